From an optimization exercise on the open Yosys and OpenROAD flow, aimed at a short achievable clock period and few clock cycles; shortcuts taken in it are not production practice. In this exercise RTL edits were held to simulation tests only and were not proved equivalent to the original. Runs are listed by start time; runs that overlapped did not see each other's results, and the first one shown may already differ from the original design. Some runs may be left out. An edit can pass the tests and still lose a function that they never use. No activity file was given, so power comes from the tool's default toggle rates.

==> flow/design.v <==
`default_nettype none
package rv_lite_pkg;
  parameter int XLEN = 32;
  typedef logic [XLEN-1:0] word_t;
  typedef enum logic [6:0] {
    OP      = 7'b0110011,
    OP_IMM  = 7'b0010011,
    LUI     = 7'b0110111,
    AUIPC   = 7'b0010111,
    JAL     = 7'b1101111,
    JALR    = 7'b1100111,
    BRANCH  = 7'b1100011,
    LOAD    = 7'b0000011,
    STORE   = 7'b0100011,
    ILLEGAL = 7'b0000000    
  } opcode_t;
  typedef enum logic [3:0] {
    ALU_ADD   = 4'd0,
    ALU_SUB   = 4'd1,
    ALU_SLL   = 4'd2,
    ALU_SLT   = 4'd3,
    ALU_SLTU  = 4'd4,
    ALU_XOR   = 4'd5,
    ALU_SRL   = 4'd6,
    ALU_SRA   = 4'd7,
    ALU_OR    = 4'd8,
    ALU_AND   = 4'd9,
    ALU_PASSB = 4'd10    
  } alu_op_t;
  typedef enum logic [1:0] {
    MS_BYTE = 2'd0,
    MS_HALF = 2'd1,
    MS_WORD = 2'd2
  } mem_size_t;
  typedef enum logic [1:0] {
    ST_FETCH = 2'd0,
    ST_EXEC  = 2'd1,
    ST_MEM   = 2'd2
  } state_t;
endpackage
`default_nettype wire
`default_nettype none
module rv_lite_regfile
#(
  parameter int NREGS = 16
) (
  input  logic       clk,
  input  logic [3:0] i_rs1_addr,
  input  logic [3:0] i_rs2_addr,
  output rv_lite_pkg::word_t      o_rs1_data,
  output rv_lite_pkg::word_t      o_rs2_data,
  input  logic       i_we,         
  input  logic [3:0] i_rd_addr,
  input  rv_lite_pkg::word_t      i_rd_data
);
  rv_lite_pkg::word_t regs [1:NREGS-1];
  rv_lite_pkg::word_t rd1, rd2;
  always_comb begin
    rd1 = '0;
    rd2 = '0;
    for (int i = 1; i < NREGS; i++) begin
      if (i_rs1_addr == 4'(i)) rd1 = regs[i];
      if (i_rs2_addr == 4'(i)) rd2 = regs[i];
    end
  end
  assign o_rs1_data = (i_we && i_rd_addr == i_rs1_addr) ? i_rd_data : rd1;
  assign o_rs2_data = (i_we && i_rd_addr == i_rs2_addr) ? i_rd_data : rd2;
  always_ff @(posedge clk) begin
    for (int i = 1; i < NREGS; i++)
      if (i_we && i_rd_addr == 4'(i))
        regs[i] <= i_rd_data;
  end
endmodule
`default_nettype wire
`default_nettype none
module rv_lite_core
#(
  parameter int    NREGS    = 16,
  parameter logic [31:0] RESET_PC = '0
) (
  input  logic       clk,
  input  logic       xreset,
  output logic       o_imem_valid,
  output rv_lite_pkg::word_t      o_imem_addr,
  input  logic       i_imem_ready,
  input  rv_lite_pkg::word_t      i_imem_rdata,
  output logic       o_dmem_valid,
  output logic       o_dmem_we,
  output rv_lite_pkg::word_t      o_dmem_addr,
  output rv_lite_pkg::word_t      o_dmem_wdata,
  output logic [3:0] o_dmem_strb,
  input  logic       i_dmem_ready,
  input  rv_lite_pkg::word_t      i_dmem_rdata
);
  typedef logic [31:0] word_t;
  word_t      f_pc;
  logic       d_valid;
  word_t      d_ir;
  word_t      d_pc;
  logic       e_valid;
  word_t      e_a, e_b, e_sd, e_alt;
  logic       e_fa_m, e_fa_w, e_fb_m, e_fb_w, e_fs_m, e_fs_w;
  logic       e_add, e_sub, e_sll, e_srl, e_sra, e_slt, e_sltu, e_xor, e_or, e_and, e_link;
  logic       e_br, e_pred, e_jalr, e_load, e_store;
  logic       e_beq, e_bne, e_blt, e_bge, e_bltu, e_bgeu;
  logic [2:0] e_f3;
  logic [3:0] e_rd;
  logic       e_wen;
  logic       m_req, m_we, m_load, m_wen;
  word_t      m_addr, m_res, m_wdata;
  logic [3:0] m_strb;
  logic [2:0] m_f3;
  logic [3:0] m_rd;
  logic       w_wen;
  logic [3:0] w_rd;
  word_t      w_res;
  logic mstall;        
  logic lu_stall;      
  logic e_redir;       
  word_t e_tgt;
  logic d_redir;       
  word_t d_tgt;
  logic d_go;
  assign mstall = m_req && !i_dmem_ready;
  logic [6:0] op;
  logic [2:0] f3;
  logic [3:0] rs1, rs2, rd;
  logic is_op, is_opimm, is_lui, is_auipc, is_jal, is_jalr, is_br, is_load, is_store;
  logic use1, use2, d_wen;
  word_t imm_i, imm_s, imm_b, imm_u, imm_j;
  word_t rf1, rf2;
  word_t d_pc4, d_pcimm;
  assign op  = d_ir[6:0];
  assign f3  = d_ir[14:12];
  assign rd  = d_ir[10:7];
  assign rs1 = d_ir[18:15];
  assign rs2 = d_ir[23:20];
  assign is_op    = (op == 7'b0110011);
  assign is_opimm = (op == 7'b0010011);
  assign is_lui   = (op == 7'b0110111);
  assign is_auipc = (op == 7'b0010111);
  assign is_jal   = (op == 7'b1101111);
  assign is_jalr  = (op == 7'b1100111);
  assign is_br    = (op == 7'b1100011);
  assign is_load  = (op == 7'b0000011);
  assign is_store = (op == 7'b0100011);
  assign use1  = is_op || is_opimm || is_jalr || is_br || is_load || is_store;
  assign use2  = is_op || is_br || is_store;
  assign d_wen = (is_op || is_opimm || is_lui || is_auipc || is_jal || is_jalr || is_load) &&
                 (rd != 4'd0);
  assign imm_i = {{20{d_ir[31]}}, d_ir[31:20]};
  assign imm_s = {{20{d_ir[31]}}, d_ir[31:25], d_ir[11:7]};
  assign imm_b = {{19{d_ir[31]}}, d_ir[31], d_ir[7], d_ir[30:25], d_ir[11:8], 1'b0};
  assign imm_u = {d_ir[31:12], 12'h000};
  assign imm_j = {{11{d_ir[31]}}, d_ir[31], d_ir[19:12], d_ir[20], d_ir[30:21], 1'b0};
  assign d_pc4   = d_pc + 32'd4;
  assign d_pcimm = d_pc + (is_jal ? imm_j : imm_b);
  logic d_pred;
  assign d_pred  = is_br && d_ir[31];
  assign d_redir = d_go && (d_pred || (is_jal && imm_j != 32'd4));
  assign d_tgt   = d_pcimm;
  rv_lite_regfile #(.NREGS(NREGS)) u_regfile (
    .clk        (clk),
    .i_rs1_addr (rs1),   .i_rs2_addr (rs2),
    .o_rs1_data (rf1),   .o_rs2_data (rf2),
    .i_we       (w_wen), .i_rd_addr  (w_rd),  .i_rd_data (w_res)
  );
  logic h1_e, h1_m, h2_e, h2_m;
  assign h1_e = e_valid && e_wen && (e_rd == rs1);
  assign h1_m = m_wen && (m_rd == rs1);
  assign h2_e = e_valid && e_wen && (e_rd == rs2);
  assign h2_m = m_wen && (m_rd == rs2);
  assign lu_stall = d_valid && e_valid && e_load && e_wen &&
                    ((use1 && e_rd == rs1) || (use2 && e_rd == rs2));
  assign d_go = d_valid && !mstall && !lu_stall && !e_redir;
  word_t a, b, sd;
  word_t r_add, r_sub, r_sll, r_srl, r_sra, r_res;
  logic  eq, lt, ltu, taken;
  assign a  = e_fa_m ? m_res : e_fa_w ? w_res : e_a;
  assign b  = e_fb_m ? m_res : e_fb_w ? w_res : e_b;
  assign sd = e_fs_m ? m_res : e_fs_w ? w_res : e_sd;
  assign r_add = a + b;
  assign r_sub = a - b;
  assign r_sll = a << b[4:0];
  assign r_srl = a >> b[4:0];
  assign r_sra = word_t'($signed(a) >>> b[4:0]);
  assign eq    = (a == b);
  assign lt    = ($signed(a) < $signed(b));
  assign ltu   = (a < b);
  assign r_res = ({32{e_add}}  & r_add) |
                 ({32{e_sub}}  & r_sub) |
                 ({32{e_sll}}  & r_sll) |
                 ({32{e_srl}}  & r_srl) |
                 ({32{e_sra}}  & r_sra) |
                 ({32{e_slt}}  & {31'd0, lt}) |
                 ({32{e_sltu}} & {31'd0, ltu}) |
                 ({32{e_xor}}  & (a ^ b)) |
                 ({32{e_or}}   & (a | b)) |
                 ({32{e_and}}  & (a & b)) |
                 ({32{e_link}} & e_alt);
  assign taken = (e_beq && eq) || (e_bne && !eq) || (e_blt && lt) || (e_bge && !lt) ||
                 (e_bltu && ltu) || (e_bgeu && !ltu);
  assign e_redir = e_valid && !mstall && (e_jalr || (e_br && (taken != e_pred)));
  assign e_tgt   = e_jalr ? {r_add[31:1], 1'b0} : e_alt;
  word_t      st_data;
  logic [3:0] st_strb;
  always_comb begin
    case (e_f3[1:0])
      2'd0: begin
        st_data = {4{sd[7:0]}};
        st_strb = 4'b0001 << r_add[1:0];
      end
      2'd1: begin
        st_data = {2{sd[15:0]}};
        st_strb = r_add[1] ? 4'b1100 : 4'b0011;
      end
      default: begin
        st_data = sd;
        st_strb = 4'b1111;
      end
    endcase
  end
  assign o_imem_valid = 1'b1;
  assign o_imem_addr  = f_pc;
  assign o_dmem_valid = m_req;
  assign o_dmem_we    = m_we;
  assign o_dmem_addr  = m_addr;
  assign o_dmem_wdata = m_wdata;
  assign o_dmem_strb  = m_strb;
  logic [7:0]  ld_byte;
  logic [15:0] ld_half;
  word_t       ld_data;
  always_comb begin
    case (m_addr[1:0])
      2'd0:    ld_byte = i_dmem_rdata[7:0];
      2'd1:    ld_byte = i_dmem_rdata[15:8];
      2'd2:    ld_byte = i_dmem_rdata[23:16];
      default: ld_byte = i_dmem_rdata[31:24];
    endcase
    ld_half = m_addr[1] ? i_dmem_rdata[31:16] : i_dmem_rdata[15:0];
    case (m_f3[1:0])
      2'd0:    ld_data = {{24{ld_byte[7] & !m_f3[2]}}, ld_byte};
      2'd1:    ld_data = {{16{ld_half[15] & !m_f3[2]}}, ld_half};
      default: ld_data = i_dmem_rdata;
    endcase
  end
  always_ff @(posedge clk) begin
    if (!xreset) begin
      f_pc    <= RESET_PC;
      d_valid <= 1'b0;
      e_valid <= 1'b0;
      m_req   <= 1'b0;
      m_wen   <= 1'b0;
      w_wen   <= 1'b0;
    end else if (!mstall) begin
      if (e_redir)
        f_pc <= e_tgt;
      else if (lu_stall)
        f_pc <= f_pc;
      else if (d_redir)
        f_pc <= d_tgt;
      else if (i_imem_ready)
        f_pc <= f_pc + 32'd4;
      if (e_redir)
        d_valid <= 1'b0;
      else if (!lu_stall)
        d_valid <= i_imem_ready && !d_redir;
      e_valid <= d_go;
      m_req  <= e_valid && (e_load || e_store);
      m_wen  <= e_valid && e_wen;
      w_wen  <= m_wen;
    end
  end
  always_ff @(posedge clk) begin
    if (!mstall) begin
      if (!lu_stall || e_redir) begin
        d_ir <= i_imem_rdata;
        d_pc <= f_pc;
      end
      if (!lu_stall) begin
        e_a     <= is_lui ? 32'd0 : (is_auipc || is_jal) ? d_pc : rf1;
        e_b     <= (is_op || is_br) ? rf2 :
                   is_store ? imm_s :
                   (is_lui || is_auipc) ? imm_u :
                   is_jal ? 32'd4 : imm_i;
        e_sd    <= rf2;
        e_alt   <= (is_br && !d_pred) ? d_pcimm : d_pc4;
        e_fa_m  <= use1 && h1_e;
        e_fa_w  <= use1 && !h1_e && h1_m;
        e_fb_m  <= use2 && !is_store && h2_e;
        e_fb_w  <= use2 && !is_store && !h2_e && h2_m;
        e_fs_m  <= h2_e;
        e_fs_w  <= !h2_e && h2_m;
        e_add   <= !(is_op || is_opimm || is_jalr) || ((is_op || is_opimm) && f3 == 3'd0 && !(is_op && d_ir[30]));
        e_sub   <= is_op && f3 == 3'd0 && d_ir[30];
        e_sll   <= (is_op || is_opimm) && f3 == 3'd1;
        e_slt   <= (is_op || is_opimm) && f3 == 3'd2;
        e_sltu  <= (is_op || is_opimm) && f3 == 3'd3;
        e_xor   <= (is_op || is_opimm) && f3 == 3'd4;
        e_srl   <= (is_op || is_opimm) && f3 == 3'd5 && !d_ir[30];
        e_sra   <= (is_op || is_opimm) && f3 == 3'd5 && d_ir[30];
        e_or    <= (is_op || is_opimm) && f3 == 3'd6;
        e_and   <= (is_op || is_opimm) && f3 == 3'd7;
        e_link  <= is_jalr;
        e_br    <= is_br;
        e_pred  <= d_pred;
        e_jalr  <= is_jalr;
        e_load  <= is_load;
        e_store <= is_store;
        e_beq   <= f3 == 3'd0;
        e_bne   <= f3 == 3'd1;
        e_blt   <= f3 == 3'd4;
        e_bge   <= f3 == 3'd5;
        e_bltu  <= f3 == 3'd6;
        e_bgeu  <= f3 == 3'd7;
        e_f3    <= f3;
        e_rd    <= rd;
        e_wen   <= d_wen;
      end
      m_we    <= e_store;
      m_load  <= e_load;
      m_addr  <= r_add;
      m_res   <= r_res;
      m_wdata <= st_data;
      m_strb  <= e_store ? st_strb : 4'b0000;
      m_f3    <= e_f3;
      m_rd    <= e_rd;
      w_res   <= m_load ? ld_data : m_res;
      w_rd    <= m_rd;
    end
  end
endmodule
`default_nettype wire
==> flow/run.sh <==
#!/bin/bash
# synth_recipe.tcl (not shown) runs the flow's synth.tcl, then flattens the netlist and writes it again
# the make line also repeats each setting of config.mk as NAME=value (left out here)
make -C /OpenROAD-flow-scripts/flow DESIGN_CONFIG=/design/flow/config.mk WORK_HOME=/design/flow/orfs CLKGATE_MAP_FILE= SYNTH_SCRIPT=/design/flow/synth_recipe.tcl finish
==> flow/config.mk <==
export PLATFORM = sky130hd
export DESIGN_NAME = rv_lite_core
export DESIGN_NICKNAME = rv_lite_core
export VERILOG_FILES = /design/flow/design.v
export SDC_FILE = /design/flow/constraint.sdc
export NUM_CORES = 4
export LEC_CHECK = 0
export CAP_MARGIN = 20
export CORE_MARGIN = 2
export CORE_UTILIZATION = 40
export PLACE_DENSITY = 0.6
export SETUP_SLACK_MARGIN = 0.5
export SLEW_MARGIN = 20
==> flow/constraint.sdc <==
create_clock -name core_clock -period 10.0 [get_ports {clk}]
set_input_delay 2.0000 -clock core_clock [delete_from_list [all_inputs] [get_ports {clk}]]
set_output_delay 2.0000 -clock core_clock [all_outputs]
set_load 0.01 [all_outputs]
==> reports/results.txt, run 1 <==
Number of distinct standard cells referenced by the synthesized netlist - 89
Critical setup path kind - register to register
Number of max-slew violations in the final report - 0
Largest net degree at the start of global routing - 150
Cts hold-fix bufs - 0
Final Routed Wirelength - 230 mm
Number of clock sinks - 889
Largest driver fanout on the critical path - 47
Post-synthesis async set-or-reset flop share - 0%
Status - finished clean
Max Buffers Root-to-Sink - 3
RSZ-0062 raised after global routing - no
DRC marker count from the first detailed-route iteration - 7710
Area share of the largest cell type after synthesis - 50.1%
Number of global-route vias before repair - 41600
Highest achievable clock rate - 155 MHz
Number of CTS-inserted buffers - 98
Routed len/inst - 34.4 um
Final setup vio count - 0
CP arrival - 7.11 ns
Clock transition at path regs - 0.06 ns
Num rows - 131
Top-level port count - 171
Source-to-sink clock delay at the later pin of the worst-skew pair - 0.74 ns
Number of buffers added for setup after CTS - 0
Root buffer selected by CTS - sky130_fd_sc_hd__clkbuf_16
Layout Cells excl Fill - 6686
Vertical extent of the die - 361 um
Pwr dens - 189 mW/mm2
Sequential-to-total area share from yosys stat - 51.5%
Worst rel slew slack - 13.5%
Number of antenna violations at the first check in global routing - 9
Overflow after GRT - 0
Flops & latches, synth - 889
Growth of design area from synthesis to finish - 13.4%
Most common cell in the synthesized netlist - sky130_fd_sc_hd__edfxtp_1
Actual transition at the worst max-transition pin - 1.28 ns
Count of TritonRoute iterations in the first routing pass - 6
Library cell with the largest summed area after synthesis - sky130_fd_sc_hd__edfxtp_1
Cells after synthesis - 4885
Final estimated routing congestion in global placement - 1.06
Mapped Avg Cell Area - 10.5 um2
Deepest level of the CTS H-tree - 3
Startpoint types - register
Required @ worst endpoint - 10.65 ns
Ratio of routed vias to standard cells - 6.69
Number of flops mapped to enable cells by yosys - 852
Layout Skew - 0.0440 ns
Number of nets still failing antenna checks after routing - 0
Fraction of the core area covered by cells at the end of the flow - 45.5%
Initial Utilization - 40.2%
Share of post-route cells with drive strength above 1 - 8.78%
Netlist area before placement - 0.0511 mm2
Number of hold violations in the final report - 0
TritonCTS clock tree - done
Net count, final - 5144
Post-Route Setup TNS - 0 ns
Count of maximum capacitance violations - 0
Aggregate global-route resource usage - 34.2%
Worst VDD drop - 0.142 mV
Die area - 0.131 mm2
Top FF cell, synth - sky130_fd_sc_hd__edfxtp_1
Cells taking the most area after synthesis - sky130_fd_sc_hd__edfxtp_1 50%, sky130_fd_sc_hd__mux2i_1 4.4%, sky130_fd_sc_hd__a21oi_1 3.6%
Total placed cells including tap cells - 6506
Tightest Hold Check Type - register to register
Warnings, synthesis - 3
Core Box Area - 0.127 mm2
Final routed DRC violation total - 0
Via count - 44700
Die Span X - 361 um
Final period utilization - 64.5%
Leakage component of the power - 20.5 nW
Capturing element type of the critical path - register
Fill cell count - 11800
Post-CTS sizing - 0
Wire length of the first global-routing pass - 320 mm
Post-synthesis net count - 5085
Buffers added on ports - 169
Most frequent cells after synthesis - 852 x sky130_fd_sc_hd__edfxtp_1, 448 x sky130_fd_sc_hd__nand2_1, 443 x sky130_fd_sc_hd__nor2_1
Min Tclk post-route - 6.45 ns
Placed wire-length estimate - 162 mm
==> worst max-delay path, cell delays in order, from the launching register on <==
cell and delay, ns:
sky130_fd_sc_hd__edfxtp_1 0.87, sky130_fd_sc_hd__mux2i_1 0.17, sky130_fd_sc_hd__o21a_2 0.48, sky130_fd_sc_hd__buf_4 0.38
sky130_fd_sc_hd__inv_1 0.09, sky130_fd_sc_hd__buf_4 0.45, sky130_fd_sc_hd__ha_1 0.39, sky130_fd_sc_hd__a211oi_1 0.10
sky130_fd_sc_hd__o21ai_0 0.39, sky130_fd_sc_hd__a31oi_1 0.27, sky130_fd_sc_hd__nor4b_1 0.73, sky130_fd_sc_hd__o41ai_1 0.19
sky130_fd_sc_hd__a21oi_1 0.46, sky130_fd_sc_hd__a21o_1 0.19, sky130_fd_sc_hd__a21oi_1 0.07, sky130_fd_sc_hd__xnor2_1 0.63
sky130_fd_sc_hd__o2bb2a_1 0.33, sky130_fd_sc_hd__a21oi_1 0.16
==> power breakdown <==
| part | internal [mW] | switching (mW) | total [mW] |
|---|---|---|---|
| logic | 0.737 | 1.44 | 2.18 |
| clock network | 1.97 | 1.61 | 3.58 |
| registers | 4.61 | 0.564 | 5.17 |
==> area by class of cell <==
type                            count  area (um2)  area share, %
Antenna cell                        2        5.00        0.00864
Clock buffer                      120        2560           4.43
Clock inverter                     58         537          0.927
Inverter                          148         561          0.968
Multi-Input combinational cell   3502       23100           39.9
Sequential cell                   889       26300           45.5
Tap cell                         1662        2080           3.59
Timing Repair Buffer              305        2730           4.71
==> registers in the layout, indices dropped and copies added (netlist names), 3 cells and up <==
name and count:
d_ir 32, d_pc 32, e_a 32, e_alt 32
e_b 32, e_f3 3, e_rd 4, e_sd 32
f_pc 32, m_addr 32, m_f3 3, m_rd 4
m_res 32, m_strb 4, m_wdata 32, u_regfile.regs 480
w_rd 4, w_res 32
==> cell families (layout without fill, tap and decap cells) <==
kind of cell	Yosys count	count (layout)	share of synthesized area (%)
mux	308	308	6.88
buf+inv	494	631	3.72
simple gates	1350	1350	11.8
fa+ha+maj	132	132	3.28
flops	889	889	51.5
other cells	1	3	0.00734
compound gates	1569	1569	20.4
xor+xnor	142	142	2.44
==> through the flow <==
step                hold WS, ns  power [mW]  instance area, um2  setup slack [ns]
CTS                       0.426        10.8               57900              3.89
floorplan                 0.400        6.06               51100             0.814
global route              0.453        11.2               57900              3.42
detailed placement        0.406        7.30               54800              3.93
global placement          0.413        7.31               54800              3.84
finish                    0.424        10.9               57900              3.55
==> path summary, 6_finish.rpt <==
kind	end	cells after the start	from	slack [ns]
setup / recovery	f_pc[30]	17	w_res[2]	3.55
hold reg to reg	m_f3[2]	0	e_f3[2]	0.42
hold / removal	m_f3[2]	0	e_f3[2]	0.42
setup reg to reg	f_pc[30]	17	w_res[2]	3.55
==> layout by cell type (no fill, tap or decap), drive strengths merged, types with 19 or more instances in the layout <==
cell,n
a22oi,184
dfxtp,37
a221o,31
a31oi,54
a22o,22
ha,129
o211ai,100
nand4,32
mux4,29
nand2b,28
o21bai,23
buf,136
nor3,93
a21o,37
o31ai,19
o21a,71
nor2b,38
edfxtp,852
a222oi,43
a21oi,366
o21ai,342
clkinv,46
a211oi,43
xnor2,87
nand2,448
and3,30
o22ai,37
mux2,56
o221ai,31
xor2,55
clkdlybuf4s50,169
mux2i,223
a221oi,53
nand3,144
and2,24
nor2,443
clkbuf,120
inv,152
==> per-layer routing <==
metal,up-vias,global-route usage [%],wire [um],part of all wire (%)
met5,-,0,69,0.030
met4,12,17.9,14500,6.3
met3,657,9.67,30100,13
met2,3343,50.8,98100,43
met1,22000,45.5,87500,38
li1,18800,-,-,-
Testbench counts, summed over its fixed seeds: cycles 9,235.
==> inputs of run 2 (changes only) <==
--- a/flow/design.v
+++ b/flow/design.v
@@ -94,14 +94,17 @@
 );
   typedef logic [31:0] word_t;
   word_t      f_pc;
+  logic       bt_valid;
+  logic [31:2] bt_pc, bt_tgt;
   logic       d_valid;
   word_t      d_ir;
   word_t      d_pc;
+  logic       d_bp;        
   logic       e_valid;
   word_t      e_a, e_b, e_sd, e_alt;
-  logic       e_fa_m, e_fa_w, e_fb_m, e_fb_w, e_fs_m, e_fs_w;
+  logic       e_fa_m, e_fb_m, e_fs_m;
   logic       e_add, e_sub, e_sll, e_srl, e_sra, e_slt, e_sltu, e_xor, e_or, e_and, e_link;
-  logic       e_br, e_pred, e_jalr, e_load, e_store;
+  logic       e_br, e_pred, e_jalr, e_load, e_store, e_skip1;
   logic       e_beq, e_bne, e_blt, e_bge, e_bltu, e_bgeu;
   logic [2:0] e_f3;
   logic [3:0] e_rd;
@@ -121,7 +124,13 @@
   logic d_redir;       
   word_t d_tgt;
   logic d_go;
+  logic e_skip;        
+  logic bt_hit;
   assign mstall = m_req && !i_dmem_ready;
+  logic [7:0]  ld_byte;
+  logic [15:0] ld_half;
+  word_t       ld_data;
+  assign bt_hit = bt_valid && (bt_pc == f_pc[31:2]);
   logic [6:0] op;
   logic [2:0] f3;
   logic [3:0] rs1, rs2, rd;
@@ -157,8 +166,8 @@
   assign d_pcimm = d_pc + (is_jal ? imm_j : imm_b);
   logic d_pred;
   assign d_pred  = is_br && d_ir[31];
-  assign d_redir = d_go && (d_pred || (is_jal && imm_j != 32'd4));
-  assign d_tgt   = d_pcimm;
+  assign d_redir = d_go && (d_bp ? !d_pred : (d_pred || (is_jal && imm_j != 32'd4)));
+  assign d_tgt   = (is_jal || (d_pred && !d_bp)) ? d_pcimm : d_pc4;
   rv_lite_regfile #(.NREGS(NREGS)) u_regfile (
     .clk        (clk),
     .i_rs1_addr (rs1),   .i_rs2_addr (rs2),
@@ -166,19 +175,23 @@
     .i_we       (w_wen), .i_rd_addr  (w_rd),  .i_rd_data (w_res)
   );
   logic h1_e, h1_m, h2_e, h2_m;
+  word_t m_val, op1, op2;
   assign h1_e = e_valid && e_wen && (e_rd == rs1);
   assign h1_m = m_wen && (m_rd == rs1);
   assign h2_e = e_valid && e_wen && (e_rd == rs2);
   assign h2_m = m_wen && (m_rd == rs2);
+  assign m_val = m_load ? ld_data : m_res;
+  assign op1 = h1_m ? m_val : rf1;
+  assign op2 = h2_m ? m_val : rf2;
   assign lu_stall = d_valid && e_valid && e_load && e_wen &&
                     ((use1 && e_rd == rs1) || (use2 && e_rd == rs2));
-  assign d_go = d_valid && !mstall && !lu_stall && !e_redir;
+  assign d_go = d_valid && !mstall && !lu_stall && !e_redir && !e_skip;
   word_t a, b, sd;
   word_t r_add, r_sub, r_sll, r_srl, r_sra, r_res;
   logic  eq, lt, ltu, taken;
-  assign a  = e_fa_m ? m_res : e_fa_w ? w_res : e_a;
-  assign b  = e_fb_m ? m_res : e_fb_w ? w_res : e_b;
-  assign sd = e_fs_m ? m_res : e_fs_w ? w_res : e_sd;
+  assign a  = e_fa_m ? m_res : e_a;
+  assign b  = e_fb_m ? m_res : e_b;
+  assign sd = e_fs_m ? m_res : e_sd;
   assign r_add = a + b;
   assign r_sub = a - b;
   assign r_sll = a << b[4:0];
@@ -200,7 +213,8 @@
                  ({32{e_link}} & e_alt);
   assign taken = (e_beq && eq) || (e_bne && !eq) || (e_blt && lt) || (e_bge && !lt) ||
                  (e_bltu && ltu) || (e_bgeu && !ltu);
-  assign e_redir = e_valid && !mstall && (e_jalr || (e_br && (taken != e_pred)));
+  assign e_skip  = e_valid && !mstall && e_br && e_skip1 && d_valid && taken;
+  assign e_redir = e_valid && !mstall && (e_jalr || (e_br && (e_pred ? !taken : (taken && !(e_skip1 && d_valid)))));
   assign e_tgt   = e_jalr ? {r_add[31:1], 1'b0} : e_alt;
   word_t      st_data;
   logic [3:0] st_strb;
@@ -227,9 +241,6 @@
   assign o_dmem_addr  = m_addr;
   assign o_dmem_wdata = m_wdata;
   assign o_dmem_strb  = m_strb;
-  logic [7:0]  ld_byte;
-  logic [15:0] ld_half;
-  word_t       ld_data;
   always_comb begin
     case (m_addr[1:0])
       2'd0:    ld_byte = i_dmem_rdata[7:0];
@@ -247,6 +258,7 @@
   always_ff @(posedge clk) begin
     if (!xreset) begin
       f_pc    <= RESET_PC;
+      bt_valid <= 1'b0;
       d_valid <= 1'b0;
       e_valid <= 1'b0;
       m_req   <= 1'b0;
@@ -260,7 +272,9 @@
       else if (d_redir)
         f_pc <= d_tgt;
       else if (i_imem_ready)
-        f_pc <= f_pc + 32'd4;
+        f_pc <= bt_hit ? {bt_tgt, 2'b00} : f_pc + 32'd4;
+      if (d_go && d_pred && !d_bp)
+        bt_valid <= 1'b1;
       if (e_redir)
         d_valid <= 1'b0;
       else if (!lu_stall)
@@ -276,21 +290,24 @@
       if (!lu_stall || e_redir) begin
         d_ir <= i_imem_rdata;
         d_pc <= f_pc;
+        d_bp <= bt_hit;
+      end
+      if (d_go && d_pred && !d_bp) begin
+        bt_pc  <= d_pc[31:2];
+        bt_tgt <= d_pcimm[31:2];
       end
       if (!lu_stall) begin
-        e_a     <= is_lui ? 32'd0 : (is_auipc || is_jal) ? d_pc : rf1;
-        e_b     <= (is_op || is_br) ? rf2 :
+        e_a     <= is_lui ? 32'd0 : (is_auipc || is_jal) ? d_pc : op1;
+        e_b     <= (is_op || is_br) ? op2 :
                    is_store ? imm_s :
                    (is_lui || is_auipc) ? imm_u :
                    is_jal ? 32'd4 : imm_i;
-        e_sd    <= rf2;
+        e_sd    <= op2;
         e_alt   <= (is_br && !d_pred) ? d_pcimm : d_pc4;
         e_fa_m  <= use1 && h1_e;
-        e_fa_w  <= use1 && !h1_e && h1_m;
         e_fb_m  <= use2 && !is_store && h2_e;
-        e_fb_w  <= use2 && !is_store && !h2_e && h2_m;
         e_fs_m  <= h2_e;
-        e_fs_w  <= !h2_e && h2_m;
+        e_skip1 <= !d_pred && (imm_b == 32'd8);
         e_add   <= !(is_op || is_opimm || is_jalr) || ((is_op || is_opimm) && f3 == 3'd0 && !(is_op && d_ir[30]));
         e_sub   <= is_op && f3 == 3'd0 && d_ir[30];
         e_sll   <= (is_op || is_opimm) && f3 == 3'd1;
--- a/flow/config.mk
+++ b/flow/config.mk
@@ -5,9 +5,10 @@
 export SDC_FILE = /design/flow/constraint.sdc
 export NUM_CORES = 4
 export LEC_CHECK = 0
+export ABC_CLOCK_PERIOD_IN_PS = 2500
 export CAP_MARGIN = 20
 export CORE_MARGIN = 2
 export CORE_UTILIZATION = 40
 export PLACE_DENSITY = 0.6
-export SETUP_SLACK_MARGIN = 0.5
+export SETUP_SLACK_MARGIN = 5
 export SLEW_MARGIN = 20
==> reports/results.txt, run 2 <==
Final estimated routing congestion in global placement - 1.03 (was 1.06)
Startpoint types - input port (was register)
Number of nets still failing antenna checks after routing - 0 (unchanged)
Top FF cell, synth - sky130_fd_sc_hd__edfxtp_1 (unchanged)
Max Buffers Root-to-Sink - 3 (unchanged)
Die area - 0.137 mm2 (was 0.131 mm2)
Switch Pwr - 4.01 mW (was 3.62 mW)
Number of CTS-inserted buffers - 104 (was 98)
Worst rel slew slack - 9.87% (was 13.5%)
Worst VDD drop - 0.220 mV (was 0.142 mV)
Number of distinct standard cells referenced by the synthesized netlist - 100 (was 89)
Most frequent cells after synthesis - 911 x sky130_fd_sc_hd__edfxtp_1, 455 x sky130_fd_sc_hd__nor2_1, 433 x sky130_fd_sc_hd__nand2_1 (was 852 x sky130_fd_sc_hd__edfxtp_1, 448 x sky130_fd_sc_hd__nand2_1, 443 x sky130_fd_sc_hd__nor2_1)
Proportion of total power due to net switching - 33.4% (was 33.1%)
Count of maximum capacitance violations - 0 (unchanged)
Critical setup path kind - input port to register (was register to register)
Root buffer selected by CTS - sky130_fd_sc_hd__clkbuf_16 (unchanged)
Top library cells by usage in the layout, fill and taps aside - 911 x sky130_fd_sc_hd__edfxtp_1, 432 x sky130_fd_sc_hd__nand2_1, 432 x sky130_fd_sc_hd__nor2_1 (was 852 x sky130_fd_sc_hd__edfxtp_1, 446 x sky130_fd_sc_hd__nand2_1, 424 x sky130_fd_sc_hd__nor2_1)
Die Span X - 370 um (was 361 um)
Aggregate global-route resource usage - 36.6% (was 34.2%)
Mapped Avg Cell Area - 10.5 um2 (about the same)
Ratio of routed vias to standard cells - 6.76 (was 6.69)
Flops & latches, synth - 949 (was 889)
Number of global-route vias before repair - 43700 (was 41600)
TritonCTS clock tree - done (unchanged)
Proportion of power drawn by flip-flops and latches - 46.2% (was 47.3%)
Layout Skew - 0.0707 ns (was 0.0440 ns)
Post-Route Setup TNS - 0 ns (unchanged)
Post-synthesis async set-or-reset flop share - 0% (unchanged)
Number of hold violations in the final report - 0 (unchanged)
Worst reg-to-reg path cell count - 16 (was 17)
Overflow after GRT - 0 (unchanged)
Vertical extent of the die - 370 um (was 361 um)
Final Routed Wirelength - 258 mm (was 230 mm)
Post-synthesis net count - 5288 (was 5085)
Proportion of power drawn by combinational gates - 20.0% (about the same)
Highest achievable clock rate - 198 MHz (was 155 MHz)
Most common cell in the synthesized netlist - sky130_fd_sc_hd__edfxtp_1 (unchanged)
Capturing element type of the critical path - register (unchanged)
Clock share of power - 33.8% (was 32.7%)
Buffers added on ports - 169 (unchanged)
Fill cell count - 12400 (was 11800)
Actual transition at the worst max-transition pin - 1.35 ns (was 1.28 ns)
Leakage component of the power - 22.2 nW (was 20.5 nW)
Min Tclk post-route - 5.06 ns (was 6.45 ns)
Cells taking the most area after synthesis - sky130_fd_sc_hd__edfxtp_1 51%, sky130_fd_sc_hd__a21oi_1 4.0%, sky130_fd_sc_hd__o21ai_0 3.5% (was sky130_fd_sc_hd__edfxtp_1 50%, sky130_fd_sc_hd__mux2i_1 4.4%, sky130_fd_sc_hd__a21oi_1 3.6%)
Top-level port count - 171 (unchanged)
Status - finished clean (unchanged)
Wire length of the first global-routing pass - 353 mm (was 320 mm)
Via count - 47700 (was 44700)
Placed wire-length estimate - 187 mm (was 162 mm)
Worst slack, placed - 3.53 ns (was 3.93 ns)
RSZ-0062 raised after global routing - yes (was no)
Tightest Hold Check Type - register to register (unchanged)
Number of flops mapped to enable cells by yosys - 911 (was 852)
Cells after synthesis - 5088 (was 4885)
Final period utilization - 50.6% (was 64.5%)
Clock transition at path regs - 0.06 ns (about the same)
Minimum setup slack in the final design - 4.94 ns (was 3.55 ns)
Count of TritonRoute iterations in the first routing pass - 9 (was 6)
Required @ worst endpoint - 10.48 ns (was 10.65 ns)
Register bank with the most flops - u_regfile.regs (unchanged)
Net count, final - 5393 (was 5144)
Source-to-sink clock delay at the later pin of the worst-skew pair - 0.77 ns (was 0.74 ns)
Largest driver fanout on the critical path - 16 (was 47)
Growth of design area from synthesis to finish - 15.7% (was 13.4%)
Share of post-route cells with drive strength above 1 - 10.7% (was 8.78%)
Core Box Area - 0.133 mm2 (was 0.127 mm2)
Netlist area before placement - 0.0537 mm2 (was 0.0511 mm2)
Initial Utilization - 40.3% (was 40.2%)
CP arrival - 5.54 ns (was 7.11 ns)
Pwr dens - 193 mW/mm2 (was 189 mW/mm2)
Num rows - 134 (was 131)
Area share of the largest cell type after synthesis - 51.0% (was 50.1%)
Number of max-slew violations in the final report - 0 (unchanged)
Sequential-to-total area share from yosys stat - 52.4% (was 51.5%)
Warnings, synthesis - 3 (unchanged)
DRC marker count from the first detailed-route iteration - 8550 (was 7710)
Number of antenna violations at the first check in global routing - 17 (was 9)
Cts hold-fix bufs - 0 (unchanged)
Library cell with the largest summed area after synthesis - sky130_fd_sc_hd__edfxtp_1 (unchanged)
Number of clock sinks - 949 (was 889)
Most common cell after layout, fill and taps aside - sky130_fd_sc_hd__edfxtp_1 (unchanged)
Routed len/inst - 36.6 um (was 34.4 um)
Final routed DRC violation total - 0 (unchanged)
Final setup vio count - 0 (unchanged)
Largest net degree at the start of global routing - 99 (was 150)
Internal Dissipation - 7.99 mW (was 7.31 mW)
Deepest level of the CTS H-tree - 3 (unchanged)
Hold Crit Depth - 0 (unchanged)
Flip-flop count of the largest register, all copies and words added - 480 (unchanged)
## run 2: worst paths after layout
check / from / end / slack, ns
hold / removal: e_f3[2] / m_f3[2] / 0.43
hold reg to reg: e_f3[2] / m_f3[2] / 0.43
setup / recovery: i_dmem_rdata[31] / e_b[25] / 4.94
setup reg to reg: e_fa_m / bt_tgt[3] / 5.03
## run 2: timing repair
action	CTS	global route
setup buffers	10	21
resized for setup	64	52
cloned	5	4
setup endpoints to repair	204	251
pin swaps	6	8
## run 2: cell type report
class,instances,area (um2),share of cell area (%)
sequential,949,28100,45.3
multi-input combinational,3643,24300,39.2
timing repair buffer,347,3270,5.27
clock buffer,124,2730,4.40
tap,1768,2210,3.56
clock inverter,67,790,1.27
inverter,148,583,0.940
antenna,5,12.5,0.0202
## run 2: power by group through the flow
stage,clock (mW),combinational [mW],sequential (mW)
after global routing,4.21,2.48,5.54
after floorplan,0,1.18,5.23
after global placement,0,2.23,5.57
final,4.06,2.40,5.54
after detailed placement,0,2.22,5.57
after CTS,4.06,2.26,5.50
## run 2: logic make-up (layout without fill, tap and decap cells)
family | after synthesis | in the layout | synth area share, %
buffers and inverters | 501 | 686 | 3.63
other | 1 | 6 | 0.00699
DFF | 949 | 949 | 52.4
and+or+nand+nor | 1380 | 1384 | 11.6
adders and majority gates | 132 | 132 | 3.12
AOI/OAI and AO/OA | 1700 | 1701 | 21.1
muxes | 246 | 246 | 5.19
xor gates and xnor gates | 179 | 179 | 2.92
## run 2: layer usage
| layer | wire length [um] | up-vias | track usage (%) |
|---|---|---|---|
| met4 | 16900 | 10 | 20.7 |
| li1 | - | 19800 | - |
| met3 | 33700 | 686 | 10.5 |
| met2 | 109000 | 3702 | 53.1 |
| met1 | 98600 | 23500 | 48.9 |
| met5 | 87 | - | 0 |
## run 2: critical path, stage by stage
cell and delay, ns:
sky130_fd_sc_hd__clkdlybuf4s50_1 0.58, sky130_fd_sc_hd__mux4_2 0.53, sky130_fd_sc_hd__and2_1 0.19, sky130_fd_sc_hd__o21ai_0 0.17, sky130_fd_sc_hd__nand2_1 0.38, sky130_fd_sc_hd__a21o_1 0.33, sky130_fd_sc_hd__o21ai_0 0.43, sky130_fd_sc_hd__o21ai_0 0.52
sky130_fd_sc_hd__a221o_1 0.40
## run 2: through the flow
| stage | instance area (um2) | total power [mW] | util (%) | cells | hold slack (ns) |
|---|---|---|---|---|---|
| final | 62100 | 12.0 | 46.6 | 7051 | 0.426 |
| after global routing | 62100 | 12.2 | 46.6 | 7048 | 0.444 |
| after CTS | 61600 | 11.8 | 46.2 | 7021 | 0.429 |
| after detailed placement | 57600 | 7.79 | 43.2 | 6815 | 0.415 |
| after global placement | 57600 | 7.80 | 43.2 | 6815 | 0.405 |
| after floorplan | 53700 | 6.41 | - | 5088 | 0.400 |
Testbench counts for the RTL of run 2, summed over its fixed seeds: cycles 8,871.
==> inputs of run 3 (changes only) <==
==> flow/flow/run.sh (new file) <==
#!/bin/bash
set -euo pipefail
MARGIN=${MARGIN:-7}
sed -e "s/SETUP_SLACK_MARGIN=[0-9.]*/SETUP_SLACK_MARGIN=$MARGIN/" standard.sh > standard_margin.sh
bash standard_margin.sh > standard.log 2>&1
==> flow/standard.sh (new file) <==
#!/bin/bash
# synth_recipe.tcl (not shown) runs the flow's synth.tcl, then flattens the netlist and writes it again
# the make line also repeats each setting of config.mk as NAME=value (left out here)
make -C /OpenROAD-flow-scripts/flow DESIGN_CONFIG=/design/flow/config.mk WORK_HOME=/design/flow/orfs CLKGATE_MAP_FILE= SYNTH_SCRIPT=/design/flow/synth_recipe.tcl "${@:-finish}"
removed: flow/run.sh
==> reports/results.txt, run 3 <==
Largest net degree at the start of global routing - 81 (was 99)
CP arrival - 5.11 ns (was 5.54 ns)
Overall power of the completed layout - 13.1 mW (was 12.0 mW)
Min Tclk post-route - 4.65 ns (was 5.06 ns)
Source of the worst hold timing path - e_f3[2] (unchanged)
Simple-gate portion of the synthesized area - 11.6% (unchanged)
Actual transition at the worst max-transition pin - 1.23 ns (was 1.35 ns)
End of the worst register-to-register path - bt_tgt[27] (was bt_tgt[3])
Synthesized-area fraction occupied by ao, oa, aoi and oai cells - 21.1% (unchanged)
Deepest level of the CTS H-tree - 3 (unchanged)
Minimum setup slack in the final design - 5.35 ns (was 4.94 ns)
RSZ-0062 raised after global routing - yes (unchanged)
Share of post-route cells with drive strength above 1 - 32.9% (was 10.7%)
Worst slack, placed - 3.49 ns (was 3.53 ns)
Share of synthesized cell area in full adder, half adder and majority cells - 3.12% (unchanged)
Post-synthesis async set-or-reset flop share - 0% (unchanged)
Final routed DRC violation total - 0 (unchanged)
Max Buffers Root-to-Sink - 3 (unchanged)
Cts hold-fix bufs - 0 (unchanged)
Netlist area before placement - 0.0537 mm2 (unchanged)
Post-synthesis net count - 5288 (unchanged)
Overflow after GRT - 0 (unchanged)
Capturing element type of the critical path - register (unchanged)
Clock transition at path regs - 0.06 ns (about the same)
Net count, final - 5968 (was 5393)
Number of max-slew violations in the final report - 0 (unchanged)
Number of CTS-inserted buffers - 103 (was 104)
Most common cell in the synthesized netlist - sky130_fd_sc_hd__edfxtp_1 (unchanged)
Startpoint types - register (was input port)
Placed wire-length estimate - 184 mm (was 187 mm)
Die area - 0.137 mm2 (unchanged)
Layout Cells excl Fill - 7624 (was 7051)
Final Routed Wirelength - 285 mm (was 258 mm)
Number of distinct standard cells referenced by the synthesized netlist - 100 (unchanged)
Via count - 52800 (was 47700)
Top FF cell, synth - sky130_fd_sc_hd__edfxtp_1 (unchanged)
Most common cell after layout, fill and taps aside - sky130_fd_sc_hd__edfxtp_1 (unchanged)
Number of flops mapped to enable cells by yosys - 911 (unchanged)
Core Box Area - 0.133 mm2 (unchanged)
Sequential-to-total area share from yosys stat - 52.4% (unchanged)
Number of hold violations in the final report - 0 (unchanged)
Pwr dens - 177 mW/mm2 (was 193 mW/mm2)
Cells after synthesis - 5088 (unchanged)
TritonCTS clock tree - done (unchanged)
Layout Skew - 0.0727 ns (was 0.0707 ns)
Mapped Avg Cell Area - 10.5 um2 (unchanged)
Total placed cells including tap cells - 6800 (was 6815)
Wire length of the first global-routing pass - 383 mm (was 353 mm)
Root buffer selected by CTS - sky130_fd_sc_hd__clkbuf_16 (unchanged)
Source-to-sink clock delay at the later pin of the worst-skew pair - 0.75 ns (was 0.77 ns)
Number of nets still failing antenna checks after routing - 0 (unchanged)
Mux cell area share after synthesis - 5.19% (unchanged)
DRC marker count from the first detailed-route iteration - 9705 (was 8550)
Warnings, synthesis - 3 (unchanged)
Final period utilization - 46.5% (was 50.6%)
Buffers added on ports - 169 (unchanged)
Combinational family with the most area after synthesis - compound AO/OA/AOI/OAI gates (unchanged)
Top-level port count - 171 (unchanged)
Die Span X - 370 um (unchanged)
Worst flop-to-flop path startpoint - e_fb_m (was e_fa_m)
Area share of the largest cell type after synthesis - 51.0% (unchanged)
Highest achievable clock rate - 215 MHz (was 198 MHz)
Ratio of routed vias to standard cells - 6.92 (was 6.76)
Growth of design area from synthesis to finish - 38.0% (was 15.7%)
Routed len/inst - 37.4 um (was 36.6 um)
Number of antenna violations at the first check in global routing - 13 (was 17)
Count of maximum capacitance violations - 0 (unchanged)
Initial Utilization - 40.3% (unchanged)
Final estimated routing congestion in global placement - 1.07 (was 1.03)
Cells taking the most area after synthesis - sky130_fd_sc_hd__edfxtp_1 51%, sky130_fd_sc_hd__a21oi_1 4.0%, sky130_fd_sc_hd__o21ai_0 3.5% (unchanged)
Library cell with the largest summed area after synthesis - sky130_fd_sc_hd__edfxtp_1 (unchanged)
Largest driver fanout on the critical path - 8 (was 16)
Num rows - 134 (unchanged)
Final setup vio count - 0 (unchanged)
Flops & latches, synth - 949 (unchanged)
R2R Setup Slk - 5.35 ns (was 5.03 ns)
Endpoint of the most critical setup path - bt_tgt[27] (was e_b[25])
Top library cells by usage in the layout, fill and taps aside - 911 x sky130_fd_sc_hd__edfxtp_1, 403 x sky130_fd_sc_hd__buf_4, 393 x sky130_fd_sc_hd__nand2_1 (was 911 x sky130_fd_sc_hd__edfxtp_1, 432 x sky130_fd_sc_hd__nand2_1, 432 x sky130_fd_sc_hd__nor2_1)
Number of global-route vias before repair - 47600 (was 43700)
Flip-flop count of the largest register, all copies and words added - 480 (unchanged)
Required @ worst endpoint - 10.47 ns (was 10.48 ns)
Worst reg-to-reg path cell count - 18 (was 16)
Aggregate global-route resource usage - 39.7% (was 36.6%)
Register bank with the most flops - u_regfile.regs (unchanged)
Vertical extent of the die - 370 um (unchanged)
Worst rel slew slack - 18.3% (was 9.87%)
Worst VDD drop - 0.160 mV (was 0.220 mV)
Status - finished clean (unchanged)
Most frequent cells after synthesis - 911 x sky130_fd_sc_hd__edfxtp_1, 455 x sky130_fd_sc_hd__nor2_1, 433 x sky130_fd_sc_hd__nand2_1 (unchanged)
CP startpoint - e_fb_m (was i_dmem_rdata[31])
Critical setup path kind - register to register (was input port to register)
Post-Route Setup TNS - 0 ns (unchanged)
Share of the synthesized netlist area taken by xor and xnor gates - 2.92% (unchanged)
Leakage component of the power - 27.3 nW (was 22.2 nW)
Count of TritonRoute iterations in the first routing pass - 12 (was 9)
Tightest Hold Check Type - register to register (unchanged)
Number of clock sinks - 949 (unchanged)
==> run 3: worst min path at each step <==
stage	endpoint	slack, ns	cells after the start
after floorplan	m_f3[2]	0.40	0
after global placement	m_f3[2]	0.40	0
after detailed placement	m_f3[2]	0.41	0
after CTS	m_f3[2]	0.42	0
after global routing	m_f3[2]	0.43	0
final	m_f3[2]	0.42	0
==> run 3: routing by layer <==
metal	track usage (%)	part of all wire, %
met1	51.4	35
met2	56.4	41
met3	13.0	15
met4	26.4	8.7
met5	0.385	0.053
==> run 3: critical path: stages, from the launching register on <==
cell and delay [ns]:
sky130_fd_sc_hd__edfxtp_1 0.40, sky130_fd_sc_hd__buf_6 0.17, sky130_fd_sc_hd__buf_12 0.19, sky130_fd_sc_hd__mux2i_4 0.31
sky130_fd_sc_hd__ha_4 0.24, sky130_fd_sc_hd__or4_4 0.54, sky130_fd_sc_hd__nand4b_1 0.37, sky130_fd_sc_hd__nor4_4 0.27
sky130_fd_sc_hd__mux2i_1 0.21, sky130_fd_sc_hd__and3_1 0.17, sky130_fd_sc_hd__o31a_1 0.17, sky130_fd_sc_hd__o21a_4 0.18
sky130_fd_sc_hd__buf_12 0.12, sky130_fd_sc_hd__o211ai_4 0.11, sky130_fd_sc_hd__nor4_4 0.33, sky130_fd_sc_hd__buf_6 0.19
sky130_fd_sc_hd__buf_6 0.11, sky130_fd_sc_hd__buf_6 0.12, sky130_fd_sc_hd__buf_16 0.14
==> run 3: where the power goes <==
part	internal (mW)	total [mW]	switching [mW]
sequential	4.90	5.55	0.654
combinational	1.49	3.59	2.11
clock	2.20	3.96	1.76
total	8.59	13.1	4.52
==> run 3: metrics by stage <==
| stage | util [%] | instance area (um2) | hold WS (ns) |
|---|---|---|---|
| final | 55.5 | 74000 | 0.421 |
| after global routing | 55.5 | 74000 | 0.428 |
| after CTS | 52.9 | 70500 | 0.420 |
| after detailed placement | 43.6 | 58100 | 0.405 |
| after global placement | 43.6 | 58100 | 0.403 |
| after floorplan | - | 54900 | 0.400 |
==> run 3: layout make-up <==
| class | instances | area (um2) |
|---|---|---|
| timing repair inverter | 3 | 48.8 |
| tap | 1768 | 2210 |
| inverter | 148 | 629 |
| clock inverter | 68 | 762 |
| multi-input combinational | 3651 | 29500 |
| clock buffer | 121 | 2660 |
| fill | 11100 | 59300 |
| antenna | 4 | 10.0 |
| sequential | 949 | 28200 |
| timing repair buffer | 912 | 9990 |
==> run 3: kinds of logic (layout without fill, tap and decap cells) <==
family | Yosys count | in the layout
xor gates and xnor gates | 179 | 179
other | 1 | 5
muxes | 246 | 246
AOI/OAI and AO/OA | 1700 | 1701
buffers and inverters | 501 | 1252
DFF | 949 | 949
adders and majority gates | 132 | 132
and+or+nand+nor | 1380 | 1392
==> run 3: what timing repair did <==
| action | in CTS | in global routing |
|---|---|---|
| pin swaps | 273 | 228 |
| gates cloned | 56 | 17 |
| setup buffers | 373 | 185 |
| setup endpoints to repair | 745 | 676 |
| resized for setup | 1551 | 376 |
| endpoints found under the hold margin | 0 | 0 |
==> inputs of run 4 (changes only) <==
--- a/flow/design.v
+++ b/flow/design.v
@@ -99,10 +99,14 @@
   logic       d_valid;
   word_t      d_ir;
   word_t      d_pc;
+  word_t      e_pc;
   logic       d_bp;        
+  logic [21:0] d_pcj_lo;               
+  logic [13:0] d_pcb_lo;               
+  word_t      d_pc4r;                  
+  logic       d_jal, d_brb, d_jfar;    
   logic       e_valid;
   word_t      e_a, e_b, e_sd, e_alt;
-  logic       e_fa_m, e_fb_m, e_fs_m;
   logic       e_add, e_sub, e_sll, e_srl, e_sra, e_slt, e_sltu, e_xor, e_or, e_and, e_link;
   logic       e_br, e_pred, e_jalr, e_load, e_store, e_skip1;
   logic       e_beq, e_bne, e_blt, e_bge, e_bltu, e_bgeu;
@@ -131,6 +135,24 @@
   logic [15:0] ld_half;
   word_t       ld_data;
   assign bt_hit = bt_valid && (bt_pc == f_pc[31:2]);
+  word_t f_ir, f_pc4;
+  logic [21:0] f_pcj_lo;
+  logic [13:0] f_pcb_lo;
+  assign f_ir  = i_imem_rdata;
+  assign f_pcj_lo = {1'b0, f_pc[20:0]} + {1'b0, f_ir[31], f_ir[19:12], f_ir[20], f_ir[30:21], 1'b0};
+  assign f_pcb_lo = {1'b0, f_pc[12:0]} + {1'b0, f_ir[31], f_ir[7], f_ir[30:25], f_ir[11:8], 1'b0};
+  assign f_pc4 = f_pc + 32'd4;
+  word_t f_seq;
+  always_comb begin
+    if (lu_stall)
+      f_seq = f_pc;
+    else if (d_want)
+      f_seq = d_tgt;
+    else if (i_imem_ready)
+      f_seq = bt_hit ? {bt_tgt, 2'b00} : f_pc4;
+    else
+      f_seq = f_pc;
+  end
   logic [6:0] op;
   logic [2:0] f3;
   logic [3:0] rs1, rs2, rd;
@@ -162,12 +184,31 @@
   assign imm_b = {{19{d_ir[31]}}, d_ir[31], d_ir[7], d_ir[30:25], d_ir[11:8], 1'b0};
   assign imm_u = {d_ir[31:12], 12'h000};
   assign imm_j = {{11{d_ir[31]}}, d_ir[31], d_ir[19:12], d_ir[20], d_ir[30:21], 1'b0};
-  assign d_pc4   = d_pc + 32'd4;
-  assign d_pcimm = d_pc + (is_jal ? imm_j : imm_b);
+  assign d_pc4   = d_pc4r;
+  word_t d_pcj, d_pcb;
+  logic [31:21] d_hj;
+  logic [31:13] d_hb;
+  always_comb begin
+    case ({d_pcj_lo[21], d_ir[31]})
+      2'b10:   d_hj = d_pc[31:21] + 11'd1;
+      2'b01:   d_hj = d_pc[31:21] - 11'd1;
+      default: d_hj = d_pc[31:21];
+    endcase
+    case ({d_pcb_lo[13], d_ir[31]})
+      2'b10:   d_hb = d_pc[31:13] + 19'd1;
+      2'b01:   d_hb = d_pc[31:13] - 19'd1;
+      default: d_hb = d_pc[31:13];
+    endcase
+  end
+  assign d_pcj   = {d_hj, d_pcj_lo[20:0]};
+  assign d_pcb   = {d_hb, d_pcb_lo[12:0]};
+  assign d_pcimm = d_jal ? d_pcj : d_pcb;
   logic d_pred;
-  assign d_pred  = is_br && d_ir[31];
-  assign d_redir = d_go && (d_bp ? !d_pred : (d_pred || (is_jal && imm_j != 32'd4)));
-  assign d_tgt   = (is_jal || (d_pred && !d_bp)) ? d_pcimm : d_pc4;
+  assign d_pred  = d_brb;
+  logic d_want;        
+  assign d_want  = d_valid && (d_bp ? !d_pred : (d_pred || d_jfar));
+  assign d_redir = d_go && d_want;
+  assign d_tgt   = (d_jal || (d_pred && !d_bp)) ? d_pcimm : d_pc4;
   rv_lite_regfile #(.NREGS(NREGS)) u_regfile (
     .clk        (clk),
     .i_rs1_addr (rs1),   .i_rs2_addr (rs2),
@@ -185,13 +226,13 @@
   assign op2 = h2_m ? m_val : rf2;
   assign lu_stall = d_valid && e_valid && e_load && e_wen &&
                     ((use1 && e_rd == rs1) || (use2 && e_rd == rs2));
-  assign d_go = d_valid && !mstall && !lu_stall && !e_redir && !e_skip;
+  assign d_go = d_valid && !lu_stall && !e_redir && !e_skip;
   word_t a, b, sd;
   word_t r_add, r_sub, r_sll, r_srl, r_sra, r_res;
   logic  eq, lt, ltu, taken;
-  assign a  = e_fa_m ? m_res : e_a;
-  assign b  = e_fb_m ? m_res : e_b;
-  assign sd = e_fs_m ? m_res : e_sd;
+  assign a  = e_a;
+  assign b  = e_b;
+  assign sd = e_sd;
   assign r_add = a + b;
   assign r_sub = a - b;
   assign r_sll = a << b[4:0];
@@ -213,8 +254,10 @@
                  ({32{e_link}} & e_alt);
   assign taken = (e_beq && eq) || (e_bne && !eq) || (e_blt && lt) || (e_bge && !lt) ||
                  (e_bltu && ltu) || (e_bgeu && !ltu);
-  assign e_skip  = e_valid && !mstall && e_br && e_skip1 && d_valid && taken;
-  assign e_redir = e_valid && !mstall && (e_jalr || (e_br && (e_pred ? !taken : (taken && !(e_skip1 && d_valid)))));
+  logic e_skip_ok;
+  assign e_skip_ok = e_skip1 && d_valid && !d_want;
+  assign e_skip  = e_valid && e_br && e_skip_ok && taken;
+  assign e_redir = e_valid && (e_jalr || (e_br && (e_pred ? !taken : (taken && !e_skip_ok))));
   assign e_tgt   = e_jalr ? {r_add[31:1], 1'b0} : e_alt;
   word_t      st_data;
   logic [3:0] st_strb;
@@ -255,96 +298,97 @@
       default: ld_data = i_dmem_rdata;
     endcase
   end
+  word_t rpc;
+  assign rpc = e_valid ? e_pc : d_valid ? d_pc : f_pc;
   always_ff @(posedge clk) begin
     if (!xreset) begin
-      f_pc    <= RESET_PC;
+      f_pc     <= RESET_PC;
       bt_valid <= 1'b0;
-      d_valid <= 1'b0;
-      e_valid <= 1'b0;
-      m_req   <= 1'b0;
-      m_wen   <= 1'b0;
-      w_wen   <= 1'b0;
-    end else if (!mstall) begin
-      if (e_redir)
-        f_pc <= e_tgt;
-      else if (lu_stall)
-        f_pc <= f_pc;
-      else if (d_redir)
-        f_pc <= d_tgt;
-      else if (i_imem_ready)
-        f_pc <= bt_hit ? {bt_tgt, 2'b00} : f_pc + 32'd4;
-      if (d_go && d_pred && !d_bp)
+      d_valid  <= 1'b0;
+      e_valid  <= 1'b0;
+      m_req    <= 1'b0;
+      m_wen    <= 1'b0;
+      w_wen    <= 1'b0;
+    end else begin
+      f_pc <= mstall ? rpc : e_redir ? e_tgt : f_seq;
+      if (d_valid && d_pred && !d_bp)
         bt_valid <= 1'b1;
-      if (e_redir)
+      if (mstall || e_redir)
         d_valid <= 1'b0;
       else if (!lu_stall)
-        d_valid <= i_imem_ready && !d_redir;
-      e_valid <= d_go;
-      m_req  <= e_valid && (e_load || e_store);
-      m_wen  <= e_valid && e_wen;
-      w_wen  <= m_wen;
+        d_valid <= i_imem_ready && !d_want;
+      e_valid <= d_go && !mstall;
+      if (!mstall) begin
+        m_req <= e_valid && (e_load || e_store);
+        m_wen <= e_valid && e_wen;
+      end
+      w_wen <= m_wen && !mstall;
     end
   end
   always_ff @(posedge clk) begin
+    if (!lu_stall) begin
+      d_ir <= i_imem_rdata;
+      d_pc <= f_pc;
+      d_bp <= bt_hit;
+      d_pcj_lo <= f_pcj_lo;
+      d_pcb_lo <= f_pcb_lo;
+      d_pc4r <= f_pc4;
+      d_jal  <= f_ir[6:0] == 7'b1101111;
+      d_brb  <= f_ir[6:0] == 7'b1100011 && f_ir[31];
+      d_jfar <= f_ir[6:0] == 7'b1101111 && f_ir[31:12] != 20'h00400;
+    end
+    if (d_valid && d_pred && !d_bp) begin
+      bt_pc  <= d_pc[31:2];
+      bt_tgt <= d_pcimm[31:2];
+    end
+    e_pc    <= d_pc;
+    e_a     <= (use1 && h1_e) ? r_res :
+               is_lui ? 32'd0 : (is_auipc || is_jal) ? d_pc : op1;
+    e_b     <= (use2 && !is_store && h2_e) ? r_res :
+               (is_op || is_br) ? op2 :
+               is_store ? imm_s :
+               (is_lui || is_auipc) ? imm_u :
+               is_jal ? 32'd4 : imm_i;
+    e_sd    <= h2_e ? r_res : op2;
+    e_alt   <= (is_br && !d_pred) ? d_pcimm : d_pc4;
+    e_skip1 <= !d_pred && (imm_b == 32'd8);
+    e_add   <= !(is_op || is_opimm || is_jalr) || ((is_op || is_opimm) && f3 == 3'd0 && !(is_op && d_ir[30]));
+    e_sub   <= is_op && f3 == 3'd0 && d_ir[30];
+    e_sll   <= (is_op || is_opimm) && f3 == 3'd1;
+    e_slt   <= (is_op || is_opimm) && f3 == 3'd2;
+    e_sltu  <= (is_op || is_opimm) && f3 == 3'd3;
+    e_xor   <= (is_op || is_opimm) && f3 == 3'd4;
+    e_srl   <= (is_op || is_opimm) && f3 == 3'd5 && !d_ir[30];
+    e_sra   <= (is_op || is_opimm) && f3 == 3'd5 && d_ir[30];
+    e_or    <= (is_op || is_opimm) && f3 == 3'd6;
+    e_and   <= (is_op || is_opimm) && f3 == 3'd7;
+    e_link  <= is_jalr;
+    e_br    <= is_br;
+    e_pred  <= d_pred;
+    e_jalr  <= is_jalr;
+    e_load  <= is_load;
+    e_store <= is_store;
+    e_beq   <= f3 == 3'd0;
+    e_bne   <= f3 == 3'd1;
+    e_blt   <= f3 == 3'd4;
+    e_bge   <= f3 == 3'd5;
+    e_bltu  <= f3 == 3'd6;
+    e_bgeu  <= f3 == 3'd7;
+    e_f3    <= f3;
+    e_rd    <= rd;
+    e_wen   <= d_wen;
     if (!mstall) begin
-      if (!lu_stall || e_redir) begin
-        d_ir <= i_imem_rdata;
-        d_pc <= f_pc;
-        d_bp <= bt_hit;
-      end
-      if (d_go && d_pred && !d_bp) begin
-        bt_pc  <= d_pc[31:2];
-        bt_tgt <= d_pcimm[31:2];
-      end
-      if (!lu_stall) begin
-        e_a     <= is_lui ? 32'd0 : (is_auipc || is_jal) ? d_pc : op1;
-        e_b     <= (is_op || is_br) ? op2 :
-                   is_store ? imm_s :
-                   (is_lui || is_auipc) ? imm_u :
-                   is_jal ? 32'd4 : imm_i;
-        e_sd    <= op2;
-        e_alt   <= (is_br && !d_pred) ? d_pcimm : d_pc4;
-        e_fa_m  <= use1 && h1_e;
-        e_fb_m  <= use2 && !is_store && h2_e;
-        e_fs_m  <= h2_e;
-        e_skip1 <= !d_pred && (imm_b == 32'd8);
-        e_add   <= !(is_op || is_opimm || is_jalr) || ((is_op || is_opimm) && f3 == 3'd0 && !(is_op && d_ir[30]));
-        e_sub   <= is_op && f3 == 3'd0 && d_ir[30];
-        e_sll   <= (is_op || is_opimm) && f3 == 3'd1;
-        e_slt   <= (is_op || is_opimm) && f3 == 3'd2;
-        e_sltu  <= (is_op || is_opimm) && f3 == 3'd3;
-        e_xor   <= (is_op || is_opimm) && f3 == 3'd4;
-        e_srl   <= (is_op || is_opimm) && f3 == 3'd5 && !d_ir[30];
-        e_sra   <= (is_op || is_opimm) && f3 == 3'd5 && d_ir[30];
-        e_or    <= (is_op || is_opimm) && f3 == 3'd6;
-        e_and   <= (is_op || is_opimm) && f3 == 3'd7;
-        e_link  <= is_jalr;
-        e_br    <= is_br;
-        e_pred  <= d_pred;
-        e_jalr  <= is_jalr;
-        e_load  <= is_load;
-        e_store <= is_store;
-        e_beq   <= f3 == 3'd0;
-        e_bne   <= f3 == 3'd1;
-        e_blt   <= f3 == 3'd4;
-        e_bge   <= f3 == 3'd5;
-        e_bltu  <= f3 == 3'd6;
-        e_bgeu  <= f3 == 3'd7;
-        e_f3    <= f3;
-        e_rd    <= rd;
-        e_wen   <= d_wen;
-      end
       m_we    <= e_store;
       m_load  <= e_load;
       m_addr  <= r_add;
-      m_res   <= r_res;
       m_wdata <= st_data;
       m_strb  <= e_store ? st_strb : 4'b0000;
       m_f3    <= e_f3;
       m_rd    <= e_rd;
-      w_res   <= m_load ? ld_data : m_res;
-      w_rd    <= m_rd;
     end
+    m_res   <= r_res;
+    w_res   <= m_load ? ld_data : m_res;
+    w_rd    <= m_rd;
   end
 endmodule
 `default_nettype wire
==> flow/flow/run.sh (replaced) <==
#!/bin/bash
set -euo pipefail
MARGIN=${MARGIN:-7}
sed -e "s/SETUP_SLACK_MARGIN=[0-9.]*/SETUP_SLACK_MARGIN=$MARGIN \"BUFFER_PORTS_ARGS=-buffer_cell sky130_fd_sc_hd__buf_4\"/" standard.sh > standard_tuned.sh
bash standard_tuned.sh > standard.log 2>&1
==> reports/results.txt, run 4 <==
Status - finished clean (unchanged)
R2R Setup Slk - 6.10 ns (was 5.35 ns)
TritonCTS clock tree - done (unchanged)
Num rows - 136 (was 134)
Cts hold-fix bufs - 0 (unchanged)
Library cell with the largest summed area after synthesis - sky130_fd_sc_hd__edfxtp_1 (unchanged)
Vertical extent of the die - 376 um (was 370 um)
Overflow after GRT - 0 (unchanged)
Root buffer selected by CTS - sky130_fd_sc_hd__clkbuf_16 (unchanged)
Pwr dens - 183 mW/mm2 (was 177 mW/mm2)
Total placed cells including tap cells - 6980 (was 6800)
Top FF cell, synth - sky130_fd_sc_hd__edfxtp_1 (unchanged)
Worst reg-to-reg path cell count - 16 (was 18)
Clock share of power - 32.9% (was 30.2%)
Number of max-slew violations in the final report - 0 (unchanged)
Initial Utilization - 40.2% (was 40.3%)
Slowest cell on the critical path - sky130_fd_sc_hd__ha_1 (was sky130_fd_sc_hd__or4_4)
Warnings, synthesis - 3 (unchanged)
Netlist area before placement - 0.0553 mm2 (was 0.0537 mm2)
Buffers added on ports - 169 (unchanged)
Number of global-route vias before repair - 47700 (was 47600)
Placement Cell Area - 0.0592 mm2 (was 0.0581 mm2)
Final period utilization - 39.0% (was 46.5%)
Share of post-route cells with drive strength above 1 - 32.9% (about the same)
End of the worst register-to-register path - f_pc[24] (was bt_tgt[27])
Worst flop-to-flop path startpoint - e_b[0] (was e_fb_m)
Flops & latches, synth - 1045 (was 949)
Tightest Hold Check Type - register to register (unchanged)
Most frequent cells after synthesis - 749 x sky130_fd_sc_hd__edfxtp_1, 418 x sky130_fd_sc_hd__nor2_1, 387 x sky130_fd_sc_hd__nand2_1 (was 911 x sky130_fd_sc_hd__edfxtp_1, 455 x sky130_fd_sc_hd__nor2_1, 433 x sky130_fd_sc_hd__nand2_1)
Number of antenna violations at the first check in global routing - 10 (was 13)
Wire length of the first global-routing pass - 354 mm (was 383 mm)
Largest stage delay on the critical path - 0.44 ns (was 0.54 ns)
Actual transition at the worst max-transition pin - 1.12 ns (was 1.23 ns)
Internal Dissipation - 9.14 mW (was 8.59 mW)
Die Span X - 376 um (was 370 um)
Flip-flop count of the largest register, all copies and words added - 480 (unchanged)
Number of nets still failing antenna checks after routing - 0 (unchanged)
Mapped Avg Cell Area - 10.5 um2 (about the same)
DRC marker count from the first detailed-route iteration - 9057 (was 9705)
Final routed DRC violation total - 0 (unchanged)
Proportion of power drawn by combinational gates - 25.3% (was 27.4%)
Required @ worst endpoint - 10.65 ns (was 10.47 ns)
Layout Cells excl Fill - 7680 (was 7624)
Sequential-to-total area share from yosys stat - 51.4% (was 52.4%)
Core Box Area - 0.137 mm2 (was 0.133 mm2)
Max Buffers Root-to-Sink - 3 (unchanged)
Number of distinct standard cells referenced by the synthesized netlist - 101 (was 100)
Cells after synthesis - 5252 (was 5088)
Most common cell after layout, fill and taps aside - sky130_fd_sc_hd__edfxtp_1 (unchanged)
Deepest level of the CTS H-tree - 3 (unchanged)
Final setup vio count - 0 (unchanged)
Cell area after layout - 0.0735 mm2 (was 0.0740 mm2)
Routed len/inst - 33.3 um (was 37.4 um)
Worst path cell trace - buf_4 > inv_1 > ha_1 > nor2_2 > nand4_1 > nor3_4 > mux2i_2 > nand2_2 > a21oi_4 > nor2_4 > mux2_4 > buf_6 > o22ai_4 > buf_12 > a2111oi_4 > a311oi_1 (was buf_6 > buf_12 > mux2i_4 > ha_4 > or4_4 > nand4b_1 > nor4_4 > mux2i_1 > and3_1 > o31a_1 > o21a_4 > buf_12 > o211ai_4 > nor4_4 > buf_6 > buf_6 > buf_6 > buf_16)
Die area - 0.141 mm2 (was 0.137 mm2)
Min Tclk post-route - 3.90 ns (was 4.65 ns)
Count of TritonRoute iterations in the first routing pass - 7 (was 12)
Growth of design area from synthesis to finish - 33.1% (was 38.0%)
Via count - 51600 (was 52800)
Switch Pwr - 4.32 mW (was 4.52 mW)
Top-level port count - 171 (unchanged)
Aggregate global-route resource usage - 34.7% (was 39.7%)
Count of maximum capacitance violations - 0 (unchanged)
Worst rel slew slack - 24.8% (was 18.3%)
Final estimated routing congestion in global placement - 1.01 (was 1.07)
Post-synthesis net count - 5478 (was 5288)
Capturing element type of the critical path - register (unchanged)
Number of CTS-inserted buffers - 113 (was 103)
Post-Route Setup TNS - 0 ns (unchanged)
Source-to-sink clock delay at the later pin of the worst-skew pair - 0.79 ns (was 0.75 ns)
Source of the worst hold timing path - e_f3[2] (unchanged)
Net count, final - 6009 (was 5968)
Startpoint types - register (unchanged)
Top library cells by usage in the layout, fill and taps aside - 749 x sky130_fd_sc_hd__edfxtp_1, 478 x sky130_fd_sc_hd__buf_4, 359 x sky130_fd_sc_hd__nand2_1 (was 911 x sky130_fd_sc_hd__edfxtp_1, 403 x sky130_fd_sc_hd__buf_4, 393 x sky130_fd_sc_hd__nand2_1)
Hold Crit Depth - 0 (unchanged)
RSZ-0062 raised after global routing - yes (unchanged)
Critical setup path kind - register to register (unchanged)
Leakage component of the power - 27.0 nW (was 27.3 nW)
Overall power of the completed layout - 13.5 mW (was 13.1 mW)
Cells taking the most area after synthesis - sky130_fd_sc_hd__edfxtp_1 41%, sky130_fd_sc_hd__dfxtp_1 11%, sky130_fd_sc_hd__ha_1 3.4% (was sky130_fd_sc_hd__edfxtp_1 51%, sky130_fd_sc_hd__a21oi_1 4.0%, sky130_fd_sc_hd__o21ai_0 3.5%)
Proportion of power drawn by flip-flops and latches - 41.8% (was 42.4%)
Placed wire-length estimate - 161 mm (was 184 mm)
CP arrival - 4.55 ns (was 5.11 ns)
Number of flops mapped to enable cells by yosys - 749 (was 911)
Worst VDD drop - 0.169 mV (was 0.160 mV)
Largest net degree at the start of global routing - 69 (was 81)
Number of clock sinks - 1045 (was 949)
Most common cell in the synthesized netlist - sky130_fd_sc_hd__edfxtp_1 (unchanged)
Worst min-delay path endpoint - m_f3[2] (unchanged)
Highest achievable clock rate - 257 MHz (was 215 MHz)
Final Routed Wirelength - 256 mm (was 285 mm)
Area share of the largest cell type after synthesis - 40.7% (was 51.0%)
Ratio of routed vias to standard cells - 6.72 (was 6.92)
Fraction of the core area covered by cells at the end of the flow - 53.6% (was 55.5%)
Number of hold violations in the final report - 0 (unchanged)
Layout Skew - 0.0402 ns (was 0.0727 ns)
Proportion of total power due to net switching - 32.1% (was 34.5%)
Largest driver fanout on the critical path - 9 (was 8)
Post-synthesis async set-or-reset flop share - 0% (unchanged)
Clock transition at path regs - 0.06 ns (about the same)
Register bank with the most flops - u_regfile.regs (unchanged)
==> run 4: what timing repair did <==
item	in CTS	in global routing
endpoints found under the setup margin	555	306
cloned	28	3
pin swaps	198	235
gates resized for setup	948	426
setup buffers	307	144
endpoints found under the hold margin	0	0
==> run 4: power by group through the flow <==
stage / clock network (mW) / logic (mW) / registers (mW)
6_report: 4.43 / 3.40 / 5.63
5_1_grt: 4.61 / 3.51 / 5.65
4_1_cts: 4.44 / 2.95 / 5.60
3_5_place_dp: 0 / 2.19 / 5.71
3_3_place_gp: 0 / 2.19 / 5.70
2_1_floorplan: 0 / 1.33 / 5.50
==> run 4: worst max-delay path by stage <==
| stage | endpoint | start | depth (start not counted) |
|---|---|---|---|
| after global routing | f_pc[24] | e_a[0] | 18 |
| final | f_pc[24] | e_b[0] | 16 |
| after global placement | f_pc[19] | e_b[2] | 13 |
| after floorplan | f_pc[28] | d_ir[23] | 11 |
| after CTS | f_pc[25] | e_a[0] | 18 |
| after detailed placement | f_pc[29] | e_b[2] | 13 |
==> run 4: layout make-up <==
type                       count  area, um2
multi-input combinational   3636      30000
inverter                     215        876
tap                         1794       2240
clock buffer                 147       3140
sequential                  1045      28600
fill                       11500      63800
clock inverter                67        754
timing repair inverter         3       41.3
timing repair buffer         769       7840
antenna                        4       10.0
==> run 4: critical path, delay by kind of cell, from the launching register on <==
| family | cells | cell delay, ns |
|---|---|---|
| flip-flops | 1 | 0.38 |
| buffers and inverters | 4 | 0.76 |
| adder cells (fa/ha/maj) | 1 | 0.44 |
| multiplexers | 2 | 0.65 |
| AO/OA/AOI/OAI | 4 | 0.65 |
| AND/OR/NAND/NOR | 5 | 0.88 |
==> run 4: cells by family after synthesis <==
group / count (synthesis) / share of synthesized area [%]
xor gates and xnor gates: 169 / 2.68
and+or+nand+nor: 1336 / 11.2
AOI/OAI and AO/OA: 1678 / 20.6
buffers and inverters: 577 / 4.09
DFF: 1045 / 51.4
other: 1 / 0.00679
muxes: 288 / 6.29
adders and majority gates: 158 / 3.66
==> run 4: metrics by stage <==
step / setup slack (ns) / hold WS (ns)
after global placement: 4.75 / 0.396
after floorplan: 5.27 / 0.346
after global routing: 6.05 / 0.423
after detailed placement: 4.70 / 0.411
after CTS: 6.15 / 0.418
final: 6.10 / 0.417
==> run 4: per-layer routing <==
metal  global-route usage (%)  wire length [um]  vias to the layer above
met3                     10.7             38400                      800
li1                         -                 -                    21200
met4                     16.7             15400                        6
met2                     48.3            103000                     4345
met1                     48.7             99100                    25300
met5                        0                46                        -
Testbench counts for the RTL of run 4, summed over its fixed seeds: cycles 8,871.
==> inputs of run 5 (changes only) <==
--- a/flow/design.v
+++ b/flow/design.v
@@ -93,7 +93,9 @@
   input  rv_lite_pkg::word_t      i_dmem_rdata
 );
   typedef logic [31:0] word_t;
-  word_t      f_pc;
+  word_t      f_pc;        
+  word_t      f_red;       
+  logic       f_rsel;
   logic       bt_valid;
   logic [31:2] bt_pc, bt_tgt;
   logic       d_valid;
@@ -101,9 +103,11 @@
   word_t      d_pc;
   word_t      e_pc;
   logic       d_bp;        
-  logic [21:0] d_pcj_lo;               
-  logic [13:0] d_pcb_lo;               
+  logic [12:0] d_pcj_lo;               
+  logic [12:0] d_pcb_lo;               
   word_t      d_pc4r;                  
+  logic [31:12] d_hi_p1, d_hi_m1;      
+  logic [31:21] d_hj_p1, d_hj_m1;      
   logic       d_jal, d_brb, d_jfar;    
   logic       e_valid;
   word_t      e_a, e_b, e_sd, e_alt;
@@ -136,11 +140,11 @@
   word_t       ld_data;
   assign bt_hit = bt_valid && (bt_pc == f_pc[31:2]);
   word_t f_ir, f_pc4;
-  logic [21:0] f_pcj_lo;
-  logic [13:0] f_pcb_lo;
+  logic [12:0] f_pcj_lo;
+  logic [12:0] f_pcb_lo;
   assign f_ir  = i_imem_rdata;
-  assign f_pcj_lo = {1'b0, f_pc[20:0]} + {1'b0, f_ir[31], f_ir[19:12], f_ir[20], f_ir[30:21], 1'b0};
-  assign f_pcb_lo = {1'b0, f_pc[12:0]} + {1'b0, f_ir[31], f_ir[7], f_ir[30:25], f_ir[11:8], 1'b0};
+  assign f_pcj_lo = {1'b0, f_pc[11:0]} + {1'b0, f_ir[20], f_ir[30:21], 1'b0};
+  assign f_pcb_lo = {1'b0, f_pc[11:0]} + {1'b0, f_ir[7], f_ir[30:25], f_ir[11:8], 1'b0};
   assign f_pc4 = f_pc + 32'd4;
   word_t f_seq;
   always_comb begin
@@ -186,22 +190,24 @@
   assign imm_j = {{11{d_ir[31]}}, d_ir[31], d_ir[19:12], d_ir[20], d_ir[30:21], 1'b0};
   assign d_pc4   = d_pc4r;
   word_t d_pcj, d_pcb;
+  logic [9:0]   d_mj;
   logic [31:21] d_hj;
-  logic [31:13] d_hb;
+  logic [31:12] d_hb;
+  assign d_mj = {1'b0, d_pc[20:12]} + {1'b0, d_ir[31], d_ir[19:12]} + {9'd0, d_pcj_lo[12]};
   always_comb begin
-    case ({d_pcj_lo[21], d_ir[31]})
-      2'b10:   d_hj = d_pc[31:21] + 11'd1;
-      2'b01:   d_hj = d_pc[31:21] - 11'd1;
+    case ({d_mj[9], d_ir[31]})
+      2'b10:   d_hj = d_hj_p1;
+      2'b01:   d_hj = d_hj_m1;
       default: d_hj = d_pc[31:21];
     endcase
-    case ({d_pcb_lo[13], d_ir[31]})
-      2'b10:   d_hb = d_pc[31:13] + 19'd1;
-      2'b01:   d_hb = d_pc[31:13] - 19'd1;
-      default: d_hb = d_pc[31:13];
+    case ({d_pcb_lo[12], d_ir[31]})
+      2'b10:   d_hb = d_hi_p1;
+      2'b01:   d_hb = d_hi_m1;
+      default: d_hb = d_pc[31:12];
     endcase
   end
-  assign d_pcj   = {d_hj, d_pcj_lo[20:0]};
-  assign d_pcb   = {d_hb, d_pcb_lo[12:0]};
+  assign d_pcj   = {d_hj, d_mj[8:0], d_pcj_lo[11:0]};
+  assign d_pcb   = {d_hb, d_pcb_lo[11:0]};
   assign d_pcimm = d_jal ? d_pcj : d_pcb;
   logic d_pred;
   assign d_pred  = d_brb;
@@ -255,7 +261,7 @@
   assign taken = (e_beq && eq) || (e_bne && !eq) || (e_blt && lt) || (e_bge && !lt) ||
                  (e_bltu && ltu) || (e_bgeu && !ltu);
   logic e_skip_ok;
-  assign e_skip_ok = e_skip1 && d_valid && !d_want;
+  assign e_skip_ok = e_skip1 && d_valid && !d_want && !d_bp;    
   assign e_skip  = e_valid && e_br && e_skip_ok && taken;
   assign e_redir = e_valid && (e_jalr || (e_br && (e_pred ? !taken : (taken && !e_skip_ok))));
   assign e_tgt   = e_jalr ? {r_add[31:1], 1'b0} : e_alt;
@@ -303,6 +309,7 @@
   always_ff @(posedge clk) begin
     if (!xreset) begin
       f_pc     <= RESET_PC;
+      f_rsel   <= 1'b0;
       bt_valid <= 1'b0;
       d_valid  <= 1'b0;
       e_valid  <= 1'b0;
@@ -310,10 +317,11 @@
       m_wen    <= 1'b0;
       w_wen    <= 1'b0;
     end else begin
-      f_pc <= mstall ? rpc : e_redir ? e_tgt : f_seq;
+      f_pc   <= mstall ? rpc : f_rsel ? f_red : f_seq;
+      f_rsel <= e_redir && !mstall;
       if (d_valid && d_pred && !d_bp)
         bt_valid <= 1'b1;
-      if (mstall || e_redir)
+      if (mstall || e_redir || f_rsel)
         d_valid <= 1'b0;
       else if (!lu_stall)
         d_valid <= i_imem_ready && !d_want;
@@ -331,6 +339,10 @@
       d_pc <= f_pc;
       d_bp <= bt_hit;
       d_pcj_lo <= f_pcj_lo;
+      d_hi_p1  <= f_pc[31:12] + 20'd1;
+      d_hi_m1  <= f_pc[31:12] - 20'd1;
+      d_hj_p1  <= f_pc[31:21] + 11'd1;
+      d_hj_m1  <= f_pc[31:21] - 11'd1;
       d_pcb_lo <= f_pcb_lo;
       d_pc4r <= f_pc4;
       d_jal  <= f_ir[6:0] == 7'b1101111;
@@ -342,6 +354,7 @@
       bt_tgt <= d_pcimm[31:2];
     end
     e_pc    <= d_pc;
+    f_red   <= e_tgt;
     e_a     <= (use1 && h1_e) ? r_res :
                is_lui ? 32'd0 : (is_auipc || is_jal) ? d_pc : op1;
     e_b     <= (use2 && !is_store && h2_e) ? r_res :
==> reports/results.txt, run 5 <==
Register bank with the most flops - u_regfile.regs (unchanged)
Leakage component of the power - 28.0 nW (was 27.0 nW)
Routed len/inst - 35.0 um (was 33.3 um)
Cells after synthesis - 5607 (was 5252)
Family of cells with the greatest summed delay on the critical path - compound AO/OA/AOI/OAI gates (was simple AND/OR/NAND/NOR gates)
Overflow after GRT - 0 (unchanged)
Die area - 0.151 mm2 (was 0.141 mm2)
Cells taking the most area after synthesis - sky130_fd_sc_hd__edfxtp_1 41%, sky130_fd_sc_hd__dfxtp_1 11%, sky130_fd_sc_hd__a21oi_1 3.7% (was sky130_fd_sc_hd__edfxtp_1 41%, sky130_fd_sc_hd__dfxtp_1 11%, sky130_fd_sc_hd__ha_1 3.4%)
Die Span X - 388 um (was 376 um)
Slowest cell on the critical path - sky130_fd_sc_hd__edfxtp_1 (was sky130_fd_sc_hd__ha_1)
DRC marker count from the first detailed-route iteration - 10500 (was 9057)
Root buffer selected by CTS - sky130_fd_sc_hd__clkbuf_16 (unchanged)
Count of TritonRoute iterations in the first routing pass - 10 (was 7)
Number of distinct standard cells referenced by the synthesized netlist - 96 (was 101)
Flops & latches, synth - 1128 (was 1045)
Mapped Avg Cell Area - 10.5 um2 (about the same)
Post-Route Setup TNS - 0 ns (unchanged)
Source-to-sink clock delay at the later pin of the worst-skew pair - 0.78 ns (was 0.79 ns)
Highest achievable clock rate - 271 MHz (was 257 MHz)
Worst VDD drop - 0.144 mV (was 0.169 mV)
Warnings, synthesis - 3 (unchanged)
Wire length of the first global-routing pass - 386 mm (was 354 mm)
CP arrival - 4.29 ns (was 4.55 ns)
Final routed DRC violation total - 0 (unchanged)
Cell area after layout - 0.0760 mm2 (was 0.0735 mm2)
Netlist area before placement - 0.0590 mm2 (was 0.0553 mm2)
Minimum setup slack in the final design - 6.31 ns (was 6.10 ns)
Final period utilization - 36.9% (was 39.0%)
Number of max-slew violations in the final report - 0 (unchanged)
TritonCTS clock tree - done (unchanged)
Sequential-to-total area share from yosys stat - 51.8% (was 51.4%)
Layout Cells excl Fill - 8074 (was 7680)
Proportion of power drawn by combinational gates - 24.9% (was 25.3%)
Number of nets still failing antenna checks after routing - 0 (unchanged)
Clock share of power - 31.6% (was 32.9%)
Count of maximum capacitance violations - 0 (unchanged)
Most Frequent Cell on Critical Path - sky130_fd_sc_hd__a21oi_1
Layout Skew - 0.0714 ns (was 0.0402 ns)
Share of post-route cells with drive strength above 1 - 30.1% (was 32.9%)
Initial Utilization - 40.4% (was 40.2%)
Status - finished clean (unchanged)
Largest driver fanout on the critical path - 4 (was 9)
WP buf/inv - 4 (unchanged)
Switch Pwr - 4.61 mW (was 4.32 mW)
Internal Dissipation - 9.56 mW (was 9.14 mW)
Top-level port count - 171 (unchanged)
Proportion of power drawn by flip-flops and latches - 43.5% (was 41.8%)
Placement Cell Area - 0.0632 mm2 (was 0.0592 mm2)
Post-synthesis async set-or-reset flop share - 0% (unchanged)
Required @ worst endpoint - 10.60 ns (was 10.65 ns)
Placed wire-length estimate - 176 mm (was 161 mm)
Number of flops mapped to enable cells by yosys - 799 (was 749)
Number of antenna violations at the first check in global routing - 18 (was 10)
Largest stage delay on the critical path - 0.38 ns (was 0.44 ns)
Vertical extent of the die - 388 um (was 376 um)
Top FF cell, synth - sky130_fd_sc_hd__edfxtp_1 (unchanged)
Total placed cells including tap cells - 7424 (was 6980)
Capturing element type of the critical path - register (unchanged)
Largest net degree at the start of global routing - 82 (was 69)
Number of clock sinks - 1128 (was 1045)
Library cell with the largest summed area after synthesis - sky130_fd_sc_hd__edfxtp_1 (unchanged)
Most frequent cells after synthesis - 799 x sky130_fd_sc_hd__edfxtp_1, 437 x sky130_fd_sc_hd__a21oi_1, 424 x sky130_fd_sc_hd__nor2_1 (was 749 x sky130_fd_sc_hd__edfxtp_1, 418 x sky130_fd_sc_hd__nor2_1, 387 x sky130_fd_sc_hd__nand2_1)
Area share of the largest cell type after synthesis - 40.7% (about the same)
Worst rel slew slack - 26.7% (was 24.8%)
Via count - 55300 (was 51600)
Growth of design area from synthesis to finish - 28.9% (was 33.1%)
Deepest level of the CTS H-tree - 3 (unchanged)
Final Routed Wirelength - 283 mm (was 256 mm)
Cts hold-fix bufs - 0 (unchanged)
Net count, final - 6250 (was 6009)
Clock transition at path regs - 0.06 ns (about the same)
RSZ-0062 raised after global routing - yes (unchanged)
Buffers added on ports - 169 (unchanged)
Most common cell in the synthesized netlist - sky130_fd_sc_hd__edfxtp_1 (unchanged)
Most common cell after layout, fill and taps aside - sky130_fd_sc_hd__edfxtp_1 (unchanged)
Min Tclk post-route - 3.69 ns (was 3.90 ns)
Ratio of routed vias to standard cells - 6.85 (was 6.72)
Post-synthesis net count - 5811 (was 5478)
Aggregate global-route resource usage - 35.6% (was 34.7%)
Number of hold violations in the final report - 0 (unchanged)
Final estimated routing congestion in global placement - 1.04 (was 1.01)
Number of CTS-inserted buffers - 117 (was 113)
Flip-flop count of the largest register, all copies and words added - 480 (unchanged)
Tightest Hold Check Type - register to register (unchanged)
Final setup vio count - 0 (unchanged)
Proportion of total power due to net switching - 32.5% (was 32.1%)
Critical setup path kind - register to register (unchanged)
Fill cell count - 12600 (was 11500)
Pwr dens - 186 mW/mm2 (was 183 mW/mm2)
Number of global-route vias before repair - 50600 (was 47700)
Actual transition at the worst max-transition pin - 1.09 ns (was 1.12 ns)
Max Buffers Root-to-Sink - 3 (unchanged)
Num rows - 140 (was 136)
Startpoint types - register (unchanged)
Worst slack, placed - 4.94 ns (was 4.70 ns)
Top library cells by usage in the layout, fill and taps aside - 799 x sky130_fd_sc_hd__edfxtp_1, 442 x sky130_fd_sc_hd__buf_4, 386 x sky130_fd_sc_hd__nor2_1 (was 749 x sky130_fd_sc_hd__edfxtp_1, 478 x sky130_fd_sc_hd__buf_4, 359 x sky130_fd_sc_hd__nand2_1)
Worst path cell trace - buf_12 > inv_4 > fa_2 > nor2b_1 > o21a_1 > o21ai_4 > a2111oi_4 > o21ai_2 > a21bo_2 > nand2b_4 > inv_4 > ha_4 > buf_12 > a22oi_2 > o21ai_2 > a21oi_4 > nor2_1 > a21oi_1 > o221ai_1 > a21oi_1 > a21oi_1 (was buf_4 > inv_1 > ha_1 > nor2_2 > nand4_1 > nor3_4 > mux2i_2 > nand2_2 > a21oi_4 > nor2_4 > mux2_4 > buf_6 > o22ai_4 > buf_12 > a2111oi_4 > a311oi_1)
Core Box Area - 0.146 mm2 (was 0.137 mm2)
run 5: metrics by stage:
stage / power (mW) / utilization [%] / hold slack (ns)
after global placement: 8.57 / 43.2 / 0.423
after detailed placement: 8.59 / 43.2 / 0.420
final: 14.2 / 52.0 / 0.438
after CTS: 13.6 / 50.3 / 0.438
after global routing: 14.4 / 52.0 / 0.445
after floorplan: 7.37 / - / 0.375
run 5: timing repair:
item,in CTS,in global routing
cloned,22,7
setup buffers,274,117
endpoints found under the setup margin,603,410
resized for setup,883,345
pin swaps,189,175
run 5: kinds of logic (layout without fill, tap and decap cells):
logic type                 after synthesis  count (layout)  synth area share [%]
AOI/OAI and AO/OA                     1731            1731                  19.6
other                                    1              15               0.00636
and+or+nand+nor                       1399            1404                  11.2
muxes                                  371             371                  7.21
buffers and inverters                  642            1173                  4.23
DFF                                   1128            1128                  51.8
adders and majority gates              136             136                  2.96
xor gates and xnor gates               199             199                  2.95
run 5: cell type report:
| class | instances | area [um2] | area share, % |
|---|---|---|---|
| Sequential cell | 1128 | 30800 | 40.6 |
| Multi-Input combinational cell | 3842 | 30400 | 40.0 |
| Timing Repair Buffer | 729 | 7480 | 9.83 |
| Clock buffer | 154 | 3160 | 4.16 |
| Tap cell | 1917 | 2400 | 3.15 |
| Inverter | 222 | 957 | 1.26 |
| Clock inverter | 62 | 673 | 0.885 |
| Timing Repair inverter | 6 | 67.6 | 0.0889 |
| Antenna cell | 14 | 35.0 | 0.0461 |
run 5: layer usage:
metal	wire length, um	GRT usage, %
met1	106000	49.0
met2	111000	48.3
met3	46600	13.2
met4	18500	19.0
met5	75	0
run 5: worst reg2reg max path, cell delays in order, from the launching register on:
cell and delay (ns):
sky130_fd_sc_hd__edfxtp_1 0.38, sky130_fd_sc_hd__buf_12 0.13, sky130_fd_sc_hd__inv_4 0.03, sky130_fd_sc_hd__fa_2 0.34, sky130_fd_sc_hd__nor2b_1 0.13, sky130_fd_sc_hd__o21a_1 0.19
sky130_fd_sc_hd__o21ai_4 0.09, sky130_fd_sc_hd__a2111oi_4 0.35, sky130_fd_sc_hd__o21ai_2 0.11, sky130_fd_sc_hd__a21bo_2 0.22, sky130_fd_sc_hd__nand2b_4 0.11, sky130_fd_sc_hd__inv_4 0.04
sky130_fd_sc_hd__ha_4 0.18, sky130_fd_sc_hd__buf_12 0.13, sky130_fd_sc_hd__a22oi_2 0.18, sky130_fd_sc_hd__o21ai_2 0.09, sky130_fd_sc_hd__a21oi_4 0.27, sky130_fd_sc_hd__nor2_1 0.07
sky130_fd_sc_hd__a21oi_1 0.12, sky130_fd_sc_hd__o221ai_1 0.15, sky130_fd_sc_hd__a21oi_1 0.16, sky130_fd_sc_hd__a21oi_1 0.07
run 5: worst paths after layout:
check,slack [ns],to,from,cells after the start
worst min-delay path,0.44,m_f3[2],e_f3[2],0
worst min register to register,0.44,m_f3[2],e_f3[2],0
worst max-delay path,6.31,f_pc[22],d_ir[12],21
worst max register to register,6.31,f_pc[22],d_ir[12],21
run 5: power by group through the flow:
| stage | logic (mW) | clock network (mW) | registers [mW] |
|---|---|---|---|
| 6_report | 3.53 | 4.47 | 6.17 |
| 5_1_grt | 3.62 | 4.64 | 6.17 |
| 4_1_cts | 3.06 | 4.46 | 6.12 |
| 3_5_place_dp | 2.33 | 0 | 6.26 |
| 3_3_place_gp | 2.32 | 0 | 6.25 |
| 2_1_floorplan | 1.42 | 0 | 5.95 |
Testbench counts for the RTL of run 5, summed over its fixed seeds: cycles 9,254.
==> inputs of run 6 (changes only) <==
--- a/flow/design.v
+++ b/flow/design.v
@@ -104,11 +104,13 @@
   word_t      e_pc;
   logic       d_bp;        
   logic [12:0] d_pcj_lo;               
+  logic [9:0]  d_mj0, d_mj1;           
   logic [12:0] d_pcb_lo;               
   word_t      d_pc4r;                  
   logic [31:12] d_hi_p1, d_hi_m1;      
   logic [31:21] d_hj_p1, d_hj_m1;      
   logic       d_jal, d_brb, d_jfar;    
+  logic       d_brt;                   
   logic       e_valid;
   word_t      e_a, e_b, e_sd, e_alt;
   logic       e_add, e_sub, e_sll, e_srl, e_sra, e_slt, e_sltu, e_xor, e_or, e_and, e_link;
@@ -193,7 +195,7 @@
   logic [9:0]   d_mj;
   logic [31:21] d_hj;
   logic [31:12] d_hb;
-  assign d_mj = {1'b0, d_pc[20:12]} + {1'b0, d_ir[31], d_ir[19:12]} + {9'd0, d_pcj_lo[12]};
+  assign d_mj = d_pcj_lo[12] ? d_mj1 : d_mj0;
   always_comb begin
     case ({d_mj[9], d_ir[31]})
       2'b10:   d_hj = d_hj_p1;
@@ -210,7 +212,7 @@
   assign d_pcb   = {d_hb, d_pcb_lo[11:0]};
   assign d_pcimm = d_jal ? d_pcj : d_pcb;
   logic d_pred;
-  assign d_pred  = d_brb;
+  assign d_pred  = d_brt;
   logic d_want;        
   assign d_want  = d_valid && (d_bp ? !d_pred : (d_pred || d_jfar));
   assign d_redir = d_go && d_want;
@@ -319,7 +321,7 @@
     end else begin
       f_pc   <= mstall ? rpc : f_rsel ? f_red : f_seq;
       f_rsel <= e_redir && !mstall;
-      if (d_valid && d_pred && !d_bp)
+      if (d_valid && d_brb && !d_bp)
         bt_valid <= 1'b1;
       if (mstall || e_redir || f_rsel)
         d_valid <= 1'b0;
@@ -339,6 +341,8 @@
       d_pc <= f_pc;
       d_bp <= bt_hit;
       d_pcj_lo <= f_pcj_lo;
+      d_mj0    <= {1'b0, f_pc[20:12]} + {1'b0, f_ir[31], f_ir[19:12]};
+      d_mj1    <= {1'b0, f_pc[20:12]} + {1'b0, f_ir[31], f_ir[19:12]} + 10'd1;
       d_hi_p1  <= f_pc[31:12] + 20'd1;
       d_hi_m1  <= f_pc[31:12] - 20'd1;
       d_hj_p1  <= f_pc[31:21] + 11'd1;
@@ -347,9 +351,13 @@
       d_pc4r <= f_pc4;
       d_jal  <= f_ir[6:0] == 7'b1101111;
       d_brb  <= f_ir[6:0] == 7'b1100011 && f_ir[31];
+      d_brt  <= f_ir[6:0] == 7'b1100011 &&
+                (f_ir[31] || ((f_ir[19:15] == f_ir[24:20]) ?
+                              (f_ir[14:12] == 3'd0 || f_ir[14:12] == 3'd5 || f_ir[14:12] == 3'd7) :
+                              (f_ir[14:12] == 3'd1)));
       d_jfar <= f_ir[6:0] == 7'b1101111 && f_ir[31:12] != 20'h00400;
     end
-    if (d_valid && d_pred && !d_bp) begin
+    if (d_valid && d_brb && !d_bp) begin
       bt_pc  <= d_pc[31:2];
       bt_tgt <= d_pcimm[31:2];
     end
==> reports/results.txt, run 6 <==
Library cell with the largest summed area after synthesis - sky130_fd_sc_hd__edfxtp_1 (unchanged)
Worst reg-to-reg path cell count - 15 (was 21)
Overall power of the completed layout - 14.5 mW (was 14.2 mW)
Most common cell after layout, fill and taps aside - sky130_fd_sc_hd__edfxtp_1 (unchanged)
Tightest Hold Check Type - register to register (unchanged)
Max Buffers Root-to-Sink - 3 (unchanged)
Number of antenna violations at the first check in global routing - 18 (unchanged)
Worst min-delay path endpoint - m_f3[2] (unchanged)
Register bank with the most flops - u_regfile.regs (unchanged)
Source of the worst hold timing path - e_f3[2] (unchanged)
Most frequent cells after synthesis - 820 x sky130_fd_sc_hd__edfxtp_1, 441 x sky130_fd_sc_hd__nor2_1, 437 x sky130_fd_sc_hd__nand2_1 (was 799 x sky130_fd_sc_hd__edfxtp_1, 437 x sky130_fd_sc_hd__a21oi_1, 424 x sky130_fd_sc_hd__nor2_1)
Largest net degree at the start of global routing - 95 (was 82)
Hold Crit Depth - 0 (unchanged)
Critical setup path kind - input port to register (was register to register)
Netlist area before placement - 0.0601 mm2 (was 0.0590 mm2)
Number of CTS-inserted buffers - 121 (was 117)
Final period utilization - 35.8% (was 36.9%)
Largest driver fanout on the critical path - 4 (unchanged)
Aggregate global-route resource usage - 35.9% (was 35.6%)
Worst rel slew slack - 19.9% (was 26.7%)
Via count - 55700 (was 55300)
Root buffer selected by CTS - sky130_fd_sc_hd__clkbuf_16 (unchanged)
Count of maximum capacitance violations - 0 (unchanged)
Net count, final - 6290 (was 6250)
Number of distinct standard cells referenced by the synthesized netlist - 104 (was 96)
Mapped Avg Cell Area - 10.7 um2 (was 10.5 um2)
Count of TritonRoute iterations in the first routing pass - 10 (unchanged)
Final hold slack - 0.412 ns (was 0.438 ns)
Post-Route Setup TNS - 0 ns (unchanged)
Most common cell in the synthesized netlist - sky130_fd_sc_hd__edfxtp_1 (unchanged)
Routed len/inst - 34.9 um (was 35.0 um)
Warnings, synthesis - 3 (unchanged)
Busiest grt layer - met1 (unchanged)
Worst flop-to-flop path startpoint - e_b[0] (was d_ir[12])
Family of cells with the greatest summed delay on the critical path - compound AO/OA/AOI/OAI gates (unchanged)
Status - finished clean (unchanged)
Overflow after GRT - 0 (unchanged)
CP arrival - 4.19 ns (was 4.29 ns)
Final setup vio count - 0 (unchanged)
Top FF cell, synth - sky130_fd_sc_hd__edfxtp_1 (unchanged)
Number of clock sinks - 1149 (was 1128)
Core Box Area - 0.150 mm2 (was 0.146 mm2)
Number of nets still failing antenna checks after routing - 0 (unchanged)
Cts hold-fix bufs - 0 (unchanged)
Highest achievable clock rate - 280 MHz (was 271 MHz)
Deepest level of the CTS H-tree - 3 (unchanged)
Share of the synthesized netlist area taken by xor and xnor gates - 3.15% (was 2.95%)
Top library cells by usage in the layout, fill and taps aside - 820 x sky130_fd_sc_hd__edfxtp_1, 462 x sky130_fd_sc_hd__buf_4, 409 x sky130_fd_sc_hd__nand2_1 (was 799 x sky130_fd_sc_hd__edfxtp_1, 442 x sky130_fd_sc_hd__buf_4, 386 x sky130_fd_sc_hd__nor2_1)
Mux cell area share after synthesis - 7.84% (was 7.21%)
Worst path cell trace - buf_8 > mux4_2 > a21oi_4 > nor2_4 > o211ai_1 > o21ai_2 > o221ai_2 > a211o_1 > o21ai_2 (was buf_12 > inv_4 > fa_2 > nor2b_1 > o21a_1 > o21ai_4 > a2111oi_4 > o21ai_2 > a21bo_2 > nand2b_4 > inv_4 > ha_4 > buf_12 > a22oi_2 > o21ai_2 > a21oi_4 > nor2_1 > a21oi_1 > o221ai_1 > a21oi_1 > a21oi_1)
Share of synthesized cell area in full adder, half adder and majority cells - 2.91% (was 2.96%)
Leakage component of the power - 28.6 nW (was 28.0 nW)
RSZ-0062 raised after global routing - yes (unchanged)
Combinational family with the most area after synthesis - compound AO/OA/AOI/OAI gates (unchanged)
Post-synthesis async set-or-reset flop share - 0% (unchanged)
Final Routed Wirelength - 286 mm (was 283 mm)
Area share of the largest cell type after synthesis - 41.0% (was 40.7%)
End of the worst register-to-register path - e_valid (was f_pc[22])
GR met2 Demand/Resource - 48.7% (was 48.3%)
Post-synthesis net count - 5840 (was 5811)
TritonCTS clock tree - done (unchanged)
Flip-flop count of the largest register, all copies and words added - 480 (unchanged)
Source-to-sink clock delay at the later pin of the worst-skew pair - 0.78 ns (about the same)
Buffers added on ports - 169 (unchanged)
Number of max-slew violations in the final report - 0 (unchanged)
Placed wire-length estimate - 179 mm (was 176 mm)
Ratio of routed vias to standard cells - 6.79 (was 6.85)
Global-route track usage on met3 - 13.0% (was 13.2%)
DRC marker count from the first detailed-route iteration - 10400 (was 10500)
Top-level port count - 171 (unchanged)
WP buf/inv - 1 (was 4)
Number of flops mapped to enable cells by yosys - 820 (was 799)
Fill cell count - 13000 (was 12600)
Initial Utilization - 40.2% (was 40.4%)
Growth of design area from synthesis to finish - 29.2% (was 28.9%)
Final routed DRC violation total - 0 (unchanged)
Met1 layer usage reported by global route - 49.3% (was 49.0%)
Sequential-to-total area share from yosys stat - 51.9% (was 51.8%)
Startpoint types - input port (was register)
Clock transition at path regs - 0.06 ns (about the same)
Share of post-route cells with drive strength above 1 - 29.9% (was 30.1%)
Synthesized-area fraction occupied by ao, oa, aoi and oai cells - 18.9% (was 19.6%)
Fraction of the core area covered by cells at the end of the flow - 51.9% (was 52.0%)
Largest stage delay on the critical path - 0.71 ns (was 0.38 ns)
Capturing element type of the critical path - register (unchanged)
Vertical extent of the die - 392 um (was 388 um)
Simple-gate portion of the synthesized area - 11.3% (was 11.2%)
R2R Setup Slk - 6.55 ns (was 6.31 ns)
Pwr dens - 187 mW/mm2 (was 186 mW/mm2)
Number of global-route vias before repair - 51600 (was 50600)
Final estimated routing congestion in global placement - 1.03 (was 1.04)
Die Span X - 392 um (was 388 um)
Required @ worst endpoint - 10.61 ns (was 10.60 ns)
Slowest cell on the critical path - sky130_fd_sc_hd__o211ai_1 (was sky130_fd_sc_hd__edfxtp_1)
Number of hold violations in the final report - 0 (unchanged)
Min Tclk post-route - 3.58 ns (was 3.69 ns)
Layout Skew - 0.0379 ns (was 0.0714 ns)
Most Frequent Cell on Critical Path - sky130_fd_sc_hd__o21ai_2 (was sky130_fd_sc_hd__a21oi_1)
Num rows - 142 (was 140)
Cells taking the most area after synthesis - sky130_fd_sc_hd__edfxtp_1 41%, sky130_fd_sc_hd__dfxtp_1 11%, sky130_fd_sc_hd__o21ai_0 3.1% (was sky130_fd_sc_hd__edfxtp_1 41%, sky130_fd_sc_hd__dfxtp_1 11%, sky130_fd_sc_hd__a21oi_1 3.7%)
Worst VDD drop - 0.138 mV (was 0.144 mV)
Die area - 0.153 mm2 (was 0.151 mm2)
Flops & latches, synth - 1149 (was 1128)
Wire length of the first global-routing pass - 392 mm (was 386 mm)
Cells after synthesis - 5635 (was 5607)
Actual transition at the worst max-transition pin - 1.19 ns (was 1.09 ns)
## run 6: changes by cell type after synthesis, moves of 31 or more
cell,before,now
sky130_fd_sc_hd__a31oi_1,48,92
sky130_fd_sc_hd__nand2_1,362,437
sky130_fd_sc_hd__nor3_1,158,124
sky130_fd_sc_hd__o21ai_0,342,373
sky130_fd_sc_hd__mux4_2,28,64
sky130_fd_sc_hd__a21oi_1,437,360
## run 6: worst max path at each step
stage,from,end,slack (ns),cells after the start
final,i_dmem_rdata[7],e_a[13],6.42,9
after global routing,i_dmem_rdata[31],e_sd[13],6.42,9
after CTS,m_addr[5],o_dmem_addr[5],6.52,1
after detailed placement,e_b[0],e_sd[10],5.19,12
after global placement,e_b[0],e_valid,5.31,12
after floorplan,d_ir[3],d_bp,5.11,7
## run 6: cells by family after synthesis
kind of cell,after synthesis
adder cells (fa/ha/maj),137
multiplexers,374
AND/OR/NAND/NOR,1451
other,1
flip-flops,1149
XOR/XNOR,216
AO/OA/AOI/OAI,1697
buffers and inverters,610
## run 6: final cells by class
| type | instances | area (um2) | area share [%] |
|---|---|---|---|
| inverters | 190 | 802 | 1.03 |
| clock buffers | 165 | 3490 | 4.49 |
| diodes | 8 | 20.0 | 0.0258 |
| clock inverters | 59 | 571 | 0.734 |
| repair buffers | 741 | 7830 | 10.1 |
| flip-flops and latches | 1149 | 31400 | 40.5 |
| multi-input cells | 3879 | 31000 | 39.8 |
| well taps | 2016 | 2520 | 3.25 |
| repair inverters | 3 | 41.3 | 0.0532 |
## run 6: report_power, final
group | internal, mW | switching, mW
sequential | 5.68 | 0.555
combinational | 1.54 | 2.11
clock | 2.65 | 2.00
total | 9.86 | 4.67
## run 6: what timing repair did
action	in CTS	in global routing
gates cloned	33	3
pin swaps	203	195
setup buffers	271	122
setup endpoints to repair	607	484
resized for setup	848	310
## run 6: routing by layer
layer | up-vias | routed length (um)
met4 | 8 | 19800
met3 | 1096 | 46200
li1 | 22400 | -
met5 | - | 54
met2 | 5067 | 113000
met1 | 27200 | 108000
## run 6: metrics by stage
| step | std cells | setup slack, ns | cell area, um2 |
|---|---|---|---|
| after floorplan | 5635 | 5.11 | 61000 |
| after global placement | 7549 | 5.31 | 64400 |
| after detailed placement | 7549 | 5.19 | 64400 |
| after CTS | 8077 | 6.52 | 75300 |
| after global routing | 8204 | 6.42 | 77700 |
| final | 8210 | 6.42 | 77700 |
Testbench counts for the RTL of run 6, summed over its fixed seeds: cycles 9,109.
==> inputs of run 7 (changes only) <==
--- a/flow/design.v
+++ b/flow/design.v
@@ -104,7 +104,9 @@
   word_t      e_pc;
   logic       d_bp;        
   logic [12:0] d_pcj_lo;               
-  logic [9:0]  d_mj0, d_mj1;           
+  logic [9:0]  d_mj0, d_mj1;
+  logic [12:0] d_jlo_f;                
+  logic        d_jok;                  
   logic [12:0] d_pcb_lo;               
   word_t      d_pc4r;                  
   logic [31:12] d_hi_p1, d_hi_m1;      
@@ -114,6 +116,9 @@
   logic       e_valid;
   word_t      e_a, e_b, e_sd, e_alt;
   logic       e_add, e_sub, e_sll, e_srl, e_sra, e_slt, e_sltu, e_xor, e_or, e_and, e_link;
+  logic       e_addi;
+  logic       e_kvv;                   
+  word_t      e_kv;                    
   logic       e_br, e_pred, e_jalr, e_load, e_store, e_skip1;
   logic       e_beq, e_bne, e_blt, e_bge, e_bltu, e_bgeu;
   logic [2:0] e_f3;
@@ -214,9 +219,30 @@
   logic d_pred;
   assign d_pred  = d_brt;
   logic d_want;        
-  assign d_want  = d_valid && (d_bp ? !d_pred : (d_pred || d_jfar));
+  word_t d_kv;
+  assign d_kv = is_lui ? {d_ir[31:12], 12'h000} : {d_pc[31:12] + d_ir[31:12], d_pc[11:0]};
+  logic d_fuse, d_zero, d_ftk;
+  assign d_fuse  = is_br && f3[2:1] == 2'b00 && rs2 == 4'd0 &&
+                   e_valid && e_addi && e_wen && e_rd == rs1;
+  assign d_zero  = ((e_a ^ e_b) == {e_a[30:0] | e_b[30:0], 1'b0});
+  assign d_ftk   = f3[0] ? !d_zero : d_zero;
+  logic d_jfuse, d_jup, d_jdn;
+  logic [12:0] d_jlo;
+  logic [31:12] d_jhi, e_kv_p1, e_kv_m1;
+  assign e_kv_p1 = e_kv[31:12] + 20'd1;
+  assign e_kv_m1 = e_kv[31:12] - 20'd1;
+  assign d_jfuse = is_jalr && d_jok && e_valid && e_kvv && e_wen && e_rd == rs1;
+  assign d_jlo   = d_jlo_f;
+  assign d_jup   = d_jlo[12] && !d_ir[31];
+  assign d_jdn   = !d_jlo[12] && d_ir[31];
+  assign d_jhi   = ({20{d_jup}} & e_kv_p1) | ({20{d_jdn}} & e_kv_m1) |
+                   ({20{!(d_jup || d_jdn)}} & e_kv[31:12]);
+  assign d_want  = d_valid && (d_jfuse || (d_fuse ? (d_ftk != d_bp) :
+                               d_bp ? !d_pred : (d_pred || d_jfar)));
   assign d_redir = d_go && d_want;
-  assign d_tgt   = (d_jal || (d_pred && !d_bp)) ? d_pcimm : d_pc4;
+  assign d_tgt   = d_jfuse ? {d_jhi, d_jlo[11:1], 1'b0} :
+                   d_fuse ? (d_ftk ? d_pcb : d_pc4) :
+                   (d_jal || (d_pred && !d_bp)) ? d_pcimm : d_pc4;
   rv_lite_regfile #(.NREGS(NREGS)) u_regfile (
     .clk        (clk),
     .i_rs1_addr (rs1),   .i_rs2_addr (rs2),
@@ -341,6 +367,8 @@
       d_pc <= f_pc;
       d_bp <= bt_hit;
       d_pcj_lo <= f_pcj_lo;
+      d_jlo_f  <= {1'b0, is_lui ? 12'd0 : d_pc[11:0]} + {1'b0, f_ir[31:20]};
+      d_jok    <= d_valid && (is_lui || is_auipc);
       d_mj0    <= {1'b0, f_pc[20:12]} + {1'b0, f_ir[31], f_ir[19:12]};
       d_mj1    <= {1'b0, f_pc[20:12]} + {1'b0, f_ir[31], f_ir[19:12]} + 10'd1;
       d_hi_p1  <= f_pc[31:12] + 20'd1;
@@ -384,9 +412,12 @@
     e_or    <= (is_op || is_opimm) && f3 == 3'd6;
     e_and   <= (is_op || is_opimm) && f3 == 3'd7;
     e_link  <= is_jalr;
-    e_br    <= is_br;
+    e_br    <= is_br && !d_fuse;    
+    e_addi  <= is_opimm && f3 == 3'd0;
     e_pred  <= d_pred;
-    e_jalr  <= is_jalr;
+    e_jalr  <= is_jalr && !d_jfuse;    
+    e_kvv   <= is_lui || is_auipc;
+    e_kv    <= d_kv;
     e_load  <= is_load;
     e_store <= is_store;
     e_beq   <= f3 == 3'd0;
==> reports/results.txt, run 7 <==
Number of clock sinks - 1185 (was 1149)
Num rows - 146 (was 142)
Actual transition at the worst max-transition pin - 1.14 ns (was 1.19 ns)
Post-synthesis async set-or-reset flop share - 0% (unchanged)
Core Box Area - 0.158 mm2 (was 0.150 mm2)
Initial Utilization - 40.3% (was 40.2%)
Final estimated routing congestion in global placement - 1.02 (was 1.03)
Overall power of the completed layout - 15.4 mW (was 14.5 mW)
Tightest Hold Check Type - register to register (unchanged)
Pwr dens - 181 mW/mm2 (was 187 mW/mm2)
Placed wire-length estimate - 202 mm (was 179 mm)
Min Tclk post-route - 3.69 ns (was 3.58 ns)
Placement Cell Area - 0.0684 mm2 (was 0.0644 mm2)
Highest achievable clock rate - 271 MHz (was 280 MHz)
Largest net degree at the start of global routing - 90 (was 95)
Overflow after GRT - 0 (unchanged)
TritonCTS clock tree - done (unchanged)
Post-Route Setup TNS - 0 ns (unchanged)
Worst min-delay path endpoint - m_f3[2] (unchanged)
Die area - 0.163 mm2 (was 0.153 mm2)
Wire length of the first global-routing pass - 428 mm (was 392 mm)
Required @ worst endpoint - 10.70 ns (was 10.61 ns)
Warnings, synthesis - 3 (unchanged)
Minimum setup slack in the final design - 6.31 ns (was 6.42 ns)
Cells taking the most area after synthesis - sky130_fd_sc_hd__edfxtp_1 39%, sky130_fd_sc_hd__dfxtp_1 11%, sky130_fd_sc_hd__a21oi_1 3.4% (was sky130_fd_sc_hd__edfxtp_1 41%, sky130_fd_sc_hd__dfxtp_1 11%, sky130_fd_sc_hd__o21ai_0 3.1%)
Top FF cell, synth - sky130_fd_sc_hd__edfxtp_1 (unchanged)
End of the worst register-to-register path - f_pc[22] (was e_valid)
R2R Setup Slk - 6.31 ns (was 6.55 ns)
Flops & latches, synth - 1185 (was 1149)
Clock transition at path regs - 0.07 ns (was 0.06 ns)
Worst flop-to-flop path startpoint - e_a[3] (was e_b[0])
Mapped Avg Cell Area - 10.5 um2 (was 10.7 um2)
Source of the worst hold timing path - e_f3[2] (unchanged)
Via count - 60700 (was 55700)
Number of CTS-inserted buffers - 135 (was 121)
Hold Crit Depth - 0 (unchanged)
Number of hold violations in the final report - 0 (unchanged)
Worst VDD drop - 0.197 mV (was 0.138 mV)
Source-to-sink clock delay at the later pin of the worst-skew pair - 0.81 ns (was 0.78 ns)
Growth of design area from synthesis to finish - 33.3% (was 29.2%)
Register bank with the most flops - u_regfile.regs (unchanged)
CP arrival - 4.39 ns (was 4.19 ns)
Total met2 wirelength after detailed routing - 127 mm (was 113 mm)
Final routed DRC violation total - 0 (unchanged)
Cell area after layout - 0.0850 mm2 (was 0.0777 mm2)
Total placed cells including tap cells - 8064 (was 7549)
Deepest level of the CTS H-tree - 4 (was 3)
Layout Skew - 0.0467 ns (was 0.0379 ns)
Layout Cells excl Fill - 8954 (was 8210)
RSZ-0062 raised after global routing - yes (unchanged)
Cells after synthesis - 6060 (was 5635)
Status - finished clean (unchanged)
Largest stage delay on the critical path - 0.62 ns (was 0.71 ns)
Final setup vio count - 0 (unchanged)
Area share of the largest cell type after synthesis - 39.2% (was 41.0%)
Slowest cell on the critical path - sky130_fd_sc_hd__or4_4 (was sky130_fd_sc_hd__o211ai_1)
Final period utilization - 36.9% (was 35.8%)
Aggregate global-route resource usage - 37.1% (was 35.9%)
Library cell with the largest summed area after synthesis - sky130_fd_sc_hd__edfxtp_1 (unchanged)
CP startpoint - e_a[3] (was i_dmem_rdata[7])
Buffers added on ports - 169 (unchanged)
Worst path cell trace - buf_6 > inv_4 > ha_4 > xor2_2 > nand4_1 > or4_4 > buf_6 > o221ai_2 > nand2_2 > o21ai_4 > buf_6 > buf_12 > nand2_8 > buf_6 > o21ai_4 > buf_6 > buf_12 > a211oi_1 > a31o_1 (was buf_8 > mux4_2 > a21oi_4 > nor2_4 > o211ai_1 > o21ai_2 > o221ai_2 > a211o_1 > o21ai_2)
Max Buffers Root-to-Sink - 3 (unchanged)
Worst reg-to-reg path cell count - 19 (was 15)
Worst rel slew slack - 23.8% (was 19.9%)
Worst slack, placed - 4.28 ns (was 5.19 ns)
Leakage component of the power - 31.6 nW (was 28.6 nW)
Most common cell after layout, fill and taps aside - sky130_fd_sc_hd__edfxtp_1 (unchanged)
Routed len/inst - 35.5 um (was 34.9 um)
Startpoint types - register (was input port)
Sequential-to-total area share from yosys stat - 50.3% (was 51.9%)
Largest driver fanout on the critical path - 5 (was 4)
Number of global-route vias before repair - 55500 (was 51600)
Critical setup path kind - register to register (was input port to register)
Number of max-slew violations in the final report - 0 (unchanged)
Most frequent cells after synthesis - 833 x sky130_fd_sc_hd__edfxtp_1, 478 x sky130_fd_sc_hd__nor2_1, 427 x sky130_fd_sc_hd__a21oi_1 (was 820 x sky130_fd_sc_hd__edfxtp_1, 441 x sky130_fd_sc_hd__nor2_1, 437 x sky130_fd_sc_hd__nand2_1)
Post-synthesis net count - 6301 (was 5840)
Number of antenna violations at the first check in global routing - 29 (was 18)
Share of post-route cells with drive strength above 1 - 33.9% (was 29.9%)
Number of nets still failing antenna checks after routing - 0 (unchanged)
Total routed wire length on the met1 layer - 118 mm (was 108 mm)
Netlist area before placement - 0.0638 mm2 (was 0.0601 mm2)
Root buffer selected by CTS - sky130_fd_sc_hd__clkbuf_16 (unchanged)
Net count, final - 7004 (was 6290)
Vertical extent of the die - 403 um (was 392 um)
Routed wire length on met3 - 47.9 mm (was 46.2 mm)
Flip-flop count of the largest register, all copies and words added - 480 (unchanged)
Capturing element type of the critical path - register (unchanged)
Top library cells by usage in the layout, fill and taps aside - 833 x sky130_fd_sc_hd__edfxtp_1, 611 x sky130_fd_sc_hd__buf_4, 398 x sky130_fd_sc_hd__nor2_1 (was 820 x sky130_fd_sc_hd__edfxtp_1, 462 x sky130_fd_sc_hd__buf_4, 409 x sky130_fd_sc_hd__nand2_1)
Most common cell in the synthesized netlist - sky130_fd_sc_hd__edfxtp_1 (unchanged)
DRC marker count from the first detailed-route iteration - 11100 (was 10400)
Top-level port count - 171 (unchanged)
Number of distinct standard cells referenced by the synthesized netlist - 100 (was 104)
Final Routed Wirelength - 317 mm (was 286 mm)
Most Frequent Cell on Critical Path - sky130_fd_sc_hd__buf_6 (was sky130_fd_sc_hd__o21ai_2)
Count of TritonRoute iterations in the first routing pass - 14 (was 10)
Highest routed metal layer - met5 (unchanged)
Die Span X - 403 um (was 392 um)
Count of maximum capacitance violations - 0 (unchanged)
Number of flops mapped to enable cells by yosys - 833 (was 820)
Ratio of routed vias to standard cells - 6.78 (was 6.79)
## run 7: changes by cell type after synthesis, moves of 27 or more
cell / previous run / this run
sky130_fd_sc_hd__a21oi_1: 360 / 427
sky130_fd_sc_hd__a221oi_1: 80 / 108
sky130_fd_sc_hd__ha_1: 132 / 166
sky130_fd_sc_hd__inv_1: 185 / 219
sky130_fd_sc_hd__nand2_1: 437 / 402
sky130_fd_sc_hd__nand3_1: 122 / 149
sky130_fd_sc_hd__nor2_1: 441 / 478
sky130_fd_sc_hd__xor2_1: 80 / 113
## run 7: stage by stage
stage | util [%] | hold slack (ns)
2_1_floorplan | - | 0.364
3_3_place_gp | 43.2 | 0.397
3_5_place_dp | 43.2 | 0.389
4_1_cts | 51.6 | 0.403
5_1_grt | 53.7 | 0.410
6_report | 53.7 | 0.403
## run 7: critical path: cells and delay by family, from the launching register on
kind | cells | cell delay [ns]
xor gates and xnor gates | 1 | 0.19
buffers and inverters | 8 | 1.04
adders and majority gates | 1 | 0.32
AOI/OAI and AO/OA | 5 | 0.73
and+or+nand+nor | 4 | 0.97
DFF | 1 | 0.32
## run 7: layout make-up
class                   instances  area (um2)
fillers                     13500       73400
clock inverters                66         728
inverters                     229         986
clock buffers                 179        3790
multi-input cells            4214       34400
diodes                         11        27.5
repair buffers                997       10300
repair inverters                1        5.00
well taps                    2072        2590
flip-flops and latches       1185       32200
## run 7: worst max-delay path by stage
stage,to,slack (ns),cells past startpoint
final,f_pc[22],6.31,19
after global routing,e_valid,6.26,15
after CTS,f_pc[21],6.43,10
after detailed placement,f_pc[18],4.28,14
after global placement,f_pc[17],4.38,14
after floorplan,d_bp,4.96,6
## run 7: logic make-up (layout without fill, tap and decap cells)
family,count (synthesis),in the layout,share of synthesized area (%)
buffers and inverters,666,1472,4.11
adders and majority gates,173,173,3.48
muxes,389,389,7.86
other,1,12,0.00588
DFF,1185,1185,50.3
xor gates and xnor gates,264,264,3.62
AOI/OAI and AO/OA,1844,1844,19.3
and+or+nand+nor,1538,1543,11.4
## run 7: where the power goes
group / switching (mW) / internal (mW) / leakage, nW
Clock: 2.18 / 2.95 / 2.22
Combinational: 2.24 / 1.69 / 18.3
Sequential: 0.508 / 5.80 / 11.1
Total: 4.92 / 10.4 / 31.6
## run 7: repair_timing
| item | in CTS | in global routing |
|---|---|---|
| setup endpoints to repair | 666 | 526 |
| gates resized for setup | 1077 | 433 |
| setup buffers | 446 | 150 |
| gates cloned | 27 | 10 |
| pin swaps | 257 | 221 |
| hold buffers | 0 | 0 |
## run 7: layer usage
metal,GRT usage (%),up-vias
li1,-,24500
met1,49.7,29800
met2,51.5,5201
met3,12.8,1173
met4,22.1,14
met5,0.119,-
Testbench counts for the RTL of run 7, summed over its fixed seeds: cycles 8,757.
==> inputs of run 8 (changes only) <==
--- a/flow/design.v
+++ b/flow/design.v
@@ -104,9 +104,7 @@
   word_t      e_pc;
   logic       d_bp;        
   logic [12:0] d_pcj_lo;               
-  logic [9:0]  d_mj0, d_mj1;
-  logic [12:0] d_jlo_f;                
-  logic        d_jok;                  
+  logic [9:0]  d_mj0, d_mj1;           
   logic [12:0] d_pcb_lo;               
   word_t      d_pc4r;                  
   logic [31:12] d_hi_p1, d_hi_m1;      
@@ -117,8 +115,6 @@
   word_t      e_a, e_b, e_sd, e_alt;
   logic       e_add, e_sub, e_sll, e_srl, e_sra, e_slt, e_sltu, e_xor, e_or, e_and, e_link;
   logic       e_addi;
-  logic       e_kvv;                   
-  word_t      e_kv;                    
   logic       e_br, e_pred, e_jalr, e_load, e_store, e_skip1;
   logic       e_beq, e_bne, e_blt, e_bge, e_bltu, e_bgeu;
   logic [2:0] e_f3;
@@ -219,29 +215,15 @@
   logic d_pred;
   assign d_pred  = d_brt;
   logic d_want;        
-  word_t d_kv;
-  assign d_kv = is_lui ? {d_ir[31:12], 12'h000} : {d_pc[31:12] + d_ir[31:12], d_pc[11:0]};
   logic d_fuse, d_zero, d_ftk;
   assign d_fuse  = is_br && f3[2:1] == 2'b00 && rs2 == 4'd0 &&
                    e_valid && e_addi && e_wen && e_rd == rs1;
   assign d_zero  = ((e_a ^ e_b) == {e_a[30:0] | e_b[30:0], 1'b0});
   assign d_ftk   = f3[0] ? !d_zero : d_zero;
-  logic d_jfuse, d_jup, d_jdn;
-  logic [12:0] d_jlo;
-  logic [31:12] d_jhi, e_kv_p1, e_kv_m1;
-  assign e_kv_p1 = e_kv[31:12] + 20'd1;
-  assign e_kv_m1 = e_kv[31:12] - 20'd1;
-  assign d_jfuse = is_jalr && d_jok && e_valid && e_kvv && e_wen && e_rd == rs1;
-  assign d_jlo   = d_jlo_f;
-  assign d_jup   = d_jlo[12] && !d_ir[31];
-  assign d_jdn   = !d_jlo[12] && d_ir[31];
-  assign d_jhi   = ({20{d_jup}} & e_kv_p1) | ({20{d_jdn}} & e_kv_m1) |
-                   ({20{!(d_jup || d_jdn)}} & e_kv[31:12]);
-  assign d_want  = d_valid && (d_jfuse || (d_fuse ? (d_ftk != d_bp) :
-                               d_bp ? !d_pred : (d_pred || d_jfar)));
+  assign d_want  = d_valid && (d_fuse ? (d_ftk != d_bp) :
+                               d_bp ? !d_pred : (d_pred || d_jfar));
   assign d_redir = d_go && d_want;
-  assign d_tgt   = d_jfuse ? {d_jhi, d_jlo[11:1], 1'b0} :
-                   d_fuse ? (d_ftk ? d_pcb : d_pc4) :
+  assign d_tgt   = d_fuse ? (d_ftk ? d_pcb : d_pc4) :
                    (d_jal || (d_pred && !d_bp)) ? d_pcimm : d_pc4;
   rv_lite_regfile #(.NREGS(NREGS)) u_regfile (
     .clk        (clk),
@@ -367,8 +349,6 @@
       d_pc <= f_pc;
       d_bp <= bt_hit;
       d_pcj_lo <= f_pcj_lo;
-      d_jlo_f  <= {1'b0, is_lui ? 12'd0 : d_pc[11:0]} + {1'b0, f_ir[31:20]};
-      d_jok    <= d_valid && (is_lui || is_auipc);
       d_mj0    <= {1'b0, f_pc[20:12]} + {1'b0, f_ir[31], f_ir[19:12]};
       d_mj1    <= {1'b0, f_pc[20:12]} + {1'b0, f_ir[31], f_ir[19:12]} + 10'd1;
       d_hi_p1  <= f_pc[31:12] + 20'd1;
@@ -415,9 +395,7 @@
     e_br    <= is_br && !d_fuse;    
     e_addi  <= is_opimm && f3 == 3'd0;
     e_pred  <= d_pred;
-    e_jalr  <= is_jalr && !d_jfuse;    
-    e_kvv   <= is_lui || is_auipc;
-    e_kv    <= d_kv;
+    e_jalr  <= is_jalr;
     e_load  <= is_load;
     e_store <= is_store;
     e_beq   <= f3 == 3'd0;
==> reports/results.txt, run 8 <==
Growth of design area from synthesis to finish - 32.3% (was 33.3%)
Proportion of total power due to net switching - 32.0% (about the same)
Deepest level of the CTS H-tree - 3 (was 4)
Min Tclk post-route - 3.64 ns (was 3.69 ns)
Layout Skew - 0.0411 ns (was 0.0467 ns)
Top FF cell, synth - sky130_fd_sc_hd__edfxtp_1 (unchanged)
Number of clock sinks - 1150 (was 1185)
Vertical extent of the die - 393 um (was 403 um)
Share of post-route cells with drive strength above 1 - 32.7% (was 33.9%)
Count of TritonRoute iterations in the first routing pass - 13 (was 14)
Most common cell in the synthesized netlist - sky130_fd_sc_hd__edfxtp_1 (unchanged)
Ratio of routed vias to standard cells - 6.73 (was 6.78)
Flops & latches, synth - 1150 (was 1185)
Layout Cells excl Fill - 8317 (was 8954)
Mapped Avg Cell Area - 10.7 um2 (was 10.5 um2)
Number of flops mapped to enable cells by yosys - 820 (was 833)
TritonCTS clock tree - done (unchanged)
Net count, final - 6396 (was 7004)
Number of antenna violations at the first check in global routing - 23 (was 29)
Initial Utilization - 40.3% (about the same)
Final period utilization - 36.4% (was 36.9%)
Largest driver fanout on the critical path - 4 (was 5)
Worst rel slew slack - 21.7% (was 23.8%)
Fill cell count - 12800 (was 13500)
Number of hold violations in the final report - 0 (unchanged)
Clock transition at path regs - 0.06 ns (was 0.07 ns)
Cells after synthesis - 5646 (was 6060)
Post-synthesis async set-or-reset flop share - 0% (unchanged)
Worst slack, placed - 5.04 ns (was 4.28 ns)
Overflow after GRT - 0 (unchanged)
Post-Route Setup TNS - 0 ns (unchanged)
Number of global-route vias before repair - 51800 (was 55500)
Final estimated routing congestion in global placement - 1.01 (was 1.02)
Source-to-sink clock delay at the later pin of the worst-skew pair - 0.79 ns (was 0.81 ns)
DRC marker count from the first detailed-route iteration - 10400 (was 11100)
Overall power of the completed layout - 14.7 mW (was 15.4 mW)
Worst VDD drop - 0.143 mV (was 0.197 mV)
Buffers added on ports - 169 (unchanged)
Total placed cells including tap cells - 7550 (was 8064)
Fraction of the core area covered by cells at the end of the flow - 53.3% (was 53.7%)
Number of distinct standard cells referenced by the synthesized netlist - 101 (was 100)
CP arrival - 4.25 ns (was 4.39 ns)
Sequential-to-total area share from yosys stat - 51.7% (was 50.3%)
Num rows - 142 (was 146)
Cells taking the most area after synthesis - sky130_fd_sc_hd__edfxtp_1 41%, sky130_fd_sc_hd__dfxtp_1 11%, sky130_fd_sc_hd__o21ai_0 3.1% (was sky130_fd_sc_hd__edfxtp_1 39%, sky130_fd_sc_hd__dfxtp_1 11%, sky130_fd_sc_hd__a21oi_1 3.4%)
Switch Pwr - 4.70 mW (was 4.92 mW)
Critical setup path kind - register to register (unchanged)
Die Span X - 393 um (was 403 um)
Storage cell area - 0.0315 mm2 (was 0.0322 mm2)
Post-synthesis net count - 5851 (was 6301)
Top-level port count - 171 (unchanged)
Library cell with the largest summed area after synthesis - sky130_fd_sc_hd__edfxtp_1 (unchanged)
Placement Cell Area - 0.0647 mm2 (was 0.0684 mm2)
Root buffer selected by CTS - sky130_fd_sc_hd__clkbuf_16 (unchanged)
Internal Dissipation - 10.0 mW (was 10.4 mW)
Capturing element type of the critical path - register (unchanged)
Core Box Area - 0.150 mm2 (was 0.158 mm2)
Number of max-slew violations in the final report - 0 (unchanged)
Wire length of the first global-routing pass - 395 mm (was 428 mm)
Largest net degree at the start of global routing - 103 (was 90)
Final setup vio count - 0 (unchanged)
Highest achievable clock rate - 274 MHz (was 271 MHz)
Pwr dens - 184 mW/mm2 (was 181 mW/mm2)
Cts hold-fix bufs - 0 (unchanged)
Die area - 0.154 mm2 (was 0.163 mm2)
Warnings, synthesis - 3 (unchanged)
Required @ worst endpoint - 10.61 ns (was 10.70 ns)
Aggregate global-route resource usage - 36.0% (was 37.1%)
Leakage component of the power - 29.8 nW (was 31.6 nW)
Proportion of power drawn by flip-flops and latches - 42.4% (was 41.1%)
Number of nets still failing antenna checks after routing - 0 (unchanged)
Placed wire-length estimate - 178 mm (was 202 mm)
Top library cells by usage in the layout, fill and taps aside - 820 x sky130_fd_sc_hd__edfxtp_1, 470 x sky130_fd_sc_hd__buf_4, 403 x sky130_fd_sc_hd__nor2_1 (was 833 x sky130_fd_sc_hd__edfxtp_1, 611 x sky130_fd_sc_hd__buf_4, 398 x sky130_fd_sc_hd__nor2_1)
Multi-input combinational cell area - 0.0317 mm2 (was 0.0344 mm2)
Flip-flop count of the largest register, all copies and words added - 480 (unchanged)
Count of maximum capacitance violations - 0 (unchanged)
Most frequent cells after synthesis - 820 x sky130_fd_sc_hd__edfxtp_1, 471 x sky130_fd_sc_hd__nor2_1, 383 x sky130_fd_sc_hd__nand2_1 (was 833 x sky130_fd_sc_hd__edfxtp_1, 478 x sky130_fd_sc_hd__nor2_1, 427 x sky130_fd_sc_hd__a21oi_1)
Via count - 55900 (was 60700)
Tightest Hold Check Type - register to register (unchanged)
Clock share of power - 31.5% (was 33.4%)
Routed len/inst - 34.7 um (was 35.5 um)
Status - finished clean (unchanged)
Final Routed Wirelength - 289 mm (was 317 mm)
Final hold slack - 0.402 ns (was 0.403 ns)
Most common cell after layout, fill and taps aside - sky130_fd_sc_hd__edfxtp_1 (unchanged)
Max Buffers Root-to-Sink - 3 (unchanged)
Area share of the largest cell type after synthesis - 40.8% (was 39.2%)
Register bank with the most flops - u_regfile.regs (unchanged)
Number of CTS-inserted buffers - 120 (was 135)
Proportion of power drawn by combinational gates - 26.1% (was 25.6%)
Final routed DRC violation total - 0 (unchanged)
Minimum setup slack in the final design - 6.36 ns (was 6.31 ns)
Actual transition at the worst max-transition pin - 1.17 ns (was 1.14 ns)
Startpoint types - register (unchanged)
Cell area after layout - 0.0799 mm2 (was 0.0850 mm2)
Netlist area before placement - 0.0604 mm2 (was 0.0638 mm2)
RSZ-0062 raised after global routing - yes (unchanged)
[run 8: cell types whose count changed after synthesis, moves of 21 or more]
cell	change
sky130_fd_sc_hd__o211ai_1	-28
sky130_fd_sc_hd__dfxtp_1	-22
sky130_fd_sc_hd__clkbuf_1	-27
sky130_fd_sc_hd__o21ai_0	-21
sky130_fd_sc_hd__o22ai_1	+35
sky130_fd_sc_hd__nand3_1	-28
sky130_fd_sc_hd__a21oi_1	-62
sky130_fd_sc_hd__or3_1	-26
sky130_fd_sc_hd__ha_1	-34
[run 8: metal layers]
metal  global-route usage (%)  vias up  wire, um
met5                        0        -       148
met3                     12.0     1091     45800
met4                     18.6       22     19900
met2                     50.5     5042    116000
met1                     49.0    27200    106000
li1                         -    22500         -
[run 8: power by group through the flow]
| stage | logic [mW] | clock network (mW) | registers, mW |
|---|---|---|---|
| final | 3.83 | 4.63 | 6.24 |
| after global routing | 3.93 | 4.82 | 6.25 |
| after CTS | 3.36 | 4.63 | 6.20 |
| after detailed placement | 2.43 | 0 | 6.34 |
| after global placement | 2.43 | 0 | 6.33 |
| after floorplan | 1.50 | 0 | 6.06 |
[run 8: worst paths after layout]
kind | from | end | cells after the start | slack (ns)
hold / removal | e_f3[2] | m_f3[2] | 0 | 0.40
hold reg to reg | e_f3[2] | m_f3[2] | 0 | 0.40
setup / recovery | e_b[0] | e_a[30] | 17 | 6.36
setup reg to reg | e_b[0] | e_a[30] | 17 | 6.36
[run 8: critical path, stage by stage, from the launching register on]
cell and delay (ns):
sky130_fd_sc_hd__dfxtp_4 0.36, sky130_fd_sc_hd__buf_16 0.13, sky130_fd_sc_hd__buf_6 0.13, sky130_fd_sc_hd__buf_6 0.12, sky130_fd_sc_hd__ha_4 0.16, sky130_fd_sc_hd__inv_2 0.06, sky130_fd_sc_hd__fa_2 0.23, sky130_fd_sc_hd__nand2b_4 0.07
sky130_fd_sc_hd__a21o_1 0.20, sky130_fd_sc_hd__o221a_4 0.26, sky130_fd_sc_hd__buf_4 0.13, sky130_fd_sc_hd__o21a_2 0.25, sky130_fd_sc_hd__o211a_4 0.27, sky130_fd_sc_hd__o221ai_2 0.24, sky130_fd_sc_hd__a21boi_2 0.11, sky130_fd_sc_hd__mux2_2 0.33
sky130_fd_sc_hd__a21oi_4 0.29, sky130_fd_sc_hd__o21ai_1 0.12
[run 8: timing repair]
item / 4_1_cts / 5_1_grt
setup buffers: 363 / 126
gates cloned: 36 / 10
pin swaps: 222 / 225
gates resized for setup: 967 / 427
endpoints found under the setup margin: 627 / 418
[run 8: kinds of logic after synthesis]
family,Yosys count,share of synthesized area [%]
and+or+nand+nor,1417,10.9
AOI/OAI and AO/OA,1676,18.6
muxes,387,8.19
other,1,0.00621
adders and majority gates,137,2.90
xor gates and xnor gates,247,3.58
DFF,1150,51.7
buffers and inverters,631,4.14
[run 8: final cells by class]
type	count	share of cell area, %
Sequential cell	1150	39.4
Clock buffer	169	4.30
Clock inverter	57	0.764
Antenna cell	6	0.0188
Tap cell	2016	3.16
Inverter	210	1.10
Multi-Input combinational cell	3869	39.7
Timing Repair inverter	2	0.0219
Timing Repair Buffer	838	11.5
Testbench counts for the RTL of run 8, summed over its fixed seeds: cycles 8,899.

afterwards: timing with drivers on the ports:
The flow's constraints put no driver on any port. The routed layouts listed below were extracted and timed again, unchanged, in two steps.
Step 1 assumes that a clkbuf_16 drives the clock port and a buf_2 every other input.
Step 2 times the ports against the registers' clock, not the clock port: input delays grow and output delays shrink by t, the midpoint of the rising clock arrivals with the driver on.
Three values: ideal ports, drivers, drivers and shift; two values: the first two.
run | t (ns) | setup slack, ns | pins driven straight from the clock port
run 1 | 0.796 | 3.546 / 3.546 / 3.546 | 1
run 2 | 0.816 | 4.944 / 4.998 / 4.182 | 1
run 3 | 0.796 | 5.351 / 5.351 / 5.351 | 1
run 4 | 0.841 | 6.102 / 6.102 / 5.509 | 1
run 5 | 0.827 | 6.315 / 6.315 / 5.657 | 1
run 6 | 0.850 | 6.423 / 6.373 / 5.523 | 1
run 7 | 0.877 | 6.308 / 6.308 / 5.499 | 1
run 8 | 0.843 | 6.355 / 6.355 / 5.575 | 1
After both steps setup and hold are still met in every run listed. For run 6, which loses most, drivers alone change the setup slack by -0.050 ns; drivers and shift together by -0.900 ns.
